This design comes from an exercise in tuning for small area and a short achievable clock period on the open sky130 flow, not from production work. The RTL was checked by simulation tests, not by an equivalence proof against the original design. Order is by start time. A run may have started before the one above it ended, and the first run may already hold edits. The series may have gaps, and a smaller design here may also do less where the tests do not look.

==> flow/design.v <==
module mem_io_bus #(
  parameter int               WIDTH       = 32,
  parameter int               DATA_DEPTH  = 8,
  parameter int               IO_SIZE     = 4,
  parameter logic [WIDTH-1:0] IO_BASE     = 32'h0001_0000,
  parameter int               WAIT_STATES = 1
) (
  input  logic                     CLK,
  input  logic                     RST_N,
  input  logic [WIDTH-1:0]         req_addr,
  input  logic [WIDTH-1:0]         req_wdata,
  input  logic [2:0]               req_len,
  input  logic                     req_read,
  input  logic                     req_write,
  output logic                     stall,
  output logic [WIDTH-1:0]         rdata,
  output logic                     err,
  output logic [IO_SIZE*WIDTH-1:0] io_out,
  input  logic [WIDTH-1:0]         io_in
);
  typedef enum logic [1:0] {
    S_IDLE = 2'd0,
    S_WAIT = 2'd1,
    S_DONE = 2'd2
  } state_t;
  localparam int               RAM_BYTES = 1 << DATA_DEPTH;
  localparam logic [3:0]       WS_INIT   = (WAIT_STATES == 0) ? 4'd0 : 4'(WAIT_STATES - 1);
  localparam logic [WIDTH-1:0] TMR_IDX   = WIDTH'(IO_SIZE);
  localparam logic [WIDTH-1:0] IN_IDX    = WIDTH'(IO_SIZE + 1);
  function automatic logic [WIDTH-1:0] merge_lanes(input logic [WIDTH-1:0] old_v,
                                                   input logic [WIDTH-1:0] new_v,
                                                   input logic [3:0]       mask);
    logic [WIDTH-1:0] res;
    for (int b = 0; b < 4; b++) begin
      res[8*b +: 8] = mask[b] ? new_v[8*b +: 8] : old_v[8*b +: 8];
    end
    merge_lanes = res;
  endfunction
  state_t           state_q, state_d;
  logic [3:0]       cnt_q, cnt_d;
  logic [WIDTH-1:0] addr_q, addr_d;
  logic [WIDTH-1:0] wdata_q, wdata_d;
  logic [2:0]       len_q, len_d;
  logic             wr_q, wr_d;
  logic [WIDTH-1:0] timer_q, timer_d;
  logic [WIDTH-1:0] io_q [IO_SIZE];
  logic [WIDTH-1:0] io_d [IO_SIZE];
  logic [7:0]       ram_q [RAM_BYTES];
  logic [1:0]            lane_s;
  logic [WIDTH-1:0]      widx_s;
  logic [DATA_DEPTH-3:0] ram_w_s;
  logic                  ram_hit_s;
  logic                  io_rgn_s;
  logic                  len_ok_s;
  logic                  misal_s;
  logic [3:0]            mask_s;
  logic [WIDTH-1:0]      wsh_s;
  logic                  err_s;
  logic                  done_s;
  logic                  do_wr_s;
  logic [WIDTH-1:0]      rword_s;
  logic [WIDTH-1:0]      sh_s;
  logic [WIDTH-1:0]      ld_s;
  always_comb begin
    lane_s    = addr_q[1:0];
    ram_w_s   = addr_q[DATA_DEPTH-1:2];
    widx_s    = (addr_q - IO_BASE) >> 2;
    ram_hit_s = (addr_q[WIDTH-1:DATA_DEPTH] == '0);
    io_rgn_s  = !ram_hit_s && (addr_q >= IO_BASE) && (widx_s <= IN_IDX);
    len_ok_s  = 1'b1;
    misal_s   = 1'b0;
    mask_s    = 4'b0000;
    wsh_s     = wdata_q;
    case (len_q)
      3'b000, 3'b100: begin
        len_ok_s = (len_q == 3'b000) || !wr_q;
        mask_s   = 4'b0001 << lane_s;
        wsh_s    = {4{wdata_q[7:0]}};
      end
      3'b001, 3'b101: begin
        len_ok_s = (len_q == 3'b001) || !wr_q;
        misal_s  = addr_q[0];
        mask_s   = 4'b0011 << lane_s;
        wsh_s    = {2{wdata_q[15:0]}};
      end
      3'b010: begin
        misal_s = (lane_s != 2'b00);
        mask_s  = 4'b1111;
      end
      default: begin
        len_ok_s = 1'b0;
      end
    endcase
    err_s   = !(ram_hit_s || io_rgn_s) || misal_s || !len_ok_s;
    done_s  = (state_q == S_DONE);
    do_wr_s = done_s && wr_q && !err_s;
  end
  always_comb begin
    rword_s = '0;
    if (ram_hit_s) begin
      rword_s = {ram_q[{ram_w_s, 2'd3}], ram_q[{ram_w_s, 2'd2}],
                 ram_q[{ram_w_s, 2'd1}], ram_q[{ram_w_s, 2'd0}]};
    end else if (io_rgn_s) begin
      if (widx_s == TMR_IDX) begin
        rword_s = timer_q;
      end else if (widx_s == IN_IDX) begin
        rword_s = io_in;
      end else begin
        for (int k = 0; k < IO_SIZE; k++) begin
          if (widx_s == WIDTH'(k)) begin
            rword_s = io_q[k];
          end else begin
            rword_s = rword_s;
          end
        end
      end
    end else begin
      rword_s = '0;
    end
    sh_s = rword_s >> {lane_s, 3'b000};
    case (len_q)
      3'b000:                 ld_s = {{(WIDTH-8){sh_s[7]}}, sh_s[7:0]};
      3'b100:                 ld_s = {{(WIDTH-8){1'b0}}, sh_s[7:0]};
      3'b001:                 ld_s = {{(WIDTH-16){sh_s[15]}}, sh_s[15:0]};
      3'b101:                 ld_s = {{(WIDTH-16){1'b0}}, sh_s[15:0]};
      3'b010:                 ld_s = sh_s;
      default:                ld_s = '0;
    endcase
  end
  assign stall = RST_N && (req_read || req_write) && (state_q != S_DONE);
  assign err   = done_s && err_s;
  assign rdata = (done_s && !err_s && !wr_q) ? ld_s : '0;
  always_comb begin
    state_d = state_q;
    cnt_d   = cnt_q;
    addr_d  = addr_q;
    wdata_d = wdata_q;
    len_d   = len_q;
    wr_d    = wr_q;
    case (state_q)
      S_IDLE: begin
        if (req_read || req_write) begin
          addr_d  = req_addr;
          wdata_d = req_wdata;
          len_d   = req_len;
          wr_d    = req_write;
          cnt_d   = WS_INIT;
          state_d = (WAIT_STATES == 0) ? S_DONE : S_WAIT;
        end else begin
          state_d = S_IDLE;
        end
      end
      S_WAIT: begin
        if (cnt_q == 4'd0) begin
          state_d = S_DONE;
        end else begin
          cnt_d = cnt_q - 4'd1;
        end
      end
      S_DONE:  state_d = S_IDLE;
      default: state_d = S_IDLE;
    endcase
    timer_d = (do_wr_s && io_rgn_s && (widx_s == TMR_IDX)) ?
              merge_lanes(timer_q, wsh_s, mask_s) : timer_q + 32'd1;
    for (int k = 0; k < IO_SIZE; k++) begin
      io_d[k] = (do_wr_s && io_rgn_s && (widx_s == WIDTH'(k))) ?
                merge_lanes(io_q[k], wsh_s, mask_s) : io_q[k];
    end
  end
  always_ff @(posedge CLK or negedge RST_N) begin
    if (!RST_N) begin
      state_q <= S_IDLE;
      cnt_q   <= 4'd0;
      addr_q  <= '0;
      wdata_q <= '0;
      len_q   <= 3'd0;
      wr_q    <= 1'b0;
      timer_q <= '0;
      for (int k = 0; k < IO_SIZE; k++) io_q[k] <= '0;
    end else begin
      state_q <= state_d;
      cnt_q   <= cnt_d;
      addr_q  <= addr_d;
      wdata_q <= wdata_d;
      len_q   <= len_d;
      wr_q    <= wr_d;
      timer_q <= timer_d;
      for (int k = 0; k < IO_SIZE; k++) io_q[k] <= io_d[k];
    end
  end
  always_ff @(posedge CLK) begin
    if (do_wr_s && ram_hit_s) begin
      for (int b = 0; b < 4; b++) begin
        if (mask_s[b]) ram_q[{ram_w_s, 2'(b)}] <= wsh_s[8*b +: 8];
      end
    end
  end
  always_comb begin
    io_out = '0;
    for (int k = 0; k < IO_SIZE; k++) io_out[k*WIDTH +: WIDTH] = io_q[k];
  end
endmodule
==> flow/run.sh <==
#!/bin/bash
# synth_recipe.tcl (not shown) runs the flow's synth.tcl, then flattens the netlist and writes it again
# the make line also repeats each setting of config.mk as NAME=value (left out here)
make -C /OpenROAD-flow-scripts/flow DESIGN_CONFIG=/design/flow/config.mk WORK_HOME=/design/flow/orfs CLKGATE_MAP_FILE= SYNTH_SCRIPT=/design/flow/synth_recipe.tcl finish
==> flow/config.mk <==
export PLATFORM = sky130hd
export DESIGN_NAME = mem_io_bus
export DESIGN_NICKNAME = mem_io_bus
export VERILOG_FILES = /design/flow/design.v
export SDC_FILE = /design/flow/constraint.sdc
export NUM_CORES = 4
export LEC_CHECK = 0
export CAP_MARGIN = 20
export CORE_MARGIN = 2
export CORE_UTILIZATION = 30
export SETUP_SLACK_MARGIN = 0.15
export SLEW_MARGIN = 20
==> flow/constraint.sdc <==
create_clock -name core_clock -period 7.0 [get_ports {CLK}]
set_input_delay 1.4000 -clock core_clock [delete_from_list [all_inputs] [get_ports {CLK}]]
set_output_delay 1.4000 -clock core_clock [all_outputs]
set_load 0.01 [all_outputs]
==> results.txt, run 1 <==
outcome=finished clean; min-delay worst type=input pin to async pin; critical path class=register to primary output; crit end category=primary output; io pins=265; crit-path cells=or4_1 -> buf_4 -> nor2_1 -> buf_4 -> nand4_1 -> o211ai_1 -> a211oi_2 -> a211oi_1 -> buf_4 -> nor2b_1 -> a2111oi_1 -> buf_4 -> clkdlybuf4s50_1; cells on worst reg2reg path=11; share of cells above drive strength 1=27.1%; worst reg-to-reg setup slack=2.29 ns; CP Launch Type=register; crit share post-route=98.1%; root buf cell=clkbuf_16; CTS clk-pin slew, worst paths=0.07 ns; fillers=28000; final wirelength=294000 µm; Final Cell Area=109000 µm²; Final Max Tran Viols=0; most frequent cell after synthesis=edfxtp_1; largest net degree at the start of global routing=74; Tmin final=6.86 ns; Core Area=approximately 300000 µm²; Post-Syn Area per Cell=between 15 and 20 µm²; H-Tree Depth=4; Pre-antenna DRT Iters=8; Area Growth Syn to Fin=19.1%; asr flop ratio synth=10.3%; RR Startpoint=addr_q[22]; Syn Inst Count=roughly 4800; Vias=52100; Max stage delay on crit path=0.62 ns; Cell Area, Synth=91700 µm²; Post-synth EDFFs=2048; GRT busiest layer=met2; antenna violations before repair=11; Reg2Reg Capture Point=io_q[1][4]; Worst Path Max Fanout=11; DRT iter0 DRCs=7344; GRT met3 Usage=under 10%; maxcap violations=0; met1 Use GR=25.2%; register area share after synthesis=73.5%; Die Width=between 500 and 600 µm; clk sink count=2282; Non-Filler Instances=a little under 10000; Starting Density=between 30% and 40%; total grt overflow=0; DP HPWL=between 200000 and 250000 µm; fmax=146 MHz; GPL Wtd Cong=0.988; final core occ=a little over a third; Distinct cells, synth=between 90 and 100; master of the slowest instance on the critical path=or4_1; first-pass GRT wire length=409000 µm; Vert. Die Dim=557 µm; vias in the first global route=roughly 51000; TritonCTS Buffers=221; Die ar.=about 310000 µm²; synth cell count leaders=edfxtp_1, mux4_2, nor2_1; WL/cell=30.3 µm; Fin Setup TNS=0 ns; number of synthesized register bits=between 2000 and 2500; Post-synth top flop=edfxtp_1; fin nets=between 5000 and 6000; worst skew pair latency=0.90 ns; Port Buf Inserts=264; Final Hold Vio Count=0; critical path's most frequent cell=buf_4; number of vias per cell=5.37; total track usage=a little under a fifth; Synth top area share=67.1%; Worst Path Arrival=5.46 ns; YS warnings=3; Worst EP required=around 5.6 ns; placed insts=9269; setup violators final=0; GR Util met2=28.8%; Setup Skew=0.0759 ns; clock tree buffer depth=3; antenna-violating nets left=0; top post-synthesis cells by area=edfxtp_1, mux4_2, dfrtp_1, nor2_1, mux2i_1; Cell Rows=202; relative slew slack=24.1%; area leader, netlist=edfxtp_1; CTS tree=done; Slew @ Worst Pin=1.13 ns; RSZ-0062 raised after global routing=true; Cell Area, Placed=101000 µm²; drt drc=0
-- repair_timing --
item | 4_1_cts | 5_1_grt
setup buffers | 17 | 7
setup endpoints to repair | 30 | 22
resized for setup | 33 | 22
hold buffers | 0 | 0
gates cloned | 1 | 0
pin swaps | 1 | 2
-- layer usage --
| layer | vias up | part of all wire [%] |
|---|---|---|
| met5 | - | 0.012 |
| met4 | 6 | 5.1 |
| met3 | 623 | 9.5 |
| met2 | 3075 | 46 |
| met1 | 27500 | 40 |
| li1 | 20900 | - |
-- state kept, by name (all words and copies together), names as in the netlist --
register / flops
ram_q: 2048
io_q: 128
addr_q: 32
timer_q: 32
wdata_q: 32
cnt_q: 4
len_q: 3
state_q: 2
wr_q: 1
-- area by class of cell --
class / count / area (µm²) / area share (%)
timing repair buffer: 657 / 6070 / 5.56
clock buffer: 261 / 5770 / 5.29
sequential: 2282 / 67400 / 61.7
antenna: 4 / 10.0 / 0.00917
multi-input combinational: 2238 / 23100 / 21.2
clock inverter: 152 / 1570 / 1.44
inverter: 40 / 183 / 0.167
tap: 4080 / 5100 / 4.68
-- cell usage in the layout (no fill, tap or decap), drive strengths merged, types with 13 or more instances in the layout --
| cell type | count |
|---|---|
| a221oi | 31 |
| nand2 | 320 |
| clkinv | 127 |
| nor4 | 21 |
| and3 | 22 |
| and2 | 18 |
| o21ai | 157 |
| inv | 31 |
| mux2 | 106 |
| edfxtp | 2048 |
| nor3 | 29 |
| bufinv | 23 |
| buf | 393 |
| mux2i | 130 |
| o211ai | 13 |
| nand3 | 35 |
| a2111oi | 17 |
| dfrtp | 234 |
| a211oi | 23 |
| a21oi | 85 |
| o22ai | 22 |
| mux4 | 567 |
| nand2b | 13 |
| clkdlybuf4s50 | 263 |
| clkbuf | 261 |
| a22oi | 39 |
| nor2 | 401 |
-- worst max path at each step --
stage                     from  depth (start not counted)        end
floorplan           addr_q[22]                         10   rdata[6]
global placement     addr_q[2]                         12  rdata[19]
detailed placement   addr_q[2]                         12  rdata[19]
CTS                  addr_q[2]                         12  rdata[19]
global route         addr_q[3]                         13  rdata[10]
finish               addr_q[4]                         13   rdata[0]
-- critical path: cells and delay by family (launching register included) --
family,cells,cell delay [ns]
AND/OR/NAND/NOR,4,1.46
flip-flops,1,0.61
AO/OA/AOI/OAI,4,1.01
buffers and inverters,5,1.45
-- logic make-up after synthesis --
kind of cell	count (synthesis)	share of synthesized area [%]
buffers and inverters	313	1.67
flip-flops	2282	73.5
XOR/XNOR	3	0.0287
AO/OA/AOI/OAI	507	3.73
AND/OR/NAND/NOR	922	4.42
adder cells (fa/ha/maj)	3	0.0409
multiplexers	803	16.6
-- per-stage QoR --
| step | hold WS [ns] | setup slack (ns) |
|---|---|---|
| after global placement | 0.476 | 0.334 |
| after floorplan | 0.463 | 2.33 |
| after detailed placement | 0.497 | 0.294 |
| after CTS | 0.422 | 0.111 |
| after global routing | 0.467 | 0.0988 |
| final | 0.446 | 0.136 |
Power of run 1 is not shown: the default activity estimate is doubtful for this run.
==> inputs of run 2 (changes only) <==
==> flow/design.v (replaced) <==
module mem_io_bus (
  input  logic         CLK,
  input  logic         RST_N,
  input  logic [31:0]  req_addr,
  input  logic [31:0]  req_wdata,
  input  logic [2:0]   req_len,
  input  logic         req_read,
  input  logic         req_write,
  output logic         stall,
  output logic [31:0]  rdata,
  output logic         err,
  output logic [127:0] io_out,
  input  logic [31:0]  io_in
);
  logic req;
  logic wait_q, done_q;
  assign req   = req_read | req_write;
  assign stall = RST_N & req & ~done_q;
  always_ff @(posedge CLK or negedge RST_N) begin
    if (!RST_N) begin
      wait_q <= 1'b0;
      done_q <= 1'b0;
    end else begin
      wait_q <= req & ~wait_q & ~done_q;
      done_q <= wait_q;
    end
  end
  logic [7:0] a_q;
  logic       ram_q;    
  logic       ioh_q;    
  logic [2:0] len_q;
  logic       wr_q;
  always_ff @(posedge CLK) begin
    a_q   <= req_addr[7:0];
    ram_q <= (req_addr[31:8] == 24'd0);
    ioh_q <= (req_addr[31:5] == 27'h0000800);
    len_q <= req_len;
    wr_q  <= req_write;
  end
  logic [1:0] lane;
  logic [2:0] widx;
  logic       io_ok, len_ok, misal, bad;
  logic       l_byte, l_half, l_word, l_sgn;
  logic [3:0] mask;
  assign lane   = a_q[1:0];
  assign widx   = a_q[4:2];
  assign l_byte = (len_q[1:0] == 2'b00);
  assign l_half = (len_q[1:0] == 2'b01);
  assign l_word = (len_q == 3'b010);
  assign l_sgn  = ~len_q[2];
  assign io_ok  = ioh_q & ~(widx[2] & widx[1]);
  assign len_ok = l_word | (l_sgn & ~len_q[1]) | (~wr_q & ~len_q[1]);
  assign misal  = (l_half & a_q[0]) | (l_word & (a_q[1] | a_q[0]));
  assign bad    = ~(ram_q | io_ok) | misal | ~len_ok;
  always_comb begin
    case (len_q[1:0])
      2'b00:   mask = 4'b0001 << lane;
      2'b01:   mask = lane[1] ? 4'b1100 : 4'b0011;
      default: mask = 4'b1111;
    endcase
  end
  logic [7:0]  mem   [256];
  logic [31:0] io_q  [4];
  logic [31:0] timer_q;
  logic [31:0] timer_inc;
  assign timer_inc = timer_q + 32'd1;
  logic [63:0] wsel;
  logic [31:0] rword;
  logic [31:0] ld;
  logic        sbit;
  logic        ok_q;
  logic [31:0] rd_q;
  always_comb begin
    for (int w = 0; w < 64; w++) wsel[w] = ram_q & (a_q[7:2] == 6'(w));
    rword = '0;
    for (int w = 0; w < 64; w++) begin
      rword = rword | ({32{wsel[w]}} &
              {mem[4*w+3], mem[4*w+2], mem[4*w+1], mem[4*w]});
    end
    for (int k = 0; k < 4; k++) begin
      rword = rword | ({32{io_ok & (widx == 3'(k))}} & io_q[k]);
    end
    rword = rword | ({32{io_ok & (widx == 3'd4)}} & timer_inc);
  end
  always_comb begin
    logic [7:0] b_lo, b_hi;
    case (lane)
      2'd0: b_lo = rword[7:0];
      2'd1: b_lo = rword[15:8];
      2'd2: b_lo = rword[23:16];
      default: b_lo = rword[31:24];
    endcase
    b_hi = lane[1] ? rword[31:24] : rword[15:8];
    sbit = l_sgn & (l_byte ? b_lo[7] : b_hi[7]);
    ld[7:0]   = b_lo;
    ld[15:8]  = l_byte ? {8{sbit}} : b_hi;
    ld[31:16] = l_word ? rword[31:16] : {16{sbit}};
  end
  always_ff @(posedge CLK) begin
    ok_q <= ~bad;
    rd_q <= ld;
  end
  logic        in_sel;
  logic [3:0]  isb;       
  logic        isgn;
  logic [31:0] iv;
  assign in_sel = ioh_q & (widx == 3'd5);
  always_comb begin
    isb[0] = in_sel & l_sgn & l_byte & (lane == 2'd0);
    isb[1] = in_sel & l_sgn & ((l_byte & (lane == 2'd1)) | (l_half & ~lane[1]));
    isb[2] = in_sel & l_sgn & l_byte & (lane == 2'd2);
    isb[3] = in_sel & l_sgn & ((l_byte & (lane == 2'd3)) | (l_half & lane[1]));
    isgn   = (isb[0] & io_in[7]) | (isb[1] & io_in[15]) |
             (isb[2] & io_in[23]) | (isb[3] & io_in[31]);
    for (int i = 0; i < 8; i++) begin
      iv[i] = (in_sel & (lane == 2'd0) & io_in[i]) |
              (in_sel & (lane == 2'd1) & io_in[8+i]) |
              (in_sel & (lane == 2'd2) & io_in[16+i]) |
              (in_sel & (lane == 2'd3) & io_in[24+i]);
      iv[8+i] = (in_sel & ~l_byte & ~lane[1] & io_in[8+i]) |
                (in_sel & ~l_byte & lane[1] & io_in[24+i]) |
                (l_byte & isgn);
    end
    for (int i = 16; i < 32; i++) begin
      iv[i] = (in_sel & l_word & io_in[i]) | (~l_word & isgn);
    end
  end
  assign rdata = rd_q | iv;
  assign err   = ~ok_q;
  logic        do_wr;
  logic [31:0] wsh;
  logic [3:0]  io_we [5];
  assign do_wr = done_q & wr_q & ok_q;
  assign wsh[7:0]   = req_wdata[7:0];
  assign wsh[15:8]  = l_byte ? req_wdata[7:0] : req_wdata[15:8];
  assign wsh[23:16] = l_word ? req_wdata[23:16] : req_wdata[7:0];
  assign wsh[31:24] = l_byte ? req_wdata[7:0] :
                      l_word ? req_wdata[31:24] : req_wdata[15:8];
  always_ff @(posedge CLK) begin
    for (int w = 0; w < 64; w++) begin
      for (int b = 0; b < 4; b++) begin
        if (do_wr & wsel[w] & mask[b]) mem[4*w+b] <= wsh[8*b +: 8];
      end
    end
  end
  always_comb begin
    for (int k = 0; k < 5; k++) io_we[k] = {4{do_wr & ioh_q & (widx == 3'(k))}} & mask;
  end
  always_ff @(posedge CLK or negedge RST_N) begin
    if (!RST_N) begin
      for (int k = 0; k < 4; k++) io_q[k] <= '0;
      timer_q <= '0;
    end else begin
      for (int k = 0; k < 4; k++) begin
        for (int b = 0; b < 4; b++) begin
          if (io_we[k][b]) io_q[k][8*b +: 8] <= wsh[8*b +: 8];
        end
      end
      if (do_wr & ioh_q & (widx == 3'd4)) begin
        for (int b = 0; b < 4; b++) begin
          if (mask[b]) timer_q[8*b +: 8] <= wsh[8*b +: 8];
        end
      end else begin
        timer_q <= timer_inc;
      end
    end
  end
  always_comb begin
    for (int k = 0; k < 4; k++) io_out[32*k +: 32] = io_q[k];
  end
endmodule
==> results.txt, run 2 <==
total track usage=a little under 30%; number of synthesized register bits=2257; clk sink count=2257; critical path class=register to primary output; Slew @ Worst Pin=1.34 ns; fmax=169 MHz; most common cell after layout, fill and taps aside=edfxtp_1; synth cell count leaders=edfxtp_1, a22oi_1, nor2_1; number of post-CTS setup repair buffers=0; Fin Setup TNS=0 ns; total grt overflow=0; TritonCTS Buffers=224; antenna violations before repair=a little over 50; number of vias per cell=6.52; Worst EP required=around 5.6 ns; largest net degree at the start of global routing=80; vias in the first global route=approximately 60000; Die ar.=296000 µm²; WL/cell=between 40 and 50 µm; Pre-antenna DRT Iters=9; H-Tree Depth=4; cts hold-fix bufs=0; cells on worst reg2reg path=10; crit end category=primary output; Worst Path Max Fanout=61; register area share after synthesis=75.9%; fillers=27200; RSZ-0062 raised after global routing=false; io pins=~270; post-CTS resize count=0; DRT iter0 DRCs=~15000; asr flop ratio synth=7.18%; setup violators final=0; Synth top area share=70.2%; Biggest register=mem; Reg2Reg Capture Point=rd_q[24]; maxcap violations=0; Setup Skew=0.0573 ns; DP Worst Slack=1.78 ns; Final Max Tran Viols=0; CTS clk-pin slew, worst paths=0.06 ns; area leader, netlist=edfxtp_1; DP HPWL=between 300000 and 400000 µm; Final Hold Vio Count=0; Port Buf Inserts=about 260; top post-synthesis cells by area=edfxtp_1, a22oi_1, dfrtp_1, nor2_1, nand2_1; crit share post-route=84.6%; max reg flops=2048; clock tree buffer depth=3; Cell Area, Synth=between 80000 and 90000 µm²; CTS tree=done; relative slew slack=10.9%; share of cells above drive strength 1=17.4%; hold path start=wait_q; Syn Inst Count=5669; Cell Rows=198; Tmin final=5.92 ns; drt drc=0; worst skew pair latency=0.94 ns; Setup WS post-layout=1.08 ns; YS warnings=4; RR Startpoint=a_q[5]; final wirelength=between 400000 and 500000 µm; Post-Syn Area per Cell=15.4 µm²; most frequent cell after synthesis=edfxtp_1; Top Registers=mem: 2048 flops, io_q: 128 flops; GPL Wtd Cong=1.10; Post-synth EDFFs=2048; worst reg-to-reg setup slack=1.34 ns; min-delay worst type=register to register; fin nets=6278; CP Launch Type=register; Worst Path Arrival=4.52 ns; Vert. Die Dim=approximately 540 µm; Core Area=between 200000 and 300000 µm²; outcome=finished clean; first-pass GRT wire length=584000 µm; antenna-violating nets left=0; Distinct cells, synth=94; Post-synth top flop=edfxtp_1; hold path depth=0; Die Width=544 µm; most frequent cells in the layout=edfxtp_1, a22oi_1, buf_4; Worst Hold End=done_q; Area Growth Syn to Fin=20.5%; Starting Density=30.1%; Vias=67300; root buf cell=clkbuf_16
## run 2: layout make-up
type,count,area [µm²],area share [%]
sequential,2257,66500,63.0
multi-input combinational,2993,20400,19.4
clock buffer,278,5920,5.61
timing repair buffer,656,5760,5.46
tap,3900,4880,4.63
clock inverter,143,1690,1.61
inverter,42,181,0.172
antenna,45,113,0.107
## run 2: worst max path at each step
| stage | startpoint | endpoint | slack (ns) | depth (start not counted) |
|---|---|---|---|---|
| after floorplan | a_q[3] | rdata[21] | 2.86 | 11 |
| after global placement | a_q[4] | rd_q[3] | 0.46 | 9 |
| after detailed placement | a_q[4] | rd_q[3] | 1.78 | 10 |
| after CTS | a_q[4] | rdata[22] | 1.15 | 6 |
| after global routing | a_q[4] | rdata[14] | 0.96 | 7 |
| final | a_q[4] | rdata[11] | 1.08 | 7 |
## run 2: kinds of logic after synthesis
family	after synthesis	share of synthesized area, %
xor+xnor	30	0.300
mux	139	1.91
compound gates	1415	12.0
simple gates	1408	7.86
fa+ha+maj	1	0.0143
flops	2257	75.9
buf+inv	419	1.92
## run 2: worst max-delay path, stage by stage (launching register included)
cell             delay, ns
dfxtp_4               1.04
buf_4                 0.42
buf_4                 0.30
nand3_1               0.19
nor3_1                0.70
a221oi_1              0.22
nand2_1               0.15
clkdlybuf4s50_1       0.54
## run 2: through the flow
step	hold WS, ns	utilization, %	cells	area (µm²)
global route	0.398	36.3	10300	105000
detailed placement	0.370	33.6	9842	97600
finish	0.379	36.3	10300	105000
CTS	0.349	36.2	10300	105000
global placement	0.362	33.5	9829	97300
floorplan	0.354	-	5669	87600
## run 2: routing by layer
layer / up-vias / track usage, % / wire length [µm]
met5: - / 1.10 / 873
met4: 42 / 20.1 / 38600
met3: 1799 / 16.6 / 87000
met2: 7970 / 40.4 / 179000
met1: 33500 / 35.6 / 149000
li1: 24000 / - / -
Power of run 2 is not shown: the default activity estimate is doubtful for this run.
==> inputs of run 3 (changes only) <==
--- a/flow/design.v
+++ b/flow/design.v
@@ -101,28 +101,34 @@
     rd_q <= ld;
   end
   logic        in_sel;
-  logic [3:0]  isb;       
-  logic        isgn;
+  logic [3:0]  cb;        
+  logic        m0, m1;    
+  logic        cw;        
+  logic [3:0]  sb_lo;     
+  logic [3:0]  sb_hi;     
   logic [31:0] iv;
   assign in_sel = ioh_q & (widx == 3'd5);
   always_comb begin
-    isb[0] = in_sel & l_sgn & l_byte & (lane == 2'd0);
-    isb[1] = in_sel & l_sgn & ((l_byte & (lane == 2'd1)) | (l_half & ~lane[1]));
-    isb[2] = in_sel & l_sgn & l_byte & (lane == 2'd2);
-    isb[3] = in_sel & l_sgn & ((l_byte & (lane == 2'd3)) | (l_half & lane[1]));
-    isgn   = (isb[0] & io_in[7]) | (isb[1] & io_in[15]) |
-             (isb[2] & io_in[23]) | (isb[3] & io_in[31]);
+    for (int k = 0; k < 4; k++) cb[k] = in_sel & (lane == 2'(k));
+    m0 = in_sel & ~l_byte & ~lane[1];
+    m1 = in_sel & ~l_byte & lane[1];
+    cw = in_sel & l_word;
+    for (int k = 0; k < 4; k++) sb_lo[k] = in_sel & l_sgn & l_byte & (lane == 2'(k));
+    sb_hi[0] = sb_lo[0];
+    sb_hi[1] = sb_lo[1] | (in_sel & l_sgn & l_half & ~lane[1]);
+    sb_hi[2] = sb_lo[2];
+    sb_hi[3] = sb_lo[3] | (in_sel & l_sgn & l_half & lane[1]);
     for (int i = 0; i < 8; i++) begin
-      iv[i] = (in_sel & (lane == 2'd0) & io_in[i]) |
-              (in_sel & (lane == 2'd1) & io_in[8+i]) |
-              (in_sel & (lane == 2'd2) & io_in[16+i]) |
-              (in_sel & (lane == 2'd3) & io_in[24+i]);
-      iv[8+i] = (in_sel & ~l_byte & ~lane[1] & io_in[8+i]) |
-                (in_sel & ~l_byte & lane[1] & io_in[24+i]) |
-                (l_byte & isgn);
+      iv[i] = (cb[0] & io_in[i]) | (cb[1] & io_in[8+i]) |
+              (cb[2] & io_in[16+i]) | (cb[3] & io_in[24+i]);
+      iv[8+i] = (m0 & io_in[8+i]) | (m1 & io_in[24+i]) |
+                (sb_lo[0] & io_in[7]) | (sb_lo[1] & io_in[15]) |
+                (sb_lo[2] & io_in[23]) | (sb_lo[3] & io_in[31]);
     end
     for (int i = 16; i < 32; i++) begin
-      iv[i] = (in_sel & l_word & io_in[i]) | (~l_word & isgn);
+      iv[i] = (cw & io_in[i]) |
+              (sb_hi[0] & io_in[7]) | (sb_hi[1] & io_in[15]) |
+              (sb_hi[2] & io_in[23]) | (sb_hi[3] & io_in[31]);
     end
   end
   assign rdata = rd_q | iv;
--- a/flow/config.mk
+++ b/flow/config.mk
@@ -7,6 +7,6 @@
 export LEC_CHECK = 0
 export CAP_MARGIN = 20
 export CORE_MARGIN = 2
-export CORE_UTILIZATION = 30
-export SETUP_SLACK_MARGIN = 0.15
+export CORE_UTILIZATION = 50
+export SETUP_SLACK_MARGIN = 3.5
 export SLEW_MARGIN = 20
==> results.txt, run 3 <==
outcome=finished clean; Critical Path Start=a_q[3]; YS warnings=4; area leader, netlist=edfxtp_1; Die ar.=180000 µm²; Worst EP required=7.85 ns; critical path class=register to register; number of vias per cell=~7.6; fillers=about 13000; WL met1=153000 µm; Slew @ Worst Pin=1.26 ns; antenna-violating nets left=0; DRT iter0 DRCs=15800; Starting Density=roughly half; Worst Path Max Fanout=7; io pins=265; largest net degree at the start of global routing=72; register area share after synthesis=75.5%; most frequent cells in the layout=edfxtp_1, a22oi_1, buf_4; RSZ-0062 raised after global routing=true; final core occ=63.2%; Tmin final=4.17 ns; DP HPWL=294000 µm; synth cell count leaders=edfxtp_1, a22oi_1, nor2_1; Post-Syn Area per Cell=approximately 15 µm²; fmax=240 MHz; CTS clk-pin slew, worst paths=0.06 ns; Port Buf Inserts=264; Cell Area, Synth=88100 µm²; top post-synthesis cells by area=edfxtp_1, a22oi_1, dfrtp_1, nor2_1, nand2_1; crit end category=register; worst skew pair latency=0.93 ns; most common cell after layout, fill and taps aside=edfxtp_1; Synth top area share=a little over two thirds; maxcap violations=0; GPL Wtd Cong=1.11; Worst Path Arrival=5.02 ns; CTS tree=done; first-pass GRT wire length=603000 µm; Syn Inst Count=5761; Biggest register=mem; root buf cell=clkbuf_16; Fin Setup TNS=0 ns; TritonCTS Buffers=225; Setup WS post-layout=roughly 2.8 ns; vias in the first global route=a little over 60000; clk sink count=2257; met3 wire len=82000 µm; Vias=69900; Setup Skew=roughly 0.055 ns; DP Worst Slack=between 1.5 and 2 ns; Pre-antenna DRT Iters=14; Area Growth Syn to Fin=26.0%; asr flop ratio synth=7.18%; Final Hold Vio Count=0; RR Startpoint=a_q[3]; total grt overflow=0; max reg flops=roughly 2000; Post-synth EDFFs=2048; Distinct cells, synth=96; CP Launch Type=register; Post-synth top flop=edfxtp_1; total track usage=between 50 and 60%; final wirelength=470000 µm; Final Max Tran Viols=0; cts hold-fix bufs=0; Top Registers=mem: 2048 flops, io_q: 128 flops; Vert. Die Dim=424 µm; most frequent cell after synthesis=edfxtp_1; Die Width=424 µm; Core Area=roughly 180000 µm²; relative slew slack=around 16%; Max Used Layer=met5; H-Tree Depth=4; WL/cell=slightly above 50 µm; fin nets=6691; share of cells above drive strength 1=25.7%; antenna violations before repair=42; min-delay worst type=input pin to async pin; drt drc=0; crit share post-route=59.6%; number of synthesized register bits=2257; setup violators final=0; met2 WL post-DR=185000 µm; clock tree buffer depth=3; Cell Rows=between 150 and 200
[run 3: final cells by class]
type                    instances  area (µm²)  area share [%]
diodes                         47         118           0.106
flip-flops and latches       2257       66500            59.9
well taps                    2340        2930            2.64
multi-input cells            3091       23400            21.1
clock inverters               121        1360            1.23
repair buffers                970       10300            9.28
inverters                      42         193           0.174
clock buffers                 297        6120            5.51
[run 3: through the flow]
stage,cells,hold slack (ns),cell area [µm²]
floorplan,5761,0.354,88200
global placement,8338,0.364,95600
detailed placement,8344,0.378,95800
CTS,9036,0.356,109000
global route,9124,0.366,111000
finish,9165,0.351,111000
[run 3: routing by layer]
| metal | vias up | track usage, % |
|---|---|---|
| met5 | - | 2.18 |
| met4 | 35 | 41.9 |
| met3 | 2124 | 26.2 |
| met2 | 7931 | 67.6 |
| met1 | 34900 | 63.2 |
| li1 | 25000 | - |
[run 3: cell families (layout without fill, tap and decap cells)]
group / Yosys count / count (layout) / share of synthesized area, %
buf+inv: 422 / 1430 / 2.02
simple gates: 1436 / 1441 / 8.12
flops: 2257 / 2257 / 75.5
fa+ha+maj: 1 / 1 / 0.0142
xor+xnor: 29 / 29 / 0.288
other cells: 0 / 47 / 0
compound gates: 1466 / 1470 / 12.3
mux: 150 / 150 / 1.84
[run 3: what timing repair did]
action	CTS	global route
resized for setup	699	242
endpoints found under the setup margin	3154	1375
setup buffers	247	76
gates cloned	27	5
pin swaps	148	111
[run 3: critical path, stage by stage, from the launching register on]
cell and delay (ns):
dfxtp_4 0.41, buf_6 0.14, buf_12 0.12, buf_16 0.14, buf_12 0.14, buf_16 0.13
buf_4 0.19, nor2b_2 0.68, a22oi_1 0.15, o22ai_1 0.56, o21ai_0 0.38, o211a_1 0.32
a21oi_4 0.33, o311a_4 0.29, nand3b_1 0.12
[run 3: final timing paths]
kind,endpoint,slack [ns],cells after the start
min reg2reg,done_q,0.39,0
min,io_q[1][21],0.35,1
max in group asynchronous,io_q[3][15],4.80,3
max reg2reg,rd_q[22],2.83,14
max,rd_q[22],2.83,14
min in group core_clock,done_q,0.39,0
Power of run 3 is not shown: the default activity estimate is doubtful for this run.
==> inputs of run 4 (changes only) <==
--- a/flow/design.v
+++ b/flow/design.v
@@ -70,17 +70,30 @@
   logic        sbit;
   logic        ok_q;
   logic [31:0] rd_q;
+  logic [67:0] rsel;
+  logic        tsel;
+  logic [67:0] rsrc [32];
+  logic [22:0] rterm [32];
   always_comb begin
     for (int w = 0; w < 64; w++) wsel[w] = ram_q & (a_q[7:2] == 6'(w));
-    rword = '0;
-    for (int w = 0; w < 64; w++) begin
-      rword = rword | ({32{wsel[w]}} &
-              {mem[4*w+3], mem[4*w+2], mem[4*w+1], mem[4*w]});
-    end
-    for (int k = 0; k < 4; k++) begin
-      rword = rword | ({32{io_ok & (widx == 3'(k))}} & io_q[k]);
-    end
-    rword = rword | ({32{io_ok & (widx == 3'd4)}} & timer_inc);
+    rsel[63:0] = wsel;
+    for (int k = 0; k < 4; k++) rsel[64+k] = io_ok & (widx == 3'(k));
+    tsel = io_ok & (widx == 3'd4);
+    for (int i = 0; i < 32; i++) begin
+      for (int w = 0; w < 64; w++) rsrc[i][w] = mem[4*w + i/8][i%8];
+      for (int k = 0; k < 4; k++) rsrc[i][64+k] = io_q[k][i];
+    end
+  end
+  for (genvar i = 0; i < 32; i++) begin : g_rd
+    for (genvar j = 0; j < 22; j++) begin : g_t
+      mib_aoi3 u_t (.a0(rsrc[i][3*j]),   .s0(rsel[3*j]),
+                    .a1(rsrc[i][3*j+1]), .s1(rsel[3*j+1]),
+                    .a2(rsrc[i][3*j+2]), .s2(rsel[3*j+2]),
+                    .y(rterm[i][j]));
+    end
+    mib_aoi2 u_l (.a0(rsrc[i][66]), .s0(rsel[66]), .a1(rsrc[i][67]), .s1(rsel[67]),
+                  .y(rterm[i][22]));
+    assign rword[i] = ~&rterm[i] | (tsel & timer_inc[i]);
   end
   always_comb begin
     logic [7:0] b_lo, b_hi;
@@ -101,37 +114,55 @@
     rd_q <= ld;
   end
   logic        in_sel;
-  logic [3:0]  cb;        
-  logic        m0, m1;    
-  logic        cw;        
-  logic [3:0]  sb_lo;     
-  logic [3:0]  sb_hi;     
+  logic [3:0]  cb_d, cb;        
+  logic        m0_d, m1_d, m0, m1;  
+  logic        cw_d, cw;        
+  logic [3:0]  sb_lo_d, sb_lo;  
+  logic [3:0]  sb_hi_d, sb_hi;  
   logic [31:0] iv;
   assign in_sel = ioh_q & (widx == 3'd5);
   always_comb begin
-    for (int k = 0; k < 4; k++) cb[k] = in_sel & (lane == 2'(k));
-    m0 = in_sel & ~l_byte & ~lane[1];
-    m1 = in_sel & ~l_byte & lane[1];
-    cw = in_sel & l_word;
-    for (int k = 0; k < 4; k++) sb_lo[k] = in_sel & l_sgn & l_byte & (lane == 2'(k));
-    sb_hi[0] = sb_lo[0];
-    sb_hi[1] = sb_lo[1] | (in_sel & l_sgn & l_half & ~lane[1]);
-    sb_hi[2] = sb_lo[2];
-    sb_hi[3] = sb_lo[3] | (in_sel & l_sgn & l_half & lane[1]);
-    for (int i = 0; i < 8; i++) begin
-      iv[i] = (cb[0] & io_in[i]) | (cb[1] & io_in[8+i]) |
-              (cb[2] & io_in[16+i]) | (cb[3] & io_in[24+i]);
-      iv[8+i] = (m0 & io_in[8+i]) | (m1 & io_in[24+i]) |
-                (sb_lo[0] & io_in[7]) | (sb_lo[1] & io_in[15]) |
-                (sb_lo[2] & io_in[23]) | (sb_lo[3] & io_in[31]);
-    end
-    for (int i = 16; i < 32; i++) begin
-      iv[i] = (cw & io_in[i]) |
-              (sb_hi[0] & io_in[7]) | (sb_hi[1] & io_in[15]) |
-              (sb_hi[2] & io_in[23]) | (sb_hi[3] & io_in[31]);
-    end
-  end
-  assign rdata = rd_q | iv;
+    for (int k = 0; k < 4; k++) cb_d[k] = in_sel & (lane == 2'(k));
+    m0_d = in_sel & ~l_byte & ~lane[1];
+    m1_d = in_sel & ~l_byte & lane[1];
+    cw_d = in_sel & l_word;
+    for (int k = 0; k < 4; k++) sb_lo_d[k] = in_sel & l_sgn & l_byte & (lane == 2'(k));
+    sb_hi_d[0] = sb_lo_d[0];
+    sb_hi_d[1] = sb_lo_d[1] | (in_sel & l_sgn & l_half & ~lane[1]);
+    sb_hi_d[2] = sb_lo_d[2];
+    sb_hi_d[3] = sb_lo_d[3] | (in_sel & l_sgn & l_half & lane[1]);
+  end
+  always_ff @(posedge CLK) begin
+    cb    <= cb_d;
+    m0    <= m0_d;
+    m1    <= m1_d;
+    cw    <= cw_d;
+    sb_lo <= sb_lo_d;
+    sb_hi <= sb_hi_d;
+  end
+  logic [31:0] it_a, it_b;
+  for (genvar i = 0; i < 8; i++) begin : g_in_lo
+    mib_aoi3 u_a (.a0(io_in[i]), .s0(cb[0]), .a1(io_in[8+i]), .s1(cb[1]),
+                  .a2(io_in[16+i]), .s2(cb[2]), .y(it_a[i]));
+    mib_aoi2 u_b (.a0(io_in[24+i]), .s0(cb[3]), .a1(rd_q[i]), .s1(1'b1), .y(it_b[i]));
+  end
+  for (genvar i = 8; i < 16; i++) begin : g_in_mid
+    mib_aoi3 u_a (.a0(io_in[i]), .s0(m0), .a1(io_in[16+i]), .s1(m1),
+                  .a2(io_in[7]), .s2(sb_lo[0]), .y(it_a[i]));
+    mib_aoi3 u_b (.a0(io_in[15]), .s0(sb_lo[1]), .a1(io_in[23]), .s1(sb_lo[2]),
+                  .a2(io_in[31]), .s2(sb_lo[3]), .y(it_b[i]));
+  end
+  for (genvar i = 16; i < 32; i++) begin : g_in_hi
+    mib_aoi3 u_a (.a0(io_in[i]), .s0(cw), .a1(io_in[7]), .s1(sb_hi[0]),
+                  .a2(io_in[15]), .s2(sb_hi[1]), .y(it_a[i]));
+    mib_aoi3 u_b (.a0(io_in[23]), .s0(sb_hi[2]), .a1(io_in[31]), .s1(sb_hi[3]),
+                  .a2(rd_q[i]), .s2(1'b1), .y(it_b[i]));
+  end
+  always_comb begin
+    iv = ~(it_a & it_b);
+    iv[15:8] = iv[15:8] | rd_q[15:8];
+  end
+  assign rdata = iv;
   assign err   = ~ok_q;
   logic        do_wr;
   logic [31:0] wsh;
@@ -175,3 +206,15 @@
     for (int k = 0; k < 4; k++) io_out[32*k +: 32] = io_q[k];
   end
 endmodule
+module mib_aoi3 (
+  input  logic a0, s0, a1, s1, a2, s2,
+  output logic y
+);
+  assign y = ~((a0 & s0) | (a1 & s1) | (a2 & s2));
+endmodule
+module mib_aoi2 (
+  input  logic a0, s0, a1, s1,
+  output logic y
+);
+  assign y = ~((a0 & s0) | (a1 & s1));
+endmodule
==> flow/flow/run.sh (new file) <==
#!/bin/bash
# The standard layout (standard.sh, which also runs the standard synthesis),
# with three ORFS variables set:
#  - port buffers use buf_1 instead of the slow delay cell buffer_ports picks;
#  - clock tree from clkbuf_4/clkbuf_8 without dummy loads, 20-sink clusters;
# make's full output goes to flow_make.log here; each step's log stays under orfs/logs.
set -euo pipefail
export BUFFER_PORTS_ARGS="-buffer_cell sky130_fd_sc_hd__buf_1"
export CTS_ARGS="-sink_clustering_enable -repair_clock_nets -dont_use_dummy_load -buf_list {sky130_fd_sc_hd__clkbuf_4 sky130_fd_sc_hd__clkbuf_8} -sink_clustering_size 20"
bash standard.sh > flow_make.log 2>&1
==> flow/standard.sh (new file) <==
#!/bin/bash
# synth_recipe.tcl (not shown) runs the flow's synth.tcl, then flattens the netlist and writes it again
# the make line also repeats each setting of config.mk as NAME=value (left out here)
make -C /OpenROAD-flow-scripts/flow DESIGN_CONFIG=/design/flow/config.mk WORK_HOME=/design/flow/orfs CLKGATE_MAP_FILE= SYNTH_SCRIPT=/design/flow/synth_recipe.tcl "${@:-finish}"
--- a/flow/config.mk
+++ b/flow/config.mk
@@ -7,6 +7,7 @@
 export LEC_CHECK = 0
 export CAP_MARGIN = 20
 export CORE_MARGIN = 2
-export CORE_UTILIZATION = 50
-export SETUP_SLACK_MARGIN = 3.5
+export CORE_UTILIZATION = 40
+export SETUP_SLACK_MARGIN = 3.6
 export SLEW_MARGIN = 20
+export SYNTH_HIERARCHICAL = 1
removed: flow/run.sh
==> results.txt, run 4 <==
Syn Inst Count=about 4600; Vert. Die Dim=roughly 460 µm; max reg flops=2048; antenna-violating nets left=0; Cell Area, Placed=slightly below 90000 µm²; fillers=around 17000; total grt overflow=0; Final Max Tran Viols=0; Worst EP required=7.90 ns; Setup Skew=0.102 ns; clock tree buffer depth=4; synth cell count leaders=edfxtp_1, a222oi_1, nor2_1; Starting Density=40.1%; Die ar.=around 210000 µm²; fin nets=5561; worst skew pair latency=1.07 ns; largest net degree at the start of global routing=70; Pre-antenna DRT Iters=22; multi-input logic area=approximately 17000 µm²; Final Hold Vio Count=0; first-pass GRT wire length=394000 µm; relative slew slack=17.1%; most frequent cell after synthesis=edfxtp_1; clk sink count=2270; Post-synth top flop=edfxtp_1; crit end category=register; critical path class=register to register; TritonCTS Buffers=357; root buf cell=clkbuf_8; antenna violations before repair=23; most common cell after layout, fill and taps aside=edfxtp_1; CP Launch Type=register; met1 Use GR=36.4%; Fin Setup TNS=0 ns; Setup WS post-layout=approximately 3.2 ns; asr flop ratio synth=7.14%; Final Cell Area=96300 µm²; share of cells above drive strength 1=between 10% and 20%; final core occ=46.7%; Tmin final=3.75 ns; Top Registers=mem: 2048 flops, io_q: 128 flops; Worst Path Arrival=between 4 and 5 ns; crit share post-route=a little over half; RSZ-0062 raised after global routing=true; Cell Rows=167; Port Buf Inserts=264; outcome=finished clean; GPL Wtd Cong=around 1; number of synthesized register bits=2270; setup violators final=0; CTS tree=done; register area share after synthesis=80.6%; WL/cell=approximately 35 µm; DP HPWL=roughly 190000 µm; Post-Syn Area per Cell=17.9 µm²; Post-synth EDFFs=~2000; CTS clk-pin slew, worst paths=~0.060 ns; Die Width=approximately 460 µm; maxcap violations=0; top post-synthesis cells by area=edfxtp_1, a222oi_1, dfrtp_1, nor2_1, dfxtp_1; Area Growth Syn to Fin=16.3%; number of vias per cell=6.67; GR Util met2=38.8%; Slew @ Worst Pin=1.24 ns; io pins=265; vias in the first global route=51000; area leader, netlist=edfxtp_1; Distinct cells, synth=78; Vias=54500; Core Area=between 200000 and 250000 µm²; GRT met3 Usage=roughly 7.8%; FF/Latch Area=66800 µm²; DRT iter0 DRCs=11900; most frequent cells in the layout=edfxtp_1, a222oi_1, clkbuf_8; drt drc=0; total track usage=between 20% and 30%; H-Tree Depth=5; Synth top area share=74.2%; min-delay worst type=input pin to async pin; Worst Path Max Fanout=17; final wirelength=289000 µm; DP Worst Slack=2.02 ns; Cell Area, Synth=roughly 83000 µm²; GRT busiest layer=met2; fmax=266 MHz; Biggest register=mem; YS warnings=16
-- run 4: changes by cell type after synthesis, sizes merged, moves of 44 or more --
cell	previous run	this run
a222oi	50	760
a22oi	642	43
clkbuf	215	71
buf	165	23
nand2	368	243
nand3	170	50
a22o	93	0
nand4	107	183
and3	84	9
o21ai	180	108
mux2i	69	9
mux2	79	32
a221oi	55	11
o22ai	48	4
-- run 4: stage by stage --
stage,hold slack (ns),instances
detailed placement,0.376,7676
floorplan,0.354,4643
finish,0.193,8175
global route,0.132,8166
global placement,0.362,7674
CTS,0.0947,8113
-- run 4: timing repair --
action,4_1_cts,5_1_grt
gates cloned,14,8
endpoints found under the setup margin,1614,982
hold buffers,0,0
gates resized for setup,312,113
setup buffers,66,38
pin swaps,152,106
-- run 4: kinds of logic after synthesis --
logic type,count (synthesis),synth area share [%]
AOI/OAI and AO/OA,1077,11.9
xor gates and xnor gates,27,0.285
adders and majority gates,1,0.0151
buffers and inverters,131,0.639
DFF,2270,80.6
muxes,41,0.544
other,1,0.00453
and+or+nand+nor,1072,6.06
-- run 4: final cells by class --
| class | instances | share of cell area, % |
|---|---|---|
| sequential | 2270 | 69.4 |
| multi-input combinational | 2248 | 17.7 |
| clock buffer | 357 | 5.10 |
| timing repair buffer | 543 | 4.16 |
| tap | 2704 | 3.51 |
| inverter | 37 | 0.156 |
| antenna | 16 | 0.0416 |
-- run 4: critical path: stages, from the launching register on --
cell,delay [ns]
dfxtp_4,0.34
buf_4,0.14
or3b_4,0.28
nor2_4,0.12
buf_4,0.24
a222oi_1,0.35
nand4_1,0.56
nor4_4,0.47
nand2_1,0.21
nor3_4,0.28
o221ai_4,0.19
buf_12,0.18
nand3_4,0.10
o211ai_1,0.13
-- run 4: metal layers --
metal | routed length, µm | vias up
met5 | 75 | -
met1 | 107000 | 27600
met2 | 127000 | 4487
li1 | - | 21800
met4 | 14100 | 12
met3 | 40600 | 629
-- run 4: final timing paths --
path | startpoint | end | slack [ns] | cells after the start
setup / recovery | ram_q | rd_q[21] | 3.25 | 13
hold / removal | RST_N | io_q[2][10] | 0.19 | 1
setup reg to reg | ram_q | rd_q[21] | 3.25 | 13
hold reg to reg | wait_q | done_q | 0.39 | 0
max in group asynchronous | RST_N | timer_q[18] | 5.60 | 2
min in group core_clock | wait_q | done_q | 0.39 | 0
-- run 4: per-module statistics from Yosys, one instance, submodules excluded --
module | times used | cells inside | flops+latches | cell area (µm²)
mem_io_bus | 1 | 3820 | 2270 | 74700
mib_aoi2 | 40 | 1 | 0 | 12.5
mib_aoi3 | 760 | 1 | 0 | 10.0
Power of run 4 is not shown: the default activity estimate is doubtful for this run.
==> inputs of run 5 (changes only) <==
--- a/flow/design.v
+++ b/flow/design.v
@@ -140,27 +140,25 @@
     sb_lo <= sb_lo_d;
     sb_hi <= sb_hi_d;
   end
-  logic [31:0] it_a, it_b;
+  logic [31:0] it_a, it_b, it_c;
   for (genvar i = 0; i < 8; i++) begin : g_in_lo
-    mib_aoi3 u_a (.a0(io_in[i]), .s0(cb[0]), .a1(io_in[8+i]), .s1(cb[1]),
-                  .a2(io_in[16+i]), .s2(cb[2]), .y(it_a[i]));
-    mib_aoi2 u_b (.a0(io_in[24+i]), .s0(cb[3]), .a1(rd_q[i]), .s1(1'b1), .y(it_b[i]));
+    mib_aoi2 u_a (.a0(io_in[i]), .s0(cb[0]), .a1(io_in[8+i]), .s1(cb[1]), .y(it_a[i]));
+    mib_aoi2 u_b (.a0(io_in[16+i]), .s0(cb[2]), .a1(io_in[24+i]), .s1(cb[3]), .y(it_b[i]));
+    assign it_c[i] = 1'b1;
   end
   for (genvar i = 8; i < 16; i++) begin : g_in_mid
-    mib_aoi3 u_a (.a0(io_in[i]), .s0(m0), .a1(io_in[16+i]), .s1(m1),
-                  .a2(io_in[7]), .s2(sb_lo[0]), .y(it_a[i]));
-    mib_aoi3 u_b (.a0(io_in[15]), .s0(sb_lo[1]), .a1(io_in[23]), .s1(sb_lo[2]),
-                  .a2(io_in[31]), .s2(sb_lo[3]), .y(it_b[i]));
+    mib_aoi2 u_a (.a0(io_in[i]), .s0(m0), .a1(io_in[16+i]), .s1(m1), .y(it_a[i]));
+    mib_aoi2 u_b (.a0(io_in[7]), .s0(sb_lo[0]), .a1(io_in[15]), .s1(sb_lo[1]), .y(it_b[i]));
+    mib_aoi2 u_c (.a0(io_in[23]), .s0(sb_lo[2]), .a1(io_in[31]), .s1(sb_lo[3]), .y(it_c[i]));
   end
   for (genvar i = 16; i < 32; i++) begin : g_in_hi
-    mib_aoi3 u_a (.a0(io_in[i]), .s0(cw), .a1(io_in[7]), .s1(sb_hi[0]),
-                  .a2(io_in[15]), .s2(sb_hi[1]), .y(it_a[i]));
-    mib_aoi3 u_b (.a0(io_in[23]), .s0(sb_hi[2]), .a1(io_in[31]), .s1(sb_hi[3]),
-                  .a2(rd_q[i]), .s2(1'b1), .y(it_b[i]));
-  end
-  always_comb begin
-    iv = ~(it_a & it_b);
-    iv[15:8] = iv[15:8] | rd_q[15:8];
+    mib_aoi2 u_a (.a0(io_in[i]), .s0(cw), .a1(io_in[7]), .s1(sb_hi[0]), .y(it_a[i]));
+    mib_aoi2 u_b (.a0(io_in[15]), .s0(sb_hi[1]), .a1(io_in[23]), .s1(sb_hi[2]), .y(it_b[i]));
+    mib_aoi2 u_c (.a0(io_in[31]), .s0(sb_hi[3]), .a1(rd_q[i]), .s1(1'b1), .y(it_c[i]));
+  end
+  always_comb begin
+    iv = ~(it_a & it_b & it_c);
+    iv[15:0] = iv[15:0] | rd_q[15:0];
   end
   assign rdata = iv;
   assign err   = ~ok_q;
==> flow/flow/run.sh (replaced) <==
#!/bin/bash
# The standard layout (standard.sh, which also runs the standard synthesis),
# with three ORFS variables set:
#  - port buffers use buf_1 instead of the slow delay cell buffer_ports picks;
#  - clock tree without dummy loads, in clusters of up to 25 sinks within 100 um;
# make's full output goes to flow_make.log here; each step's log stays under orfs/logs.
set -euo pipefail
export BUFFER_PORTS_ARGS="-buffer_cell sky130_fd_sc_hd__buf_1"
export CTS_ARGS="-sink_clustering_enable -repair_clock_nets -dont_use_dummy_load -sink_clustering_size 25 -sink_clustering_max_diameter 100"
bash standard.sh > flow_make.log 2>&1
==> results.txt, run 5 <==
outcome=finished clean; antenna violations before repair=22; DRT iter0 DRCs=around 11000; most common cell after layout, fill and taps aside=edfxtp_1; worst path buffer plus inverter count=3; asr flop ratio synth=around 7.1%; WL/cell=37.3 µm; relative slew slack=around 18%; final core occ=45.8%; Adder-Cell Fraction of Synth Area=less than 1%; mux contribution to synthesized area=less than 1%; critical path class=register to register; vias in the first global route=about 50000; synth cell count leaders=edfxtp_1, a222oi_1, nor2_1; Starting Density=40.2%; clock tree buffer depth=3; crit-path cells=buf_4 -> or2_4 -> nor2_4 -> buf_6 -> a222oi_1 -> nand4_1 -> nor4_2 -> buf_4 -> nand2_4 -> o31ai_4 -> o211ai_4 -> nand4_4 -> a21bo_1; TritonCTS Buffers=between 100 and 150; Slew @ Worst Pin=1.23 ns; CTS clk-pin slew, worst paths=0.11 ns; setup violators final=0; Max stage delay on crit path=0.58 ns; clk sink count=between 2000 and 2500; met2 WL post-DR=about 130000 µm; CP Launch Type=register; max reg flops=2048; Post-Syn Area per Cell=18.0 µm²; area leader, netlist=edfxtp_1; Cell Rows=167; H-Tree Depth=3; Worst Path Arrival=4.34 ns; crit end category=register; Core Area=slightly above 200000 µm²; GPL Wtd Cong=0.957; Tmin final=approximately 3.7 ns; simple-gate share of the synthesized area=6.05%; Die Width=roughly 460 µm; largest net degree at the start of global routing=just over 70; Port Buf Inserts=264; Biggest register=mem; Area Growth Syn to Fin=13.9%; Post-synth EDFFs=2048; Die ar.=212000 µm²; Pre-antenna DRT Iters=13; Vert. Die Dim=461 µm; main combinational cell family by area after synthesis=compound AO/OA/AOI/OAI gates; fmax=between 200 and 300 MHz; RSZ-0062 raised after global routing=true; Post-synth top flop=edfxtp_1; post-synthesis compound-gate area fraction=between 10% and 20%; Final Max Tran Viols=0; number of synthesized register bits=roughly 2300; drt drc=0; Syn Inst Count=4626; first-pass GRT wire length=404000 µm; critical path's most frequent cell=buf_4; most frequent cell after synthesis=edfxtp_1; min-delay worst type=register to register; Synth top area share=73.7%; antenna-violating nets left=0; Top Registers=mem: 2048 flops, io_q: 128 flops; Final Hold Vio Count=0; Max Used Layer=met5; Worst EP required=7.64 ns; xor/xnor share of the synthesized area=0.303%; met3 wire len=~36000 µm; Vias=53300; DP HPWL=197000 µm; master of the slowest instance on the critical path=a222oi_1; worst hold slack=0.420 ns; maxcap violations=0; cts hold-fix bufs=0; Distinct cells, synth=78; register area share after synthesis=80.0%; crit share post-route=52.8%; top post-synthesis cells by area=edfxtp_1, a222oi_1, dfrtp_1, nor2_1, a22oi_2; total grt overflow=0; number of vias per cell=roughly 6.7; most frequent cells in the layout=edfxtp_1, a222oi_1, nor2_1; total track usage=27.3%; final wirelength=299000 µm; Worst Path Max Fanout=32; fin nets=5308; root buf cell=clkbuf_16; io pins=265; YS warnings=16; worst skew pair latency=0.79 ns; Fin Setup TNS=0 ns; kind of cell adding the most delay to the critical path=simple AND/OR/NAND/NOR gates; share of cells above drive strength 1=around a fifth; Setup Skew=0.0908 ns; CTS tree=done; WL met1=109000 µm; Cell Area, Synth=around 83000 µm²
-- run 5: cell types whose count changed after synthesis, sizes merged, moves of 10 or more --
cell / before / now
nor4: 37 / 27
nand2: 243 / 212
a222oi: 760 / 707
a22oi: 43 / 123
nand3: 50 / 69
a21oi: 71 / 60
-- run 5: cells by family after synthesis --
group,count (synthesis)
compound gates,1099
other cells,1
flops,2270
buf+inv,133
simple gates,1052
xor+xnor,28
fa+ha+maj,1
mux,42
-- run 5: per-module statistics from Yosys, one instance, submodules excluded --
module	cells	times used	area, µm²
mem_io_bus	3802	1	74900
mib_aoi2	1	120	12.5
mib_aoi3	1	704	10.0
-- run 5: final timing paths --
path / end / depth (start not counted) / from / slack [ns]
worst max register to register: rd_q[11] / 13 / a_q[4] / 3.30
worst min-delay path: done_q / 0 / wait_q / 0.42
max in group asynchronous: io_q[0][2] / 3 / RST_N / 4.77
min in group asynchronous: io_q[2][21] / 2 / RST_N / 0.79
worst max-delay path: rd_q[11] / 13 / a_q[4] / 3.30
worst min register to register: done_q / 0 / wait_q / 0.42
-- run 5: area by class of cell --
type / count / area, µm²
multi-input cells: 2242 / 17800
clock buffers: 101 / 2530
diodes: 17 / 42.5
well taps: 2788 / 3490
inverters: 41 / 156
repair buffers: 548 / 4270
flip-flops and latches: 2270 / 66800
fillers: 17800 / 112000
-- run 5: what timing repair did --
action	4_1_cts	5_1_grt
endpoints found under the hold margin	0	0
resized for setup	415	106
pin swaps	184	85
setup endpoints to repair	1814	1233
cloned	25	2
setup buffers	81	29
-- run 5: per-layer routing --
| metal | GRT usage [%] | vias up |
|---|---|---|
| li1 | - | 21200 |
| met1 | 36.5 | 27500 |
| met3 | 6.03 | 604 |
| met5 | 0 | - |
| met4 | 15.6 | 10 |
| met2 | 41.2 | 4002 |
-- run 5: per-stage QoR --
step	setup slack, ns	instance area, µm²	std cells
5_1_grt	3.27	95000	7994
3_5_place_dp	2.56	89000	7752
4_1_cts	3.32	94300	7959
2_1_floorplan	3.63	83500	4641
6_report	3.30	95000	8007
3_3_place_gp	2.02	89000	7751
Power of run 5 is not shown: the default activity estimate is doubtful for this run.
==> inputs of run 6 (changes only) <==
--- a/flow/design.v
+++ b/flow/design.v
@@ -25,30 +25,34 @@
       done_q <= wait_q;
     end
   end
-  logic [7:0] a_q;
+  logic [1:0] a_q;      
+  logic [7:0] hi_q;     
+  logic [7:0] lo_q;     
   logic       ram_q;    
   logic       ioh_q;    
   logic [2:0] len_q;
   logic       wr_q;
   always_ff @(posedge CLK) begin
-    a_q   <= req_addr[7:0];
+    a_q   <= req_addr[1:0];
+    for (int k = 0; k < 8; k++) begin
+      hi_q[k] <= (req_addr[31:8] == 24'd0) & (req_addr[7:5] == 3'(k));
+      lo_q[k] <= (req_addr[4:2] == 3'(k));
+    end
     ram_q <= (req_addr[31:8] == 24'd0);
     ioh_q <= (req_addr[31:5] == 27'h0000800);
     len_q <= req_len;
     wr_q  <= req_write;
   end
   logic [1:0] lane;
-  logic [2:0] widx;
   logic       io_ok, len_ok, misal, bad;
   logic       l_byte, l_half, l_word, l_sgn;
   logic [3:0] mask;
   assign lane   = a_q[1:0];
-  assign widx   = a_q[4:2];
   assign l_byte = (len_q[1:0] == 2'b00);
   assign l_half = (len_q[1:0] == 2'b01);
   assign l_word = (len_q == 3'b010);
   assign l_sgn  = ~len_q[2];
-  assign io_ok  = ioh_q & ~(widx[2] & widx[1]);
+  assign io_ok  = ioh_q & ~(lo_q[6] | lo_q[7]);
   assign len_ok = l_word | (l_sgn & ~len_q[1]) | (~wr_q & ~len_q[1]);
   assign misal  = (l_half & a_q[0]) | (l_word & (a_q[1] | a_q[0]));
   assign bad    = ~(ram_q | io_ok) | misal | ~len_ok;
@@ -70,15 +74,16 @@
   logic        sbit;
   logic        ok_q;
   logic [31:0] rd_q;
+  logic        sx_lo_q, sx_hi_q;   
   logic [67:0] rsel;
   logic        tsel;
   logic [67:0] rsrc [32];
   logic [22:0] rterm [32];
   always_comb begin
-    for (int w = 0; w < 64; w++) wsel[w] = ram_q & (a_q[7:2] == 6'(w));
+    for (int w = 0; w < 64; w++) wsel[w] = hi_q[w/8] & lo_q[w%8];
     rsel[63:0] = wsel;
-    for (int k = 0; k < 4; k++) rsel[64+k] = io_ok & (widx == 3'(k));
-    tsel = io_ok & (widx == 3'd4);
+    for (int k = 0; k < 4; k++) rsel[64+k] = io_ok & lo_q[k];
+    tsel = io_ok & lo_q[4];
     for (int i = 0; i < 32; i++) begin
       for (int w = 0; w < 64; w++) rsrc[i][w] = mem[4*w + i/8][i%8];
       for (int k = 0; k < 4; k++) rsrc[i][64+k] = io_q[k][i];
@@ -106,12 +111,14 @@
     b_hi = lane[1] ? rword[31:24] : rword[15:8];
     sbit = l_sgn & (l_byte ? b_lo[7] : b_hi[7]);
     ld[7:0]   = b_lo;
-    ld[15:8]  = l_byte ? {8{sbit}} : b_hi;
-    ld[31:16] = l_word ? rword[31:16] : {16{sbit}};
+    ld[15:8]  = l_byte ? 8'd0 : b_hi;
+    ld[31:16] = l_word ? rword[31:16] : 16'd0;
   end
   always_ff @(posedge CLK) begin
     ok_q <= ~bad;
     rd_q <= ld;
+    sx_lo_q <= l_byte & sbit;
+    sx_hi_q <= ~l_word & sbit;
   end
   logic        in_sel;
   logic [3:0]  cb_d, cb;        
@@ -120,7 +127,7 @@
   logic [3:0]  sb_lo_d, sb_lo;  
   logic [3:0]  sb_hi_d, sb_hi;  
   logic [31:0] iv;
-  assign in_sel = ioh_q & (widx == 3'd5);
+  assign in_sel = ioh_q & lo_q[5];
   always_comb begin
     for (int k = 0; k < 4; k++) cb_d[k] = in_sel & (lane == 2'(k));
     m0_d = in_sel & ~l_byte & ~lane[1];
@@ -140,25 +147,26 @@
     sb_lo <= sb_lo_d;
     sb_hi <= sb_hi_d;
   end
-  logic [31:0] it_a, it_b, it_c;
+  logic [31:0] it_a, it_b, it_c, it_d;
   for (genvar i = 0; i < 8; i++) begin : g_in_lo
     mib_aoi2 u_a (.a0(io_in[i]), .s0(cb[0]), .a1(io_in[8+i]), .s1(cb[1]), .y(it_a[i]));
     mib_aoi2 u_b (.a0(io_in[16+i]), .s0(cb[2]), .a1(io_in[24+i]), .s1(cb[3]), .y(it_b[i]));
-    assign it_c[i] = 1'b1;
+    assign it_c[i] = ~rd_q[i];
+    mib_nand3 u_y (.a(it_a[i]), .b(it_b[i]), .c(it_c[i]), .y(iv[i]));
   end
   for (genvar i = 8; i < 16; i++) begin : g_in_mid
     mib_aoi2 u_a (.a0(io_in[i]), .s0(m0), .a1(io_in[16+i]), .s1(m1), .y(it_a[i]));
     mib_aoi2 u_b (.a0(io_in[7]), .s0(sb_lo[0]), .a1(io_in[15]), .s1(sb_lo[1]), .y(it_b[i]));
     mib_aoi2 u_c (.a0(io_in[23]), .s0(sb_lo[2]), .a1(io_in[31]), .s1(sb_lo[3]), .y(it_c[i]));
+    assign it_d[i] = ~(rd_q[i] | sx_lo_q);
+    mib_nand4 u_y (.a(it_a[i]), .b(it_b[i]), .c(it_c[i]), .d(it_d[i]), .y(iv[i]));
   end
   for (genvar i = 16; i < 32; i++) begin : g_in_hi
     mib_aoi2 u_a (.a0(io_in[i]), .s0(cw), .a1(io_in[7]), .s1(sb_hi[0]), .y(it_a[i]));
     mib_aoi2 u_b (.a0(io_in[15]), .s0(sb_hi[1]), .a1(io_in[23]), .s1(sb_hi[2]), .y(it_b[i]));
-    mib_aoi2 u_c (.a0(io_in[31]), .s0(sb_hi[3]), .a1(rd_q[i]), .s1(1'b1), .y(it_c[i]));
-  end
-  always_comb begin
-    iv = ~(it_a & it_b & it_c);
-    iv[15:0] = iv[15:0] | rd_q[15:0];
+    mib_aoi2 u_c (.a0(io_in[31]), .s0(sb_hi[3]), .a1(sx_hi_q), .s1(1'b1), .y(it_c[i]));
+    assign it_d[i] = ~rd_q[i];
+    mib_nand4 u_y (.a(it_a[i]), .b(it_b[i]), .c(it_c[i]), .d(it_d[i]), .y(iv[i]));
   end
   assign rdata = iv;
   assign err   = ~ok_q;
@@ -179,7 +187,7 @@
     end
   end
   always_comb begin
-    for (int k = 0; k < 5; k++) io_we[k] = {4{do_wr & ioh_q & (widx == 3'(k))}} & mask;
+    for (int k = 0; k < 5; k++) io_we[k] = {4{do_wr & ioh_q & lo_q[k]}} & mask;
   end
   always_ff @(posedge CLK or negedge RST_N) begin
     if (!RST_N) begin
@@ -191,7 +199,7 @@
           if (io_we[k][b]) io_q[k][8*b +: 8] <= wsh[8*b +: 8];
         end
       end
-      if (do_wr & ioh_q & (widx == 3'd4)) begin
+      if (do_wr & ioh_q & lo_q[4]) begin
         for (int b = 0; b < 4; b++) begin
           if (mask[b]) timer_q[8*b +: 8] <= wsh[8*b +: 8];
         end
@@ -216,3 +224,15 @@
 );
   assign y = ~((a0 & s0) | (a1 & s1));
 endmodule
+module mib_nand3 (
+  input  logic a, b, c,
+  output logic y
+);
+  assign y = ~(a & b & c);
+endmodule
+module mib_nand4 (
+  input  logic a, b, c, d,
+  output logic y
+);
+  assign y = ~(a & b & c & d);
+endmodule
--- a/flow/flow/run.sh
+++ b/flow/flow/run.sh
@@ -1,6 +1,6 @@
 #!/bin/bash
 # The standard layout (standard.sh, which also runs the standard synthesis),
-# with three ORFS variables set:
+# with two ORFS variables set:
 #  - port buffers use buf_1 instead of the slow delay cell buffer_ports picks;
 #  - clock tree without dummy loads, in clusters of up to 25 sinks within 100 um;
 # make's full output goes to flow_make.log here; each step's log stays under orfs/logs.
==> results.txt, run 6 <==
Tmin final=3.59 ns; Vias=approximately 52000; final wirelength=~290000 µm; synth cell count leaders=edfxtp_1, a222oi_1, nor2_1; RSZ-0062 raised after global routing=true; io pins=265; Post-Syn Area per Cell=18.2 µm²; Die Width=461 µm; xor/xnor share of the synthesized area=0.294%; Die ar.=212000 µm²; Vert. Die Dim=461 µm; max reg flops=2048; crit end category=primary output; WL/cell=37.1 µm; post-synthesis compound-gate area fraction=12.1%; Pre-antenna DRT Iters=14; area leader, netlist=edfxtp_1; main combinational cell family by area after synthesis=compound AO/OA/AOI/OAI gates; Syn Inst Count=4593; Reg2Reg Capture Point=rd_q[3]; simple-gate share of the synthesized area=5.98%; top post-synthesis cells by area=edfxtp_1, a222oi_1, dfrtp_1, a22oi_2, dfxtp_1; H-Tree Depth=3; asr flop ratio synth=7.10%; Starting Density=40.2%; total grt overflow=0; number of vias per cell=6.62; Final Cell Area=92900 µm²; Worst Hold End=done_q; crit-path cells=clkbuf_16 -> buf_6 -> a22oi_2 -> nand4_1 -> buf_2; Cell Rows=167; share of cells above drive strength 1=between 10 and 15%; Fin Setup TNS=0 ns; clock tree buffer depth=3; setup violators final=0; master of the slowest instance on the critical path=buf_2; outcome=finished clean; total track usage=approximately 27%; hold path depth=0; Cell Area, Placed=88800 µm²; Core Area=207000 µm²; register area share after synthesis=80.3%; Port Buf Inserts=264; RR Startpoint=hi_q[0]; Worst Path Arrival=between 2 and 2.5 ns; fmax=between 200 and 300 MHz; maxcap violations=0; Worst EP required=approximately 5.6 ns; Final Max Tran Viols=0; hold path start=wait_q; most frequent cells in the layout=edfxtp_1, a222oi_1, nor2_1; clk sink count=2282; antenna-violating nets left=0; largest net degree at the start of global routing=68; TritonCTS Buffers=101; first-pass GRT wire length=397000 µm; Slew @ Worst Pin=1.16 ns; placed insts=7718; fillers=18100; Setup Skew=0.0854 ns; DP HPWL=between 150000 and 200000 µm; Area Growth Syn to Fin=11.4%; relative slew slack=22.1%; drt drc=0; most frequent cell after synthesis=edfxtp_1; Post-synth top flop=edfxtp_1; worst reg-to-reg setup slack=3.55 ns; min-delay worst type=register to register; Distinct cells, synth=67; cts hold-fix bufs=0; Final Hold Vio Count=0; most common cell after layout, fill and taps aside=edfxtp_1; Top Registers=mem: 2048 flops, io_q: 128 flops; GPL Wtd Cong=0.939; Biggest register=mem; Synth top area share=73.7%; worst skew pair latency=approximately 0.8 ns; CTS clk-pin slew, worst paths=0.09 ns; Non-Filler Instances=7870; vias in the first global route=a little under 50000; fin nets=5178; Cell Area, Synth=83400 µm²; CP Launch Type=input pin; mux contribution to synthesized area=0.540%; CTS tree=done; Adder-Cell Fraction of Synth Area=0.0150%; root buf cell=clkbuf_16; number of synthesized register bits=between 2000 and 2500; DRT iter0 DRCs=11100; cells on worst reg2reg path=8; critical path class=input pin to primary output; crit share post-route=51.3%; antenna violations before repair=24; Worst Path Max Fanout=6; Post-synth EDFFs=2048; YS warnings=16; Max stage delay on crit path=0.19 ns
-- run 6: kinds of logic (layout without fill, tap and decap cells) --
logic type                 Yosys count  after routing
DFF                               2282           2282
AOI/OAI and AO/OA                 1077           1077
and+or+nand+nor                   1010           1010
buffers and inverters              153            617
muxes                               41             41
xor gates and xnor gates            28             28
adders and majority gates            1              1
other                                1             26
-- run 6: how the worst max path moves through the flow --
stage	from	end	slack, ns	cells past startpoint
after floorplan	lo_q[7]	rd_q[5]	3.84	9
final	io_in[7]	rdata[10]	3.41	5
after global placement	RST_N	stall	2.40	4
after global routing	io_in[7]	rdata[10]	3.37	5
after detailed placement	RST_N	stall	2.46	4
after CTS	RST_N	stall	3.33	4
-- run 6: metrics by stage --
step / hold WS [ns] / utilization [%] / setup slack (ns)
finish: 0.394 / 44.8 / 3.41
global route: 0.384 / 44.8 / 3.37
CTS: 0.380 / 44.6 / 3.33
detailed placement: 0.375 / 42.8 / 2.46
global placement: 0.359 / 42.8 / 2.40
floorplan: 0.354 / - / 3.84
-- run 6: final cells by class --
cell class | instances | area, µm² | share of cell area [%]
flip-flops and latches | 2282 | 67000 | 72.2
multi-input cells | 2173 | 16500 | 17.8
well taps | 2788 | 3490 | 3.75
repair buffers | 454 | 3040 | 3.27
clock buffers | 101 | 2530 | 2.72
inverters | 62 | 246 | 0.265
diodes | 10 | 25.0 | 0.0269
-- run 6: per-layer routing --
metal  wire length (µm)  share of wire, %  global-route usage (%)
met5                 81             0.028                       0
met3              36500                13                    6.67
met1             106000                36                    35.6
met4              17700               6.1                    13.2
met2             132000                45                    41.2
-- run 6: repair_timing --
| item | in CTS | in global routing |
|---|---|---|
| resized for setup | 245 | 77 |
| gates cloned | 14 | 1 |
| setup buffers | 15 | 11 |
| setup endpoints to repair | 1523 | 524 |
| pin swaps | 102 | 97 |
-- run 6: per-module statistics from Yosys (local to each module, per instance) --
module      cells  cell area, µm²  flops+latches
mem_io_bus   3737           74700           2282
mib_aoi2        1            12.5              0
mib_aoi3        1            10.0              0
mib_nand3       1            5.00              0
mib_nand4       1            6.26              0
-- run 6: critical path, delay by kind of cell --
kind	cells	cell delay, ns
and+or+nand+nor	1	0.17
AOI/OAI and AO/OA	1	0.14
buffers and inverters	3	0.48
Power of run 6 is not shown: the default activity estimate is doubtful for this run.
==> inputs of run 7 (changes only) <==
--- a/flow/design.v
+++ b/flow/design.v
@@ -98,7 +98,16 @@
     end
     mib_aoi2 u_l (.a0(rsrc[i][66]), .s0(rsel[66]), .a1(rsrc[i][67]), .s1(rsel[67]),
                   .y(rterm[i][22]));
-    assign rword[i] = ~&rterm[i] | (tsel & timer_inc[i]);
+    logic [23:0] rt;
+    logic [7:0]  rp;
+    logic [1:0]  rn;
+    assign rt = {~(tsel & timer_inc[i]), rterm[i]};
+    for (genvar g = 0; g < 8; g++) begin : g_p
+      mib_nand3 u_p (.a(rt[3*g]), .b(rt[3*g+1]), .c(rt[3*g+2]), .y(rp[g]));
+    end
+    mib_nor4 u_n0 (.a(rp[0]), .b(rp[1]), .c(rp[2]), .d(rp[3]), .y(rn[0]));
+    mib_nor4 u_n1 (.a(rp[4]), .b(rp[5]), .c(rp[6]), .d(rp[7]), .y(rn[1]));
+    mib_nand2 u_w (.a(rn[0]), .b(rn[1]), .y(rword[i]));
   end
   always_comb begin
     logic [7:0] b_lo, b_hi;
@@ -236,3 +245,15 @@
 );
   assign y = ~(a & b & c & d);
 endmodule
+module mib_nor4 (
+  input  logic a, b, c, d,
+  output logic y
+);
+  assign y = ~(a | b | c | d);
+endmodule
+module mib_nand2 (
+  input  logic a, b,
+  output logic y
+);
+  assign y = ~(a & b);
+endmodule
==> results.txt, run 7 <==
number of synthesized register bits=2282; Vert. Die Dim=463 µm; RR Startpoint=done_q; total grt overflow=0; Post-synth top flop=edfxtp_1; Final Hold Vio Count=0; CTS tree=done; top post-synthesis cells by area=edfxtp_1, a222oi_1, dfrtp_1, nand3_1, a22oi_2; FF/Latch Area=67000 µm²; area leader, netlist=edfxtp_1; Setup Skew=0.0885 ns; root buf cell=clkbuf_16; largest net degree at the start of global routing=68; Post-synth EDFFs=2048; Post-Syn Area per Cell=17.9 µm²; clock tree buffer depth=3; WL/cell=33.0 µm; fin nets=5223; RSZ-0062 raised after global routing=true; most frequent cell after synthesis=edfxtp_1; YS warnings=16; maxcap violations=0; Die Width=463 µm; cts hold-fix bufs=0; outcome=finished clean; register area share after synthesis=79.6%; Reg2Reg Capture Point=mem[34][0]; Synth top area share=73.0%; DRT iter0 DRCs=9437; clk sink count=2282; critical path class=input pin to primary output; max reg flops=slightly above 2000; GPL Wtd Cong=between 0.9 and 1; total track usage=a little under a quarter; first-pass GRT wire length=369000 µm; final wirelength=roughly 260000 µm; Cell Area, Synth=84200 µm²; cells on worst reg2reg path=4; setup violators final=0; Top Registers=mem: 2048 flops, io_q: 128 flops; Worst EP required=5.60 ns; number of vias per cell=6.43; Vias=51000; Biggest register=mem; Starting Density=roughly two fifths; crit share post-route=50.4%; relative slew slack=23.9%; antenna violations before repair=11; antenna-violating nets left=0; hold path depth=0; Fin Setup TNS=0 ns; Pre-antenna DRT Iters=15; Syn Inst Count=4694; Port Buf Inserts=264; io pins=about 270; CTS clk-pin slew, worst paths=about 0.090 ns; CP Capture Point=rdata[16]; DP HPWL=175000 µm; Final Max Tran Viols=0; Distinct cells, synth=71; asr flop ratio synth=7.10%; Core Area=~210000 µm²; drt drc=0; H-Tree Depth=3; Area Growth Syn to Fin=10.5%; Slew @ Worst Pin=~1.1 ns; Worst Path Max Fanout=7; vias in the first global route=48500; Critical Path Start=io_in[7]; share of cells above drive strength 1=13.8%; worst skew pair latency=0.79 ns; TritonCTS Buffers=102; Die ar.=approximately 210000 µm²; most frequent cells in the layout=edfxtp_1, a222oi_1, nand3_1; worst reg-to-reg setup slack=3.48 ns; fillers=around 18000; min-delay worst type=register to register; crit end category=primary output; multi-input logic area=17300 µm²; fmax=roughly 280 MHz; synth cell count leaders=edfxtp_1, a222oi_1, nor2_1; Worst Path Arrival=between 2 and 2.5 ns; Cell Rows=168; Tmin final=3.53 ns; CP Launch Type=input pin; most common cell after layout, fill and taps aside=edfxtp_1
-- run 7: cell count changes after synthesis, sizes merged, moves of 13 or more --
cell | before | now
nor2 | 349 | 314
nor4 | 21 | 78
and2 | 91 | 77
and3 | 16 | 34
mux2i | 9 | 23
nand2 | 205 | 245
nand4 | 209 | 35
nand3 | 44 | 310
a21oi | 40 | 23
a2111oi | 24 | 0
or4 | 26 | 3
nor3 | 26 | 13
-- run 7: worst min-delay path by stage --
stage | from | to
6_report | wait_q | done_q
5_1_grt | wait_q | done_q
4_1_cts | wait_q | done_q
3_5_place_dp | wait_q | done_q
3_3_place_gp | wait_q | done_q
2_1_floorplan | wait_q | done_q
-- run 7: worst max-delay path, stage by stage --
cell and delay [ns]:
clkbuf_16 0.15, a22oi_2 0.15, nand4_1 0.22, buf_2 0.21
-- run 7: kinds of logic after synthesis --
kind of cell	after synthesis	synth area share [%]
DFF	2282	79.6
and+or+nand+nor	1133	6.86
AOI/OAI and AO/OA	1022	11.6
buffers and inverters	161	0.747
muxes	64	0.929
xor gates and xnor gates	30	0.312
adders and majority gates	1	0.0149
other	1	0.00445
-- run 7: layout make-up --
| cell class | instances | area share, % |
|---|---|---|
| antenna | 5 | 0.0134 |
| clock buffer | 102 | 2.74 |
| inverter | 62 | 0.289 |
| multi-input combinational | 2266 | 18.6 |
| sequential | 2282 | 72.0 |
| tap | 2805 | 3.77 |
| timing repair buffer | 405 | 2.60 |
-- run 7: per-module statistics from Yosys, one instance, submodules excluded --
module	times used	cells inside	cell area, µm²
mem_io_bus	1	3486	73300
mib_aoi2	120	1	12.5
mib_aoi3	704	1	10.0
mib_nand2	32	1	3.75
mib_nand3	264	1	5.00
mib_nand4	24	1	6.26
mib_nor4	64	1	12.5
-- run 7: per-layer routing --
metal	global-route usage [%]	vias up	part of all wire [%]
met5	0	-	0.011
met2	37.2	3212	46
met1	32.9	26400	39
met4	8.40	4	3.7
li1	-	21000	-
met3	4.56	396	11
-- run 7: repair_timing --
action / 4_1_cts / 5_1_grt
setup buffers: 6 / 1
gates resized for setup: 162 / 108
endpoints found under the setup margin: 1317 / 753
pin swaps: 58 / 62
cloned: 10 / 1
-- run 7: per-stage QoR --
step	cells	cell area, µm²	setup slack [ns]	utilization (%)	hold WS (ns)
detailed placement	7802	89400	2.94	42.7	0.372
finish	7927	93100	3.47	44.5	0.390
CTS	7920	92700	3.48	44.3	0.393
floorplan	4709	84300	3.89	-	0.354
global route	7924	93100	3.47	44.5	0.405
global placement	7802	89300	2.68	42.7	0.365
Power of run 7 is not shown: the default activity estimate is doubtful for this run.
==> inputs of run 8 (changes only) <==
--- a/flow/design.v
+++ b/flow/design.v
@@ -98,16 +98,7 @@
     end
     mib_aoi2 u_l (.a0(rsrc[i][66]), .s0(rsel[66]), .a1(rsrc[i][67]), .s1(rsel[67]),
                   .y(rterm[i][22]));
-    logic [23:0] rt;
-    logic [7:0]  rp;
-    logic [1:0]  rn;
-    assign rt = {~(tsel & timer_inc[i]), rterm[i]};
-    for (genvar g = 0; g < 8; g++) begin : g_p
-      mib_nand3 u_p (.a(rt[3*g]), .b(rt[3*g+1]), .c(rt[3*g+2]), .y(rp[g]));
-    end
-    mib_nor4 u_n0 (.a(rp[0]), .b(rp[1]), .c(rp[2]), .d(rp[3]), .y(rn[0]));
-    mib_nor4 u_n1 (.a(rp[4]), .b(rp[5]), .c(rp[6]), .d(rp[7]), .y(rn[1]));
-    mib_nand2 u_w (.a(rn[0]), .b(rn[1]), .y(rword[i]));
+    assign rword[i] = ~&rterm[i] | (tsel & timer_inc[i]);
   end
   always_comb begin
     logic [7:0] b_lo, b_hi;
@@ -245,15 +236,3 @@
 );
   assign y = ~(a & b & c & d);
 endmodule
-module mib_nor4 (
-  input  logic a, b, c, d,
-  output logic y
-);
-  assign y = ~(a | b | c | d);
-endmodule
-module mib_nand2 (
-  input  logic a, b,
-  output logic y
-);
-  assign y = ~(a & b);
-endmodule
==> flow/config.mk (replaced) <==
export PLATFORM = sky130hd
export DESIGN_NAME = mem_io_bus
export DESIGN_NICKNAME = mem_io_bus
export VERILOG_FILES = /design/flow/design.v
export SDC_FILE = /design/flow/constraint.sdc
export NUM_CORES = 4
export LEC_CHECK = 0
export CAP_MARGIN = 10
export CORE_MARGIN = 2
export CORE_UTILIZATION = 40
export SETUP_SLACK_MARGIN = 3.4
export SLEW_MARGIN = 10
export SYNTH_HIERARCHICAL = 1
==> results.txt, run 8 <==
clock tree buffer depth=3; relative slew slack=12.2%; Worst Path Max Fanout=33; WL/cell=37.0 µm; RSZ-0062 raised after global routing=true; share of cells above drive strength 1=12.1%; Die ar.=212000 µm²; clk sink count=2282; Worst EP required=7.40 ns; worst skew pair latency=0.82 ns; hold path start=wait_q; YS warnings=16; Starting Density=40.2%; TritonCTS Buffers=about 100; total grt overflow=0; Biggest register=mem; register area share after synthesis=80.3%; number of vias per cell=6.62; RR Startpoint=a_q[1]; Top Registers=mem: 2048 flops, io_q: 128 flops; cts hold-fix bufs=0; H-Tree Depth=3; final wirelength=290000 µm; crit-path cells=buf_4 -> inv_1 -> buf_4 -> a21o_2 -> nand2_1 -> nor2_1; Die Width=approximately 460 µm; synth cell count leaders=edfxtp_1, a222oi_1, nor2_1; Pre-antenna DRT Iters=13; worst path buffer plus inverter count=3; most common cell after layout, fill and taps aside=edfxtp_1; critical path's most frequent cell=buf_4; Slew @ Worst Pin=1.32 ns; Post-synth EDFFs=between 2000 and 2500; root buf cell=clkbuf_16; Fin Setup TNS=0 ns; Tmin final=3.68 ns; crit end category=register; Final Max Tran Viols=0; Max stage delay on crit path=0.88 ns; io pins=265; kind of cell adding the most delay to the critical path=simple AND/OR/NAND/NOR gates; Distinct cells, synth=67; Cell Area, Synth=83400 µm²; most frequent cell after synthesis=edfxtp_1; Port Buf Inserts=between 200 and 300; Cell Area, Placed=88800 µm²; critical path class=register to register; maxcap violations=0; drt drc=0; largest net degree at the start of global routing=68; Core Area=207000 µm²; Synth top area share=between 70% and 80%; fmax=~270 MHz; most frequent cells in the layout=edfxtp_1, a222oi_1, nor2_1; Vert. Die Dim=461 µm; total track usage=26.7%; CTS clk-pin slew, worst paths=0.10 ns; Final Cell Area=a little over 90000 µm²; crit share post-route=52.5%; top post-synthesis cells by area=edfxtp_1, a222oi_1, dfrtp_1, a22oi_2, dfxtp_1; max reg flops=2048; DP HPWL=194000 µm; fin nets=5155; DRT iter0 DRCs=10900; Post-synth top flop=edfxtp_1; antenna violations before repair=16; min-delay worst type=register to register; Setup Skew=0.107 ns; setup violators final=0; vias in the first global route=48500; Final Hold Vio Count=0; GPL Wtd Cong=0.939; Area Growth Syn to Fin=10.5%; number of synthesized register bits=2282; fillers=18200; outcome=finished clean; first-pass GRT wire length=394000 µm; asr flop ratio synth=7.10%; Cell Rows=167; CTS tree=done; Critical Path Start=a_q[1]; Post-Syn Area per Cell=18.2 µm²; antenna-violating nets left=0; Vias=51900; CP Launch Type=register; master of the slowest instance on the critical path=nor2_1; area leader, netlist=edfxtp_1; Syn Inst Count=4593; Worst Path Arrival=4.07 ns
[run 8: cell count changes after synthesis, moves of 12 or more]
cell,previous run,this run
a2111oi_0,0,20
nand4_1,34,207
mux2i_1,23,9
nor3_1,13,25
and3_1,33,16
nand3_1,308,42
buf_2,14,2
nand2_1,244,205
nor4_2,64,2
a21oi_1,23,40
nor2_1,313,348
or4_1,1,26
and2_1,76,91
[run 8: cell type report]
class / instances / area [µm²] / area share (%)
timing repair buffer: 431 / 2510 / 2.73
multi-input combinational: 2173 / 16400 / 17.7
tap: 2788 / 3490 / 3.79
sequential: 2282 / 67000 / 72.7
clock buffer: 101 / 2530 / 2.74
antenna: 5 / 12.5 / 0.0136
inverter: 62 / 241 / 0.262
[run 8: cell families (layout without fill, tap and decap cells)]
group	Yosys count	after routing	synth area share, %
compound gates	1077	1077	12.1
fa+ha+maj	1	1	0.0150
xor+xnor	28	28	0.294
buf+inv	153	594	0.701
flops	2282	2282	80.3
simple gates	1010	1010	5.98
other cells	1	21	0.00450
mux	41	41	0.540
[run 8: metrics by stage]
stage | setup WS [ns] | cells | utilization, % | hold WS [ns]
after floorplan | 3.84 | 4608 | - | 0.354
after detailed placement | 2.45 | 7717 | 42.8 | 0.376
after global routing | 3.30 | 7840 | 44.5 | 0.395
final | 3.32 | 7842 | 44.5 | 0.397
after CTS | 3.09 | 7832 | 44.3 | 0.398
after global placement | 2.40 | 7717 | 42.8 | 0.359
[run 8: worst register-to-register path, delay by kind of cell (launching register included)]
kind,cells,cell delay [ns]
AO/OA/AOI/OAI,1,0.60
AND/OR/NAND/NOR,2,1.59
buffers and inverters,3,0.80
flip-flops,1,0.32
[run 8: repair_timing]
item,CTS,global route
resized for setup,104,77
setup buffers,6,2
pin swaps,24,37
cloned,8,2
endpoints found under the setup margin,589,291
[run 8: Yosys stat by module, one instance, submodules excluded]
module,cells inside,flip-flops and latches,copies in the design,cell area (µm²)
mem_io_bus,3737,2282,1,74700
mib_nand4,1,0,24,6.26
mib_aoi2,1,0,120,12.5
mib_aoi3,1,0,704,10.0
mib_nand3,1,0,8,5.00
[run 8: layer usage]
layer	vias up	wire length, µm	GRT usage [%]
met4	10	15700	12.4
li1	20800	-	-
met5	-	69	0
met2	3631	133000	41.1
met3	511	36200	7.12
met1	26900	105000	35.3
[run 8: final timing paths]
path,endpoint,slack [ns],cells past startpoint
hold reg to reg,done_q,0.40,0
min in group asynchronous,io_q[3][11],0.41,1
max in group asynchronous,io_q[2][23],4.54,3
hold / removal,done_q,0.40,0
setup reg to reg,mem[133][0],3.32,6
setup / recovery,mem[133][0],3.32,6
Power of run 8 is not shown: the default activity estimate is doubtful for this run.
==> inputs of run 9 (changes only) <==
--- a/flow/design.v
+++ b/flow/design.v
@@ -98,7 +98,16 @@
     end
     mib_aoi2 u_l (.a0(rsrc[i][66]), .s0(rsel[66]), .a1(rsrc[i][67]), .s1(rsel[67]),
                   .y(rterm[i][22]));
-    assign rword[i] = ~&rterm[i] | (tsel & timer_inc[i]);
+    logic [23:0] rt;
+    logic [7:0]  rp;
+    logic [1:0]  rn;
+    assign rt = {~(tsel & timer_inc[i]), rterm[i]};
+    for (genvar g = 0; g < 8; g++) begin : g_p
+      mib_nand3 u_p (.a(rt[3*g]), .b(rt[3*g+1]), .c(rt[3*g+2]), .y(rp[g]));
+    end
+    mib_nor4 u_n0 (.a(rp[0]), .b(rp[1]), .c(rp[2]), .d(rp[3]), .y(rn[0]));
+    mib_nor4 u_n1 (.a(rp[4]), .b(rp[5]), .c(rp[6]), .d(rp[7]), .y(rn[1]));
+    mib_nand2 u_w (.a(rn[0]), .b(rn[1]), .y(rword[i]));
   end
   always_comb begin
     logic [7:0] b_lo, b_hi;
@@ -236,3 +245,15 @@
 );
   assign y = ~(a & b & c & d);
 endmodule
+module mib_nor4 (
+  input  logic a, b, c, d,
+  output logic y
+);
+  assign y = ~(a | b | c | d);
+endmodule
+module mib_nand2 (
+  input  logic a, b,
+  output logic y
+);
+  assign y = ~(a & b);
+endmodule
==> results.txt, run 9 <==
hold path depth=0; top post-synthesis cells by area=edfxtp_1, a222oi_1, dfrtp_1, nand3_1, a22oi_2; synth cell count leaders=edfxtp_1, a222oi_1, nor2_1; Syn Inst Count=4694; Cell Area, Synth=approximately 84000 µm²; antenna-violating nets left=0; crit share post-route=51.9%; most frequent cell after synthesis=edfxtp_1; TritonCTS Buffers=102; GR Util met2=a little under two fifths; Final Hold Vio Count=0; worst reg-to-reg setup slack=roughly 3.4 ns; Critical Path Start=lo_q[4]; antenna violations before repair=15; Max stage delay on crit path=0.75 ns; vias in the first global route=48100; area leader, netlist=edfxtp_1; crit end category=register; Synth top area share=73.0%; Reg2Reg Capture Point=rd_q[1]; Port Buf Inserts=264; placed insts=7802; min-delay worst type=register to register; Core Area=209000 µm²; RSZ-0062 raised after global routing=false; largest net degree at the start of global routing=68; Distinct cells, synth=71; Die Width=463 µm; Worst Hold End=done_q; Top Registers=mem: 2048 flops, io_q: 128 flops; WL/cell=32.9 µm; register area share after synthesis=79.6%; Fin Setup TNS=0 ns; number of vias per cell=6.40; Die ar.=214000 µm²; Tmin final=3.63 ns; maxcap violations=0; Non-Filler Instances=7916; io pins=roughly 270; Worst Path Arrival=4.25 ns; Starting Density=between 40 and 50%; Post-synth top flop=edfxtp_1; CTS tree=done; Post-synth EDFFs=2048; YS warnings=16; Final Cell Area=92300 µm²; asr flop ratio synth=7.10%; worst skew pair latency=0.76 ns; Post-Syn Area per Cell=17.9 µm²; Cell Area, Placed=89400 µm²; Setup Skew=0.0610 ns; worst path buffer plus inverter count=1; total grt overflow=0; Pre-antenna DRT Iters=14; Worst Path Max Fanout=32; master of the slowest instance on the critical path=nor4_2; met1 Use GR=about 33%; Biggest register=mem; Cell Rows=168; fin nets=between 5000 and 6000; GRT met3 Usage=4.41%; GPL Wtd Cong=between 0.9 and 1; CTS clk-pin slew, worst paths=0.11 ns; H-Tree Depth=3; most frequent cells in the layout=edfxtp_1, a222oi_1, nor2_1; first-pass GRT wire length=367000 µm; Worst EP required=7.61 ns; outcome=finished clean; drt drc=0; clk sink count=2282; kind of cell adding the most delay to the critical path=simple AND/OR/NAND/NOR gates; hold path start=wait_q; relative slew slack=17.1%; Vert. Die Dim=between 400 and 500 µm; critical path class=register to register; total track usage=23.5%; GRT busiest layer=met2; clock tree buffer depth=3; root buf cell=clkbuf_16; Vias=just over 50000; fmax=275 MHz; CP Launch Type=register; setup violators final=0; crit-path cells=and2_1 -> buf_4 -> a222oi_1 -> nand3_1 -> nor4_2 -> nand2_1 -> mux4_2; share of cells above drive strength 1=11.1%; DRT iter0 DRCs=10500; number of synthesized register bits=2282; final wirelength=260000 µm; max reg flops=roughly 2000; Slew @ Worst Pin=1.24 ns; DP HPWL=175000 µm; Area Growth Syn to Fin=9.66%; cells on worst reg2reg path=7; most common cell after layout, fill and taps aside=edfxtp_1; RR Startpoint=lo_q[4]; final core occ=roughly 44%; Final Max Tran Viols=0
run 9: changes by cell type after synthesis, moves of 14 or more:
cell,before,now
a2111oi_0,20,0
a21oi_1,40,23
and2_1,91,76
and3_1,16,33
mux2i_1,9,23
nand2_1,205,244
nand3_1,42,308
nand4_1,207,34
nor2_1,348,313
nor4_2,2,64
or4_1,26,1
run 9: worst max-delay path by stage:
stage | endpoint | slack, ns | cells past startpoint
global route | mem[207][6] | 3.40 | 4
global placement | rd_q[4] | 2.68 | 10
floorplan | rdata[16] | 3.89 | 2
finish | rd_q[1] | 3.37 | 7
CTS | rdata[16] | 3.35 | 4
detailed placement | rdata[16] | 2.95 | 4
run 9: final cells by class:
type	instances	area [µm²]
fill	18200	117000
sequential	2282	67000
multi-input combinational	2266	17000
tap	2805	3510
clock buffer	102	2550
timing repair buffer	392	2010
inverter	62	245
antenna	7	17.5
run 9: stage by stage:
stage / hold slack [ns] / setup WS [ns]
finish: 0.386 / 3.37
global route: 0.401 / 3.40
CTS: 0.390 / 3.35
detailed placement: 0.370 / 2.95
global placement: 0.365 / 2.68
floorplan: 0.354 / 3.89
run 9: timing repair:
action,in CTS,in global routing
gates resized for setup,30,56
setup endpoints to repair,475,445
pin swaps,2,6
cloned,0,0
setup buffers,3,2
hold buffers,0,0
run 9: kinds of logic after synthesis:
logic type               count (synthesis)  share of synthesized area [%]
AND/OR/NAND/NOR                       1133                           6.86
flip-flops                            2282                           79.6
multiplexers                            64                          0.929
XOR/XNOR                                30                          0.312
buffers and inverters                  161                          0.747
AO/OA/AOI/OAI                         1022                           11.6
adder cells (fa/ha/maj)                  1                         0.0149
other                                    1                        0.00445
run 9: layer usage:
metal / vias to the layer above / share of wire [%]
li1: 20900 / -
met1: 26300 / 40
met2: 3030 / 46
met3: 388 / 10
met4: 10 / 3.7
met5: - / 0.027
run 9: Yosys stat by module (local to each module, per instance):
module      cell area, µm²  flip-flops and latches
mib_nand3             5.00                       0
mib_aoi3              10.0                       0
mib_nand2             3.75                       0
mib_nand4             6.26                       0
mib_aoi2              12.5                       0
mem_io_bus           73300                    2282
mib_nor4              12.5                       0
run 9: worst register-to-register path: stages, from the launching register on:
cell,delay [ns]
dfxtp_1,0.57
and2_1,0.28
buf_4,0.29
a222oi_1,0.49
nand3_1,0.26
nor4_2,0.75
nand2_1,0.35
mux4_2,0.50
Power of run 9 is not shown: the default activity estimate is doubtful for this run.

-- separate check: timing with driven ports --
Ports are ideal in the flow. The routed layouts listed here were re-timed in OpenROAD. Step 1 sets driving cells, clkbuf_16 on the clock port and buf_2 on the other inputs (assumed; they add their load-dependent delay and slew). Step 2 also shifts input and output timing later by t, the mid clock arrival at the registers, as if the neighbouring blocks saw the same clock. Three values: ideal, step 1, step 2; two values: the first two.
run	shift t [ns]	setup slack, ns	worst setup path at the end	latest minus earliest clock arrival (ns)	worst slew at a driven data input, ns
run 1	0.956	0.136 / 0.045 / 1.001	register to output	0.076 / 0.077	0.13
run 2	1.010	1.080 / 0.974 / 1.342	register to register	0.066 / 0.066	0.17
run 3	0.998	2.826 / 2.753 / 2.803	input to output	0.068 / 0.068	0.08
run 4	1.116	3.246 / 3.119 / 2.708	input to register	0.106 / 0.106	0.27
run 5	0.843	3.303 / 3.303 / 2.785	input to register	0.093 / 0.093	0.20
run 6	0.846	3.409 / 3.206 / 3.137	input to register	0.096 / 0.096	0.30
run 7	0.839	3.472 / 3.345 / 2.923	input to register	0.095 / 0.096	0.21
run 8	0.849	3.325 / 3.232 / 3.026	input to register	0.110 / 0.110	0.25
run 9	0.825	3.368 / 3.350 / 2.939	input to register	0.065 / 0.065	0.22
After both steps every run listed still meets setup and hold. The setup slack of run 7, which loses most, moves by -0.127 ns with the drivers and by -0.549 ns with both steps.
